This is an optimization exercise on Yosys and OpenROAD, whose aim is small area, not a production implementation. The RTL was checked by simulation tests, not by an equivalence proof against the original design. Runs are listed by start time; runs that overlapped did not see each other's results, and the first one shown may already differ from the original design. The series may have gaps, and a smaller design here may also do less where the tests do not look. Power and IR drop assume default switching activity.

**design/flow/run.sh**
```bash
#!/bin/bash
# synth_recipe.tcl (not shown) runs the flow's synth.tcl, then flattens the netlist and writes it again
# the make line also repeats each setting of config.mk as NAME=value (left out here)
make -C /OpenROAD-flow-scripts/flow DESIGN_CONFIG=/design/flow/config.mk WORK_HOME=/design/flow/orfs CLKGATE_MAP_FILE= SYNTH_SCRIPT=/design/flow/synth_recipe.tcl finish
```
**design/flow/config.mk**
```make
export PLATFORM = sky130hd
export DESIGN_NAME = pio_machine
export DESIGN_NICKNAME = pio_machine
export VERILOG_FILES = /design/flow/design.v
export SDC_FILE = /design/flow/constraint.sdc
export NUM_CORES = 4
export LEC_CHECK = 0
export ABC_AREA = 1
export CAP_MARGIN = 20
export CORE_MARGIN = 2
export CORE_UTILIZATION = 30
export SLEW_MARGIN = 20
```
**design/flow/constraint.sdc**
```tcl
create_clock -name core_clock -period 10.0 [get_ports {clk}]
set_input_delay 2.0000 -clock core_clock [delete_from_list [all_inputs] [get_ports {clk}]]
set_output_delay 2.0000 -clock core_clock [all_outputs]
set_load 0.01 [all_outputs]
```
**design/flow/design.v**
```verilog
package pio_pkg;
  parameter int PINS = 32;   
  typedef logic [PINS-1:0] word_t;
  typedef logic [15:0]     instr_t;
  typedef logic [4:0]      addr_t;
  typedef logic [5:0]      shift_count_t;   
  typedef enum logic [2:0] {
    op_jmp,
    op_wait,
    op_in,
    op_out,
    op_push_pull,
    op_mov,
    op_irq,
    op_set
  } opcode_e;
  typedef enum logic [1:0] {
    bop_none,
    bop_invert,
    bop_reverse,
    bop_reserved
  } bit_op_e;
  function automatic word_t apply_bit_op(word_t value, logic [1:0] bop);
    word_t reversed;
    for (int i = 0; i < PINS; i++) begin
      reversed[i] = value[PINS-1-i];
    end
    case (bop)
      2'd1:        apply_bit_op = ~value;
      2'd2:        apply_bit_op = reversed;
      default:     apply_bit_op = value;   
    endcase
  endfunction
endpackage
module pio_machine (
  input  logic         clk,
  input  logic         reset,
  input  logic         en,
  input  logic [15:0]  div_int,
  input  logic [15:0]  instr,
  input  logic [31:0]  din,
  input  logic         empty,
  input  logic         full,
  input  logic [31:0]  input_pins,
  input  logic [4:0]   wrap_target,
  input  logic [4:0]   wrap_top,
  input  logic [4:0]   jmp_pin,
  input  logic [4:0]   pins_out_base,
  input  logic [4:0]   pins_set_base,
  input  logic [4:0]   pins_in_base,
  input  logic [5:0]   pins_out_count,
  input  logic [2:0]   pins_set_count,
  input  logic         out_shift_dir,
  input  logic         in_shift_dir,
  input  logic [4:0]   osr_threshold,
  output logic [4:0]   pc,
  output logic         push,
  output logic         pull,
  output logic [31:0]  dout,
  output logic [31:0]  output_pins,
  output logic [31:0]  pin_directions,
  output logic         exec_stalled
);
  function automatic logic [31:0] rotl(logic [31:0] v, logic [4:0] k);
    logic [31:0] t;
    t = v;
    if (k[0]) t = {t[30:0], t[31]};
    if (k[1]) t = {t[29:0], t[31:30]};
    if (k[2]) t = {t[27:0], t[31:28]};
    if (k[3]) t = {t[23:0], t[31:24]};
    if (k[4]) t = {t[15:0], t[31:16]};
    rotl = t;
  endfunction
  function automatic logic [31:0] rev32(logic [31:0] v);
    for (int i = 0; i < 32; i++) rev32[i] = v[31-i];
  endfunction
  function automatic logic [31:0] therm(logic [4:0] n);
    for (int i = 0; i < 32; i++) therm[i] = (5'(i) < n);
  endfunction
  logic [31:0] x, y, isr, osr;
  logic [5:0]  osr_count;
  logic [4:0]  delay_cnt;
  logic [15:0] div_cnt;
  assign dout = isr;
  logic [2:0] op, op1;
  logic [4:0] op2, delay;
  assign op    = instr[15:13];
  assign delay = instr[12:8];
  assign op1   = instr[7:5];
  assign op2   = instr[4:0];
  logic is_jmp, is_wait, is_in, is_out, is_pp, is_mov, is_set;
  assign is_jmp  = (op == 3'd0);
  assign is_wait = (op == 3'd1);
  assign is_in   = (op == 3'd2);
  assign is_out  = (op == 3'd3);
  assign is_pp   = (op == 3'd4);
  assign is_mov  = (op == 3'd5);
  assign is_set  = (op == 3'd7);
  logic tick, slot, step;
  assign tick = (div_cnt == 16'd1);
  assign slot = en && tick;
  assign step = slot && (delay_cnt == 5'd0);
  logic [31:0] lm, hm, omask;
  assign lm    = therm(op2) | {32{op2 == 5'd0}};
  assign hm    = rev32(lm);
  assign omask = out_shift_dir ? lm : hm;   
  logic [2:0]  ssel;
  logic [31:0] src, srcm, r2in, r2out;
  logic [1:0]  bop;
  logic [4:0]  ka, kb, k2;
  logic        kc, kinv;
  logic        mov_src_pins, mov_rev, pin_dst;
  assign mov_src_pins = (op2[2:0] == 3'd0);
  assign mov_rev      = (op2[4:3] == 2'd2);
  assign pin_dst      = (op1 == 3'd0) || (op1 == 3'd4);
  always_comb begin
    case (op)
      3'd2:    ssel = op1;                           
      3'd3:    ssel = 3'd7;                          
      3'd4:    ssel = op1[2] ? 3'd1 : 3'd3;          
      3'd5:    ssel = op2[2:0];                      
      3'd7:    ssel = 3'd3;                          
      default: ssel = 3'd0;                          
    endcase
    case (ssel)
      3'd0:    src = input_pins;
      3'd1:    src = x;
      3'd2:    src = y;
      3'd6:    src = isr;
      3'd7:    src = osr;
      default: src = '0;
    endcase
  end
  assign srcm = (src & (is_out ? omask : '1)) | {27'b0, is_set ? op2 : 5'd0};
  assign bop  = is_mov ? op2[4:3] : 2'd0;
  assign r2in = (bop == 2'd1) ? ~srcm : (bop == 2'd2) ? rev32(srcm) : srcm;
  always_comb begin
    ka   = 5'd0;
    kb   = 5'd0;
    kc   = 1'b0;
    kinv = 1'b0;
    case (op)
      3'd0: begin   
        ka   = jmp_pin;
        kinv = 1'b1;
      end
      3'd1: begin   
        ka   = op2;
        kb   = (op1[1:0] == 2'd1) ? pins_in_base : 5'd0;
        kinv = 1'b1;
      end
      3'd2: begin   
        kb = (op1 == 3'd0) ? ~pins_in_base : 5'd0;
        kc = (op1 == 3'd0);
      end
      3'd3: begin   
        ka = pin_dst ? pins_out_base : 5'd0;
        kb = out_shift_dir ? 5'd0 : op2;
      end
      3'd5: begin   
        ka = (op1 == 3'd0) ? pins_out_base : 5'd0;
        kb = mov_src_pins ? (mov_rev ? pins_in_base : ~pins_in_base) : 5'd0;
        kc = mov_src_pins && !mov_rev;
      end
      3'd7: begin   
        ka = pin_dst ? pins_set_base : 5'd0;
      end
      default: ;
    endcase
  end
  assign k2    = (ka + kb + {4'd0, kc}) ^ {5{kinv}};
  assign r2out = rotl(r2in, k2);
  logic pin_bit;
  assign pin_bit = r2out[31];
  logic xz, yz, xne, osre_n, cond;
  assign xz     = (x == '0);
  assign yz     = (y == '0);
  assign xne    = (x != y);
  assign osre_n = (osr_count < ((osr_threshold == 5'd0) ? 6'd32 : {1'b0, osr_threshold}));
  always_comb begin
    case (op1)
      3'd0:    cond = 1'b1;
      3'd1:    cond = xz;
      3'd2:    cond = !xz;
      3'd3:    cond = yz;
      3'd4:    cond = !yz;
      3'd5:    cond = xne;
      3'd6:    cond = pin_bit;
      default: cond = osre_n;
    endcase
  end
  logic waiting, jmp;
  logic [4:0] jmp_addr;
  assign waiting = step && ((is_wait && !op1[1] && (pin_bit != op1[2])) ||
                            (is_pp && op1[0] && (op1[2] ? empty : full)));
  assign push    = step && is_pp && !op1[2] && !(op1[0] && full);
  assign pull    = step && is_pp && op1[2] && !empty;
  assign jmp     = step && ((is_jmp && cond) || ((is_out || is_mov) && (op1 == 3'd5)));
  assign jmp_addr = is_jmp ? op2 : r2out[4:0];
  logic shift_in, shift_out, osr_ld, isr_ld;
  assign shift_in  = step && is_in;
  assign shift_out = step && is_out;
  assign osr_ld    = step && ((is_pp && op1[2] && !(op1[0] && empty)) || (is_mov && op1 == 3'd7));
  assign isr_ld    = step && (((is_out || is_mov) && op1 == 3'd6) || (is_pp && !op1[2] && !(op1[0] && full)));
  logic [31:0] m1, m2, zmask, r1in, r1out;
  logic [4:0]  k1;
  logic        sdir;
  assign sdir  = is_in ? in_shift_dir : out_shift_dir;
  assign k1    = (shift_in || shift_out) ? (sdir ? (5'd0 - op2) : op2) : 5'd0;
  assign m1    = osr_ld ? '1 : (is_in && in_shift_dir) ? lm : '0;
  assign m2    = isr_ld ? '1 : (is_in && !in_shift_dir) ? lm : '0;
  assign zmask = is_out ? (out_shift_dir ? hm : lm) : '0;
  assign r1in  = is_out ? osr : ((r2out & m1) | (isr & ~m1));
  assign r1out = rotl(r1in, k1);
  logic x_ld, y_ld, x_dec, y_dec;
  assign x_ld  = step && (is_out || is_mov || is_set) && (op1 == 3'd1);
  assign y_ld  = step && (is_out || is_mov || is_set) && (op1 == 3'd2);
  assign x_dec = step && is_jmp && (op1 == 3'd2);
  assign y_dec = step && is_jmp && (op1 == 3'd4);
  always_ff @(posedge clk) begin
    if (reset) begin
      x <= '0;
      y <= '0;
    end else begin
      if (x_ld) x <= r2out;
      else if (x_dec) x <= x - 32'd1;
      if (y_ld) y <= r2out;
      else if (y_dec) y <= y - 32'd1;
    end
  end
  always_ff @(posedge clk) begin
    if (reset) begin
      isr <= '0;
    end else if (shift_in || isr_ld) begin
      isr <= (r2out & m2) | (r1out & ~m2);
    end
  end
  logic [6:0] osr_sum;
  assign osr_sum = {1'b0, osr_count} + {1'b0, (op2 == 5'd0), op2};
  always_ff @(posedge clk) begin
    if (reset) begin
      osr       <= '0;
      osr_count <= 6'd32;
    end else if (osr_ld) begin
      osr       <= pull ? din : r1out;
      osr_count <= '0;
    end else if (shift_out) begin
      osr       <= r1out & ~zmask;
      osr_count <= (osr_sum > 7'd32) ? 6'd32 : osr_sum[5:0];
    end
  end
  logic [4:0]  wbase;
  logic [5:0]  wcount, wend;
  logic [31:0] lb, le, window;
  logic        wr_pins, wr_dirs;
  assign wbase  = is_set ? pins_set_base : pins_out_base;
  assign wcount = is_set ? {3'b000, pins_set_count} : pins_out_count;
  assign wend   = {1'b0, wbase} + {1'b0, wcount[4:0]};
  assign lb     = therm(wbase);
  assign le     = therm(wend[4:0]);
  assign window = wcount[5] ? '1 : wend[5] ? (~lb | le) : (~lb & le);
  assign wr_pins = step && (is_out || is_mov || is_set) && (op1 == 3'd0);
  assign wr_dirs = step && (is_out || is_set) && (op1 == 3'd4);
  always_ff @(posedge clk) begin
    if (reset) begin
      output_pins    <= '0;
      pin_directions <= '0;
    end else begin
      for (int i = 0; i < 32; i++) begin
        if (wr_pins && window[i]) output_pins[i] <= r2out[i];
        if (wr_dirs && window[i]) pin_directions[i] <= r2out[i];
      end
    end
  end
  always_ff @(posedge clk) begin
    if (reset) begin
      pc           <= '0;
      delay_cnt    <= '0;
      exec_stalled <= 1'b0;
    end else if (slot) begin
      if (delay_cnt != 5'd0) begin
        delay_cnt <= delay_cnt - 5'd1;
      end else begin
        exec_stalled <= waiting;
        if (!waiting) begin
          delay_cnt <= delay;
          if (jmp) pc <= jmp_addr;
          else if (pc == wrap_top) pc <= wrap_target;
          else pc <= pc + 5'd1;
        end
      end
    end
  end
  always_ff @(posedge clk) begin
    if (reset) begin
      div_cnt <= div_int;
    end else if (en) begin
      if (tick) div_cnt <= div_int;
      else div_cnt <= div_cnt - 16'd1;
    end
  end
endmodule
```
==> tab_implementation.tex, run 1 <==
\begin{tabular}{lr}
\hline
Metric & Value \\
\hline
\multicolumn{2}{l}{\textbf{Power}} \\
Clock network power share & 33.7\% \\
Sequential fraction of design power & 25.2\% \\
Gate power share & 41.0\% \\
Pint & 2010 µW \\
Leakage & 0.0120 µW \\
Switching power & 1650 µW \\
Sw frac & 45.2\% \\
Pwr per Cell Area & 136 mW/mm² \\
Worst IR drop on VDD & 0.108 mV \\
\multicolumn{2}{l}{\textbf{Die}} \\
I/O pin count & 251 \\
Die Span Y & 275 µm \\
Area of the die & 0.0757 mm² \\
Starting Density & 30.3\% \\
CORE AREA & 0.0728 mm² \\
Die W & 275 µm \\
Number of standard-cell rows in the floorplan & 99 \\
\multicolumn{2}{l}{\textbf{Synthesis}} \\
Area leader, netlist & dfxtp\_1 \\
Total standard cell area after synthesis & 0.0221 mm² \\
FF+latch count, synth & 225 \\
Post-synthesis sequential area ratio & 21.1\% \\
Nets in the synthesized netlist & 4,033 \\
Yosys top cell area share & 19.0\% \\
Count of flip-flops with a built-in enable after synthesis & 16 \\
Syn Inst Count & 3,853 \\
Synthesized area per cell & 5.73 µm² \\
Most used standard cell by instance count after synthesis & nand3\_1 \\
Async S/R FF share, synth & 0\% \\
Distinct cells, synth & 62 \\
Most common library cells after synthesis & nand3\_1, nand2\_1, o21ai\_0, inv\_1, nor2\_1 \\
Most instantiated flip-flop cell in the synthesis netlist & dfxtp\_1 \\
Number of synthesis warnings & 1 \\
Synth area leaders & dfxtp\_1, nand3\_1, nand2\_1 \\
\multicolumn{2}{l}{\textbf{Worst setup path}} \\
Critical path type & primary input to flop \\
Highest fanout seen on the critical path & 17 \\
Worst R2R Path Depth & 28 \\
Startpoint kind of the worst setup timing path & primary input \\
Crit. End Element & flop \\
Endpoint arrival time on the critical path & 8.41 ns \\
Required time of the critical path & 10.51 ns \\
\multicolumn{2}{l}{\textbf{Final layout}} \\
Relative area change from synthesis to final layout & 21.6\% \\
Non-filler cells in the finished layout & 5,004 \\
Nets & 4,198 \\
Finished layout cell area & 0.0268 mm² \\
Fraction of final layout cells with drive strength greater than 1 & 5.91\% \\
\multicolumn{2}{l}{\textbf{Detailed routing}} \\
Avg Vias per Cell & 5.83 \\
Total via count after detailed routing & 29,200 \\
Number of search-and-repair iterations in the first detailed-routing pass & 7 \\
Residual antenna-violating net count after detailed routing & 0 \\
Detailed Route Iter0 Violations & 3,944 \\
WL per Instance & 27.8 µm \\
Residual DRC & 0 \\
Wire length after detailed routing & 139,000 µm \\
\multicolumn{2}{l}{\textbf{Clock network}} \\
Maximum root-to-sink buffer count & 3 \\
Clock tree from TritonCTS & built \\
Reg clk slew, reported paths & 0.06 ns \\
Number of post-CTS setup repair buffers & 0 \\
Count of cells resized by post-cts repair & 0 \\
H-tree depth & 1 \\
Count of hold buffers inserted by post-cts repair & 0 \\
TritonCTS buffer count & 30 \\
CTS Sinks & 225 \\
Cell at the root of the clock tree & clkbuf\_16 \\
Clock Latency Late Sink & 0.63 ns \\
\multicolumn{2}{l}{\textbf{Placement}} \\
Count of input and output buffers & 250 \\
Dpl hpwl & 109,000 µm \\
Post-Place Cells & 4,944 \\
Routability congestion estimate from global placement & 1.05 \\
Placement Cell Area & 0.0257 mm² \\
\multicolumn{2}{l}{\textbf{Run}} \\
Max-capacitance violation count & 0 \\
\multicolumn{2}{l}{\textbf{Timing}} \\
Endpoints failing setup & 0 \\
Period utilization & 79.0\% \\
Final Hold Fails & 0 \\
Setup repair after global routing missed its margin & false \\
Max-slew violation count & 0 \\
Final period demand of the worst path & 7.90 ns \\
Achievable Freq & 127 MHz \\
Final total negative setup slack & 0 ns \\
Worst slew margin & 35.6\% \\
Measured slew at the worst slew-check pin & 0.956 ns \\
Clock Skews & 0.0258 ns \\
\multicolumn{2}{l}{\textbf{Global routing}} \\
Total congestion overflow & 0 \\
First-pass GRT wire length & 196,000 µm \\
Initial antenna violation count & 10 \\
Total routing usage reported by global routing & 35.7\% \\
Number of global-route vias before repair & 26,700 \\
Largest net degree at the start of global routing & 87 \\
\multicolumn{2}{l}{\textbf{Status}} \\
Result of the run & complete, no violations \\
\multicolumn{2}{l}{\textbf{Min path}} \\
Instance count along the most critical hold path & 2 \\
Type of the tightest min-delay check & flop to flop \\
\hline
\end{tabular}
==> routing by layer <==
layer / GRT usage [%] / part of all wire (%)
met1: 47.2 / 41
met2: 53.2 / 42
met3: 8.52 / 10
met4: 19.5 / 6.2
met5: 0 / 0.027
==> power groups by stage <==
stage	sequential [µW]	combinational [µW]	clock [µW]
after floorplan	942	631	0
after global placement	943	1450	0
after detailed placement	943	1440	0
after CTS	923	1440	1240
after global routing	924	1540	1280
final	923	1500	1230
==> cells in the final DEF (no fill, tap or decap), types with 5 or more instances in the layout <==
| cell type | synthesis | layout |
|---|---|---|
| o21a_1 | 8 | 8 |
| inv_2 | 10 | 12 |
| nor2_1 | 348 | 341 |
| xnor2_1 | 44 | 42 |
| clkinv_2 | 0 | 6 |
| inv_1 | 362 | 359 |
| a31oi_1 | 13 | 13 |
| nand4_1 | 50 | 50 |
| or2_2 | 9 | 9 |
| a211oi_1 | 18 | 18 |
| nor4_1 | 10 | 10 |
| o21ai_1 | 9 | 8 |
| clkinv_1 | 6 | 6 |
| nand2_1 | 741 | 740 |
| nand2_2 | 10 | 11 |
| bufinv_16 | 0 | 6 |
| clkdlybuf4s50_1 | 0 | 249 |
| nand3_2 | 5 | 6 |
| nor3_1 | 31 | 31 |
| edfxtp_1 | 16 | 16 |
| nand3b_1 | 19 | 19 |
| xor2_1 | 30 | 28 |
| o22ai_1 | 18 | 18 |
| o21ai_0 | 435 | 435 |
| a21oi_1 | 271 | 270 |
| ha_1 | 29 | 29 |
| o211ai_1 | 17 | 17 |
| nor2_4 | 10 | 16 |
| nor2_2 | 10 | 11 |
| clkbuf_1 | 161 | 5 |
| o31ai_1 | 5 | 5 |
| dfxtp_1 | 209 | 209 |
| buf_4 | 9 | 100 |
| a221oi_1 | 22 | 22 |
| clkbuf_16 | 0 | 30 |
| nor3b_1 | 6 | 6 |
| nand3_1 | 813 | 812 |
==> area by class of cell <==
class | count | area [µm²]
Antenna cell | 3 | 7.51
Clock buffer | 39 | 825
Clock inverter | 17 | 258
Fill cell | 8165 | 46000
Inverter | 379 | 1430
Multi-Input combinational cell | 3031 | 15200
Sequential cell | 225 | 4660
Tap cell | 959 | 1200
Timing Repair Buffer | 351 | 3260
==> cell families after synthesis <==
group / count (synthesis) / synth area share (%)
DFF: 225 / 21.1
AOI/OAI and AO/OA: 841 / 20.6
muxes: 6 / 0.284
and+or+nand+nor: 2072 / 42.3
xor gates and xnor gates: 75 / 3.01
adders and majority gates: 37 / 2.19
buffers and inverters: 597 / 10.5
==> stage by stage <==
stage	power (µW)	hold slack, ns	setup WS (ns)	utilization [%]
4_1_cts	3610	0.510	2.38	36.8
6_report	3660	0.515	2.10	36.8
5_1_grt	3740	0.527	1.86	36.8
3_3_place_gp	2400	0.492	1.72	35.3
3_5_place_dp	2380	0.499	1.73	35.3
2_1_floorplan	1570	0.460	3.72	-
==> state kept, by name, indices dropped and copies added, names as in the netlist <==
name            count
div_cnt            16
y                  32
isr                32
x                  32
osr_count           6
delay_cnt           5
pc                  5
output_pins        32
pin_directions     32
exec_stalled        1
osr                32
==> path summary, 6_finish.rpt <==
check                                               start                   endpoint  slack, ns
worst max-delay path                             instr[5]       isr[27]$_SDFFE_PP0P_       2.10
worst min-delay path            delay_cnt[0]$_SDFFE_PP0P_  delay_cnt[0]$_SDFFE_PP0P_       0.52
worst max register to register       div_cnt[4]$_DFFE_PP_         y[30]$_SDFFE_PP0P_       5.49
worst min register to register  delay_cnt[0]$_SDFFE_PP0P_  delay_cnt[0]$_SDFFE_PP0P_       0.52
==> worst max-delay path: stages <==
cell and delay (ns):
clkdlybuf4s50_1 0.64, nor2_1 0.27, inv_1 0.17, nor2_1 0.24, inv_1 0.09, o22ai_1 0.43
a221oi_1 0.20, fa_1 0.50, inv_1 0.09, fa_1 0.44, xor2_2 0.20, inv_1 0.53
buf_4 0.31, nand3_1 0.17, nand3_1 0.13, nand2_1 0.11, nand2_1 0.10, nand3_1 0.09
nand2_1 0.28, nand2_1 0.09, nand2_1 0.09, nand3_1 0.20, nand3_1 0.17, nand3_1 0.10
nand3_1 0.14, nand3_1 0.33, nand3_1 0.22, a21oi_1 0.08
==> run 2: changes to the inputs <==
--- a/design/flow/design.v
+++ b/design/flow/design.v
@@ -89,13 +89,13 @@
   assign op1   = instr[7:5];
   assign op2   = instr[4:0];
   logic is_jmp, is_wait, is_in, is_out, is_pp, is_mov, is_set;
-  assign is_jmp  = (op == 3'd0);
-  assign is_wait = (op == 3'd1);
-  assign is_in   = (op == 3'd2);
-  assign is_out  = (op == 3'd3);
-  assign is_pp   = (op == 3'd4);
-  assign is_mov  = (op == 3'd5);
-  assign is_set  = (op == 3'd7);
+  assign is_jmp  = !reset && (op == 3'd0);
+  assign is_wait = !reset && (op == 3'd1);
+  assign is_in   = !reset && (op == 3'd2);
+  assign is_out  = !reset && (op == 3'd3);
+  assign is_pp   = !reset && (op == 3'd4);
+  assign is_mov  = !reset && (op == 3'd5);
+  assign is_set  = !reset && (op == 3'd7);
   logic tick, slot, step;
   assign tick = (div_cnt == 16'd1);
   assign slot = en && tick;
@@ -108,24 +108,30 @@
   logic [31:0] src, srcm, r2in, r2out;
   logic [1:0]  bop;
   logic [4:0]  ka, kb, k2;
-  logic        kc, kinv;
+  logic [1:0]  kc;
+  logic        kinv;
   logic        mov_src_pins, mov_rev, pin_dst;
   assign mov_src_pins = (op2[2:0] == 3'd0);
   assign mov_rev      = (op2[4:3] == 2'd2);
   assign pin_dst      = (op1 == 3'd0) || (op1 == 3'd4);
   always_comb begin
     case (op)
-      3'd2:    ssel = op1;                           
-      3'd3:    ssel = 3'd7;                          
-      3'd4:    ssel = op1[2] ? 3'd1 : 3'd3;          
-      3'd5:    ssel = op2[2:0];                      
-      3'd7:    ssel = 3'd3;                          
-      default: ssel = 3'd0;                          
+      3'd2:    ssel = (op1[2:1] == 2'b10) ? 3'd3 : op1;             
+      3'd3:    ssel = 3'd7;                                         
+      3'd4:    ssel = !op1[2] ? 3'd3 : empty ? 3'd1 : 3'd4;         
+      3'd5:    ssel = (op2[2:1] == 2'b10) ? 3'd3 : op2[2:0];       
+      3'd7:    ssel = 3'd3;                                         
+      3'd0:    ssel = (op1 == 3'd1 || op1 == 3'd2) ? 3'd1 :    
+                      (op1 == 3'd3 || op1 == 3'd4) ? 3'd2 :    
+                      3'd0;                                    
+      default: ssel = 3'd0;                                         
     endcase
+    if (reset) ssel = 3'd3;
     case (ssel)
       3'd0:    src = input_pins;
       3'd1:    src = x;
       3'd2:    src = y;
+      3'd4:    src = din;
       3'd6:    src = isr;
       3'd7:    src = osr;
       default: src = '0;
@@ -133,16 +139,39 @@
   end
   assign srcm = (src & (is_out ? omask : '1)) | {27'b0, is_set ? op2 : 5'd0};
   assign bop  = is_mov ? op2[4:3] : 2'd0;
-  assign r2in = (bop == 2'd1) ? ~srcm : (bop == 2'd2) ? rev32(srcm) : srcm;
+  function automatic logic [32:0] zero_prefix(logic [31:0] v);
+    logic [7:0] gz, gp;
+    for (int g = 0; g < 8; g++) gz[g] = (v[4*g +: 4] == 4'd0);
+    gp[0] = 1'b1;
+    for (int g = 1; g < 8; g++) gp[g] = gp[g-1] && gz[g-1];
+    for (int g = 0; g < 8; g++) begin
+      zero_prefix[4*g]   = gp[g];
+      zero_prefix[4*g+1] = gp[g] && !v[4*g];
+      zero_prefix[4*g+2] = gp[g] && (v[4*g +: 2] == 2'd0);
+      zero_prefix[4*g+3] = gp[g] && (v[4*g +: 3] == 3'd0);
+    end
+    zero_prefix[32] = gp[7] && gz[7];
+  endfunction
+  logic [32:0] zx, zy;
+  logic [31:0] flip;
+  logic        x_zero, y_zero, decx, decy;
+  assign zx     = zero_prefix(x);
+  assign zy     = zero_prefix(y);
+  assign x_zero = zx[32];
+  assign y_zero = zy[32];
+  assign decx   = is_jmp && (op1 == 3'd2);
+  assign decy   = is_jmp && (op1 == 3'd4);
+  assign flip   = {32{bop == 2'd1}} | (zx[31:0] & {32{decx}}) | (zy[31:0] & {32{decy}});
+  assign r2in = ((bop == 2'd2) ? rev32(srcm) : srcm) ^ flip;
   always_comb begin
     ka   = 5'd0;
     kb   = 5'd0;
-    kc   = 1'b0;
+    kc   = 2'd0;
     kinv = 1'b0;
     case (op)
       3'd0: begin   
-        ka   = jmp_pin;
-        kinv = 1'b1;
+        ka   = (op1[2] && op1[1]) ? jmp_pin : 5'd0;
+        kinv = op1[2] && op1[1];
       end
       3'd1: begin   
         ka   = op2;
@@ -150,8 +179,14 @@
         kinv = 1'b1;
       end
       3'd2: begin   
-        kb = (op1 == 3'd0) ? ~pins_in_base : 5'd0;
-        kc = (op1 == 3'd0);
+        if (in_shift_dir) begin
+          ka = ~op2;
+          kb = ~((op1 == 3'd0) ? pins_in_base : 5'd0);
+          kc = 2'd2;
+        end else begin
+          kb = (op1 == 3'd0) ? ~pins_in_base : 5'd0;
+          kc = {1'b0, op1 == 3'd0};
+        end
       end
       3'd3: begin   
         ka = pin_dst ? pins_out_base : 5'd0;
@@ -160,7 +195,7 @@
       3'd5: begin   
         ka = (op1 == 3'd0) ? pins_out_base : 5'd0;
         kb = mov_src_pins ? (mov_rev ? pins_in_base : ~pins_in_base) : 5'd0;
-        kc = mov_src_pins && !mov_rev;
+        kc = {1'b0, mov_src_pins && !mov_rev};
       end
       3'd7: begin   
         ka = pin_dst ? pins_set_base : 5'd0;
@@ -168,22 +203,20 @@
       default: ;
     endcase
   end
-  assign k2    = (ka + kb + {4'd0, kc}) ^ {5{kinv}};
+  assign k2    = (ka + kb + {3'd0, kc}) ^ {5{kinv}};
   assign r2out = rotl(r2in, k2);
   logic pin_bit;
   assign pin_bit = r2out[31];
-  logic xz, yz, xne, osre_n, cond;
-  assign xz     = (x == '0);
-  assign yz     = (y == '0);
+  logic xne, osre_n, cond;
   assign xne    = (x != y);
   assign osre_n = (osr_count < ((osr_threshold == 5'd0) ? 6'd32 : {1'b0, osr_threshold}));
   always_comb begin
     case (op1)
       3'd0:    cond = 1'b1;
-      3'd1:    cond = xz;
-      3'd2:    cond = !xz;
-      3'd3:    cond = yz;
-      3'd4:    cond = !yz;
+      3'd1:    cond = x_zero;
+      3'd2:    cond = !x_zero;
+      3'd3:    cond = y_zero;
+      3'd4:    cond = !y_zero;
       3'd5:    cond = xne;
       3'd6:    cond = pin_bit;
       default: cond = osre_n;
@@ -202,15 +235,13 @@
   assign shift_out = step && is_out;
   assign osr_ld    = step && ((is_pp && op1[2] && !(op1[0] && empty)) || (is_mov && op1 == 3'd7));
   assign isr_ld    = step && (((is_out || is_mov) && op1 == 3'd6) || (is_pp && !op1[2] && !(op1[0] && full)));
-  logic [31:0] m1, m2, zmask, r1in, r1out;
+  logic [31:0] m2, r1in, r1out;
   logic [4:0]  k1;
   logic        sdir;
   assign sdir  = is_in ? in_shift_dir : out_shift_dir;
   assign k1    = (shift_in || shift_out) ? (sdir ? (5'd0 - op2) : op2) : 5'd0;
-  assign m1    = osr_ld ? '1 : (is_in && in_shift_dir) ? lm : '0;
-  assign m2    = isr_ld ? '1 : (is_in && !in_shift_dir) ? lm : '0;
-  assign zmask = is_out ? (out_shift_dir ? hm : lm) : '0;
-  assign r1in  = is_out ? osr : ((r2out & m1) | (isr & ~m1));
+  assign m2    = (isr_ld || reset) ? '1 : is_in ? (in_shift_dir ? hm : lm) : '0;
+  assign r1in  = is_out ? (osr & ~omask) : isr;
   assign r1out = rotl(r1in, k1);
   logic x_ld, y_ld, x_dec, y_dec;
   assign x_ld  = step && (is_out || is_mov || is_set) && (op1 == 3'd1);
@@ -218,34 +249,23 @@
   assign x_dec = step && is_jmp && (op1 == 3'd2);
   assign y_dec = step && is_jmp && (op1 == 3'd4);
   always_ff @(posedge clk) begin
-    if (reset) begin
-      x <= '0;
-      y <= '0;
-    end else begin
-      if (x_ld) x <= r2out;
-      else if (x_dec) x <= x - 32'd1;
-      if (y_ld) y <= r2out;
-      else if (y_dec) y <= y - 32'd1;
-    end
+    if (reset || x_ld || x_dec) x <= r2out;
+    if (reset || y_ld || y_dec) y <= r2out;
   end
   always_ff @(posedge clk) begin
-    if (reset) begin
-      isr <= '0;
-    end else if (shift_in || isr_ld) begin
-      isr <= (r2out & m2) | (r1out & ~m2);
-    end
+    if (reset || shift_in || isr_ld) isr <= (r2out & m2) | (r1out & ~m2);
   end
   logic [6:0] osr_sum;
   assign osr_sum = {1'b0, osr_count} + {1'b0, (op2 == 5'd0), op2};
   always_ff @(posedge clk) begin
+    if (reset || osr_ld || shift_out) osr <= (reset || osr_ld) ? r2out : r1out;
+  end
+  always_ff @(posedge clk) begin
     if (reset) begin
-      osr       <= '0;
       osr_count <= 6'd32;
     end else if (osr_ld) begin
-      osr       <= pull ? din : r1out;
       osr_count <= '0;
     end else if (shift_out) begin
-      osr       <= r1out & ~zmask;
       osr_count <= (osr_sum > 7'd32) ? 6'd32 : osr_sum[5:0];
     end
   end
@@ -256,20 +276,17 @@
   assign wbase  = is_set ? pins_set_base : pins_out_base;
   assign wcount = is_set ? {3'b000, pins_set_count} : pins_out_count;
   assign wend   = {1'b0, wbase} + {1'b0, wcount[4:0]};
-  assign lb     = therm(wbase);
+  assign lb     = therm(wbase) & ~{32{wcount[5]}};
   assign le     = therm(wend[4:0]);
-  assign window = wcount[5] ? '1 : wend[5] ? (~lb | le) : (~lb & le);
+  logic wwrap;
+  assign wwrap  = wend[5] || wcount[5];
+  assign window = (~lb & le) | (~lb & {32{wwrap}}) | (le & {32{wwrap}});
   assign wr_pins = step && (is_out || is_mov || is_set) && (op1 == 3'd0);
   assign wr_dirs = step && (is_out || is_set) && (op1 == 3'd4);
   always_ff @(posedge clk) begin
-    if (reset) begin
-      output_pins    <= '0;
-      pin_directions <= '0;
-    end else begin
-      for (int i = 0; i < 32; i++) begin
-        if (wr_pins && window[i]) output_pins[i] <= r2out[i];
-        if (wr_dirs && window[i]) pin_directions[i] <= r2out[i];
-      end
+    for (int i = 0; i < 32; i++) begin
+      if (reset || (wr_pins && window[i])) output_pins[i] <= r2out[i];
+      if (reset || (wr_dirs && window[i])) pin_directions[i] <= r2out[i];
     end
   end
   always_ff @(posedge clk) begin
==> design/flow/flow/run.sh (new file) <==
#!/bin/bash
set -euo pipefail
W=$(pwd)
R=$W/orfs/results/$FLOW_PLATFORM/pio_machine/base

bash standard.sh synth > 1_std_synth.log 2>&1
cp "$R/1_2_yosys.v" std_1_2_yosys.v

# Own synthesis
{ head -n 1 synth_recipe.tcl; sed "s#@ABC_SCRIPT@#$W/flow/area.abc#" flow/abc_override.tcl; tail -n +2 synth_recipe.tcl; } > own_synth.tcl
rm -f "$R/1_2_yosys.v" "$R/1_2_yosys.sdc" "$R/1_synth.odb" "$R/1_synth.sdc"
if bash standard.sh SYNTH_SCRIPT=$W/own_synth.tcl synth > 2_own_synth.log 2>&1 \
   && python3 flow/check_regs.py std_1_2_yosys.v "$R/1_2_yosys.v" > 3_check_regs.log 2>&1; then
  echo "using own synthesis" >> 3_check_regs.log
else
  echo "falling back to the standard synthesis" >> 3_check_regs.log
  rm -f "$R/1_2_yosys.v" "$R/1_2_yosys.sdc" "$R/1_synth.odb" "$R/1_synth.sdc"
  bash standard.sh synth > 2_std_synth_again.log 2>&1
fi

# Layout
bash standard.sh "BUFFER_PORTS_ARGS=-buffer_cell sky130_fd_sc_hd__buf_1" finish > 4_layout.log 2>&1
==> design/flow/flow/abc_override.tcl (new file) <==
# Own synthesis: as synth_recipe.tcl, but ABC maps for area with amap in place of
# ORFS's abc_area.script (which buffers and sizes for delay). Only the abc call changes.
proc abc {args} {
  set i [lsearch -exact $args -script]
  if { $i >= 0 } {
    lset args [expr { $i + 1 }] {@ABC_SCRIPT@}
  }
  yosys abc {*}$args
}
==> design/flow/flow/area.abc (new file) <==
strash
dch -f
amap -F 20 -A 30 -C 1000
topo
==> design/flow/flow/check_regs.py (new file) <==
#!/usr/bin/env python3
"""Compare the flip-flops (instance name and cell type, drive strength aside) of two netlists.
Exit 0 when they match."""
import re, sys

def regs(path):
    out = {}
    pat = re.compile(r'^\s*(sky130_fd_sc_hd__(\w+?))_(\d+)\s+(\S+)\s*\(')
    for line in open(path):
        m = pat.match(line)
        if m and re.match(r'(e?dfx|df|sdf|dl)', m.group(2)):
            out[m.group(4)] = m.group(2)
    return out

a, b = regs(sys.argv[1]), regs(sys.argv[2])
print(f"standard: {len(a)} registers, own: {len(b)} registers")
if a != b:
    for k in sorted(set(a) | set(b)):
        if a.get(k) != b.get(k):
            print("differs:", k, a.get(k), b.get(k))
    sys.exit(1)
print("registers match")
==> design/flow/standard.sh (new file) <==
#!/bin/bash
# synth_recipe.tcl (not shown) runs the flow's synth.tcl, then flattens the netlist and writes it again
# the make line also repeats each setting of config.mk as NAME=value (left out here)
make -C /OpenROAD-flow-scripts/flow DESIGN_CONFIG=/design/flow/config.mk WORK_HOME=/design/flow/orfs CLKGATE_MAP_FILE= SYNTH_SCRIPT=/design/flow/synth_recipe.tcl "${@:-finish}"
--- a/design/flow/config.mk
+++ b/design/flow/config.mk
@@ -8,5 +8,9 @@
 export ABC_AREA = 1
 export CAP_MARGIN = 20
 export CORE_MARGIN = 2
-export CORE_UTILIZATION = 30
+export CORE_UTILIZATION = 40
+export CTS_BUF_LIST = sky130_fd_sc_hd__clkbuf_4 sky130_fd_sc_hd__clkbuf_8
+export GPL_TIMING_DRIVEN = 0
+export PLACE_DENSITY = 0.6
+export SETUP_SLACK_MARGIN = 0.2
 export SLEW_MARGIN = 20
removed: design/flow/run.sh
==> run 2 against run 1 <==
Against the previous run: still clean; wire length is 41% lower; via count decreased by 32%; worst hold slack got worse by 0.025 ns; largest cell class unchanged.
==> tab_implementation.tex, run 2 <==
\begin{tabular}{lr}
\hline
Metric & Value \\
\hline
\multicolumn{2}{l}{\textbf{Synthesis}} \\
Async S/R FF share, synth & 0\% \\
Distinct cells, synth & 48 \\
Total standard cell area after synthesis & 0.0174 mm² \\
Most common library cells after synthesis & o21ai\_0, clkinv\_1, nand2\_1, o22a\_1, edfxtp\_1 \\
Multiplexer share of the synthesized area & 0\% \\
Synthesized-area fraction occupied by ao, oa, aoi and oai cells & 41.3\% \\
Most instantiated flip-flop cell in the synthesis netlist & edfxtp\_1 \\
Area share of and/or/nand/nor cells after synthesis & 12.7\% \\
Most used standard cell by instance count after synthesis & o21ai\_0 \\
Number of synthesis warnings & 1 \\
FF+latch count, synth & 225 \\
Synthesized area per cell & 8.49 µm² \\
Yosys top cell area share & 35.8\% \\
Area share of fa/ha/maj cells after synthesis & 2.66\% \\
Synth area leaders & edfxtp\_1, o22a\_1, o21ai\_0 \\
Post-synthesis sequential area ratio & 37.8\% \\
Count of flip-flops with a built-in enable after synthesis & 208 \\
Area leader, netlist & edfxtp\_1 \\
Post-synthesis xor/xnor area fraction & 0.251\% \\
Syn Inst Count & 2,052 \\
Largest family of logic cells by synthesized area & compound AO/OA/AOI/OAI gates \\
Nets in the synthesized netlist & 2,233 \\
\multicolumn{2}{l}{\textbf{Timing}} \\
Achievable Freq & 106 MHz \\
Max-slew violation count & 0 \\
Clock Skews & 0.0431 ns \\
Measured slew at the worst slew-check pin & 1.12 ns \\
Period utilization & 94.5\% \\
Setup repair after global routing missed its margin & false \\
Endpoints failing setup & 0 \\
Final critical-path setup slack & 0.548 ns \\
Final Hold Fails & 0 \\
Worst slew margin & 25.2\% \\
Minimum hold slack & 0.490 ns \\
Final period demand of the worst path & 9.45 ns \\
\multicolumn{2}{l}{\textbf{Final layout}} \\
Core Util, Final & 48.4\% \\
Most frequent cells in the layout & clkinv\_1, o21ai\_0, buf\_1 \\
Leading cell type in the layout, fill and taps excluded & clkinv\_1 \\
Fraction of final layout cells with drive strength greater than 1 & 6.52\% \\
Nets & 2,572 \\
Finished layout cell area & 0.0209 mm² \\
Relative area change from synthesis to final layout & 19.7\% \\
\multicolumn{2}{l}{\textbf{Placement}} \\
Worst slack at placement & -1.45 ns \\
Dpl hpwl & 64,700 µm \\
Routability congestion estimate from global placement & 1.02 \\
Count of input and output buffers & 250 \\
Placement Cell Area & 0.0199 mm² \\
\multicolumn{2}{l}{\textbf{Clock network}} \\
Reg clk slew, reported paths & 0.06 ns \\
CTS Sinks & 225 \\
Maximum root-to-sink buffer count & 3 \\
H-tree depth & 2 \\
Count of hold buffers inserted by post-cts repair & 0 \\
Cell at the root of the clock tree & clkbuf\_8 \\
Clock Latency Late Sink & 0.65 ns \\
Clock tree from TritonCTS & built \\
TritonCTS buffer count & 44 \\
\multicolumn{2}{l}{\textbf{Worst setup path}} \\
Highest fanout seen on the critical path & 14 \\
Minimum setup slack among reg-to-reg paths & 3.56 ns \\
Most Frequent Cell on Critical Path & nor2\_1 \\
CP max stage delay & 0.68 ns \\
Endpoint arrival time on the critical path & 9.96 ns \\
Startpoint kind of the worst setup timing path & primary input \\
Library cell contributing the largest single delay on the critical path & buf\_1 \\
Required time of the critical path & 10.51 ns \\
Critical path type & primary input to flop \\
Crit. End Element & flop \\
Worst R2R Path Depth & 32 \\
Critical R2R Launch & x[0]\$\_DFFE\_PP\_ \\
Endpoint of the worst-slack reg-to-reg timing path & pc[1]\$\_SDFFE\_PP0P\_ \\
\multicolumn{2}{l}{\textbf{Min path}} \\
Worst hold start & delay\_cnt[4]\$\_SDFFE\_PP0P\_ \\
Endpoint with the worst hold slack & delay\_cnt[4]\$\_SDFFE\_PP0P\_ \\
Instance count along the most critical hold path & 2 \\
Type of the tightest min-delay check & flop to flop \\
\multicolumn{2}{l}{\textbf{Detailed routing}} \\
Residual DRC & 0 \\
Total via count after detailed routing & 19,900 \\
Avg Vias per Cell & 6.63 \\
Wire length after detailed routing & 82,700 µm \\
Number of search-and-repair iterations in the first detailed-routing pass & 9 \\
Detailed Route Iter0 Violations & 2,949 \\
Residual antenna-violating net count after detailed routing & 0 \\
WL per Instance & 27.5 µm \\
\multicolumn{2}{l}{\textbf{Power}} \\
Leakage & 0.00669 µW \\
Pwr per Cell Area & 203 mW/mm² \\
Worst IR drop on VDD & 0.0862 mV \\
\multicolumn{2}{l}{\textbf{Global routing}} \\
Initial antenna violation count & 0 \\
Total congestion overflow & 0 \\
Total routing usage reported by global routing & 35.3\% \\
Number of global-route vias before repair & 18,400 \\
First-pass GRT wire length & 118,000 µm \\
Largest net degree at the start of global routing & 65 \\
\multicolumn{2}{l}{\textbf{Die}} \\
Area of the die & 0.0453 mm² \\
Die W & 213 µm \\
Die Span Y & 213 µm \\
CORE AREA & 0.0431 mm² \\
Starting Density & 40.5\% \\
Number of standard-cell rows in the floorplan & 76 \\
I/O pin count & 251 \\
\multicolumn{2}{l}{\textbf{Status}} \\
Result of the run & complete, no violations \\
\multicolumn{2}{l}{\textbf{Run}} \\
Max-capacitance violation count & 0 \\
\hline
\end{tabular}
[run 2: critical path, delay by kind of cell]
family / cells / cell delay, ns
buffers and inverters: 7 / 2.35
and+or+nand+nor: 11 / 2.11
AOI/OAI and AO/OA: 16 / 3.06
adders and majority gates: 1 / 0.38
[run 2: worst max-delay path by stage]
stage | startpoint | endpoint | slack, ns | depth (start not counted)
after floorplan | reset | pc[1]$_SDFFE_PP0P_ | 0.66 | 28
after global placement | reset | pc[1]$_SDFFE_PP0P_ | -8.22 | 29
after CTS | instr[13] | pc[1]$_SDFFE_PP0P_ | 0.37 | 31
after global routing | instr[3] | pc[0]$_SDFFE_PP0P_ | 0.19 | 35
final | instr[3] | pc[3]$_SDFFE_PP0P_ | 0.55 | 35
after detailed placement | instr[1] | pc[1]$_SDFFE_PP0P_ | -1.45 | 30
[run 2: layout make-up]
type | count | area (µm²)
clock inverters | 15 | 105
fillers | 4315 | 22200
flip-flops and latches | 225 | 6590
diodes | 1 | 2.50
inverters | 247 | 946
well taps | 585 | 732
clock buffers | 64 | 768
repair buffers | 290 | 1510
repair inverters | 1 | 5.00
multi-input cells | 1582 | 10200
[run 2: repair_timing]
item | CTS | global route
endpoints found under the setup margin | 11 | 10
pin swaps | 0 | 1
setup buffers | 0 | 2
resized for setup | 7 | 10
cloned | 1 | 2
[run 2: metrics by stage]
step                TNS (ns)  cells  total power [µW]
finish                     0   3010              4250
global route               0   3009              4410
CTS                        0   3005              4190
detailed placement    -14.81   2925              3220
global placement    -1883.83   2887              3170
floorplan                  0   2052              2490
[run 2: power breakdown]
group          internal (µW)  leakage [µW]  switching (µW)
Clock                    520      0.000467             443
Combinational            563       0.00407            1200
Sequential              1350       0.00216             176
[run 2: logic make-up after synthesis]
| group | Yosys count |
|---|---|
| compound gates | 1014 |
| xor+xnor | 5 |
| fa+ha+maj | 34 |
| buf+inv | 247 |
| flops | 225 |
| simple gates | 527 |
[run 2: routing by layer]
metal  track usage, %  vias up  wire (µm)
met5                0        -          0
li1                 -     9088          -
met2             54.2     1173      36100
met4             18.7        0       4900
met1             46.0     9460      33100
met3             8.69      223       8550
==> run 3: changes to the inputs <==
==> design/flow/run.sh (new file) <==
#!/bin/bash
# synth_recipe.tcl (not shown) runs the flow's synth.tcl, then flattens the netlist and writes it again
# the make line also repeats each setting of config.mk as NAME=value (left out here)
make -C /OpenROAD-flow-scripts/flow DESIGN_CONFIG=/design/flow/config.mk WORK_HOME=/design/flow/orfs CLKGATE_MAP_FILE= SYNTH_SCRIPT=/design/flow/synth_recipe.tcl finish
--- a/design/flow/config.mk
+++ b/design/flow/config.mk
@@ -10,7 +10,5 @@
 export CORE_MARGIN = 2
 export CORE_UTILIZATION = 40
 export CTS_BUF_LIST = sky130_fd_sc_hd__clkbuf_4 sky130_fd_sc_hd__clkbuf_8
-export GPL_TIMING_DRIVEN = 0
 export PLACE_DENSITY = 0.6
-export SETUP_SLACK_MARGIN = 0.2
 export SLEW_MARGIN = 20
removed: design/flow/flow/run.sh
removed: design/flow/flow/abc_override.tcl
removed: design/flow/flow/area.abc
removed: design/flow/flow/check_regs.py
removed: design/flow/standard.sh
==> run 3 against run 2 <==
Against the previous run: maximum frequency up 17%; core utilization is 0.56 points higher; via count grew 24%; worst hold slack better by 0.0021 ns; largest power group unchanged; clock power is 4% higher; setup slack better by 1.4 ns; critical path depth decreased by 11; combinational power up 38%; design area increased by 21%; power is 20% higher; final cell count increased by 38%; non-clock buffer count grew 37.
==> tab_implementation.tex, run 3 <==
\begin{tabular}{lr}
\hline
Metric & Value \\
\hline
\multicolumn{2}{l}{\textbf{Timing}} \\
Final period demand of the worst path & 8.08 ns \\
Clock Skews & 0.0675 ns \\
Measured slew at the worst slew-check pin & 1.23 ns \\
Max-slew violation count & 0 \\
Endpoints failing setup & 0 \\
Final total negative setup slack & 0 ns \\
Achievable Freq & 124 MHz \\
Worst slew margin & 17.3\% \\
Setup repair after global routing missed its margin & false \\
Period utilization & 80.8\% \\
Final Hold Fails & 0 \\
\multicolumn{2}{l}{\textbf{Synthesis}} \\
Yosys top cell area share & 29.8\% \\
Async S/R FF share, synth & 0\% \\
Area leader, netlist & edfxtp\_1 \\
Most used standard cell by instance count after synthesis & nand2\_1 \\
Post-synthesis sequential area ratio & 31.4\% \\
Synthesized area per cell & 6.51 µm² \\
Most instantiated flip-flop cell in the synthesis netlist & edfxtp\_1 \\
Nets in the synthesized netlist & 3,397 \\
Syn Inst Count & 3,216 \\
Post-synthesis xor/xnor area fraction & 2.22\% \\
Count of flip-flops with a built-in enable after synthesis & 208 \\
Multiplexer share of the synthesized area & 1.80\% \\
Synthesized-area fraction occupied by ao, oa, aoi and oai cells & 16.5\% \\
FF+latch count, synth & 225 \\
Number of synthesis warnings & 1 \\
Synth area leaders & edfxtp\_1, nand2\_1, nand3\_1 \\
Most common library cells after synthesis & nand2\_1, inv\_1, nand3\_1, nor2\_1, o21ai\_0 \\
Area share of fa/ha/maj cells after synthesis & 3.07\% \\
Distinct cells, synth & 64 \\
Area share of and/or/nand/nor cells after synthesis & 33.8\% \\
Largest family of logic cells by synthesized area & simple AND/OR/NAND/NOR gates \\
Total standard cell area after synthesis & 0.0209 mm² \\
\multicolumn{2}{l}{\textbf{Die}} \\
Area of the die & 0.0542 mm² \\
Number of standard-cell rows in the floorplan & 83 \\
Die W & 233 µm \\
Starting Density & 40.7\% \\
I/O pin count & 251 \\
Die Span Y & 233 µm \\
CORE AREA & 0.0515 mm² \\
\multicolumn{2}{l}{\textbf{Final layout}} \\
Leading cell type in the layout, fill and taps excluded & nand2\_1 \\
Combined area of the multi-input logic cells & 0.0122 mm² \\
Most frequent cells in the layout & nand2\_1, inv\_1, nand3\_1 \\
Nets & 3,619 \\
Relative area change from synthesis to final layout & 20.5\% \\
Fraction of final layout cells with drive strength greater than 1 & 7.14\% \\
Fill cells & 5,340 \\
Reg area & 0.00659 mm² \\
\multicolumn{2}{l}{\textbf{Clock network}} \\
Clock Latency Late Sink & 0.69 ns \\
Count of cells resized by post-cts repair & 0 \\
Maximum root-to-sink buffer count & 3 \\
Cell at the root of the clock tree & clkbuf\_8 \\
Clock tree from TritonCTS & built \\
H-tree depth & 2 \\
CTS Sinks & 225 \\
Reg clk slew, reported paths & 0.06 ns \\
Number of post-CTS setup repair buffers & 0 \\
TritonCTS buffer count & 44 \\
Count of hold buffers inserted by post-cts repair & 0 \\
\multicolumn{2}{l}{\textbf{Power}} \\
Leakage & 0.0114 µW \\
Worst IR drop on VDD & 0.117 mV \\
Pwr Total & 5090 µW \\
Pwr per Cell Area & 202 mW/mm² \\
\multicolumn{2}{l}{\textbf{Status}} \\
Result of the run & complete, no violations \\
\multicolumn{2}{l}{\textbf{Detailed routing}} \\
WL per Instance & 25.7 µm \\
Number of search-and-repair iterations in the first detailed-routing pass & 9 \\
Residual DRC & 0 \\
Residual antenna-violating net count after detailed routing & 0 \\
Total via count after detailed routing & 24,700 \\
Wire length after detailed routing & 107,000 µm \\
Detailed Route Iter0 Violations & 3,542 \\
Avg Vias per Cell & 5.95 \\
\multicolumn{2}{l}{\textbf{Worst setup path}} \\
Minimum setup slack among reg-to-reg paths & 5.41 ns \\
Endpoint arrival time on the critical path & 8.59 ns \\
Startpoint kind of the worst setup timing path & primary input \\
Library cell contributing the largest single delay on the critical path & mux2i\_1 \\
Highest fanout seen on the critical path & 13 \\
CP max stage delay & 0.88 ns \\
Crit. End Element & flop \\
Required time of the critical path & 10.51 ns \\
Crit path cell chain & clkdlybuf4s50\_1 -> inv\_1 -> ha\_1 -> inv\_1 -> nor2\_1 -> ha\_1 -> buf\_4 -> inv\_1 -> o21ai\_0 -> inv\_1 -> a21oi\_1 -> a21oi\_1 -> o21ai\_0 -> nand3\_1 -> nand2\_1 -> nand2\_1 -> nand2\_1 -> nand2\_1 -> nand3\_1 -> nand3\_1 -> a21oi\_1 -> a31oi\_1 -> mux2i\_1 -> mux2\_2 \\
Critical path type & primary input to flop \\
\multicolumn{2}{l}{\textbf{Global routing}} \\
Total congestion overflow & 0 \\
First-pass GRT wire length & 152,000 µm \\
Number of global-route vias before repair & 22,800 \\
Total routing usage reported by global routing & 38.6\% \\
Largest net degree at the start of global routing & 59 \\
Initial antenna violation count & 6 \\
\multicolumn{2}{l}{\textbf{Placement}} \\
Count of input and output buffers & 250 \\
Dpl hpwl & 82,600 µm \\
Routability congestion estimate from global placement & 1.08 \\
\multicolumn{2}{l}{\textbf{Run}} \\
Max-capacitance violation count & 0 \\
\multicolumn{2}{l}{\textbf{Min path}} \\
Type of the tightest min-delay check & flop to flop \\
\hline
\end{tabular}
[run 3: power by group]
part | internal [µW] | total, µW | leakage [µW] | switching, µW
clock | 521 | 1000 | 0.000475 | 481
combinational | 799 | 2430 | 0.00872 | 1630
sequential | 1410 | 1660 | 0.00221 | 253
total | 2730 | 5090 | 0.0114 | 2360
[run 3: metrics by stage]
step / hold slack [ns] / area, µm² / setup WS, ns / std cells / util (%)
after floorplan: 0.462 / 20900 / 3.35 / 3216 / -
after global placement: 0.480 / 24300 / 1.07 / 4069 / 47.2
after detailed placement: 0.486 / 24300 / 1.59 / 4070 / 47.2
after CTS: 0.494 / 25200 / 2.20 / 4152 / 49.0
after global routing: 0.520 / 25200 / 1.75 / 4154 / 49.0
final: 0.492 / 25200 / 1.92 / 4156 / 49.0
[run 3: area by class of cell]
type / instances / area share [%]
multi-input combinational: 2402 / 48.2
sequential: 225 / 26.1
timing repair buffer: 327 / 12.2
inverter: 438 / 6.54
tap: 680 / 3.37
clock buffer: 56 / 2.78
clock inverter: 26 / 0.788
antenna: 2 / 0.0198
[run 3: final timing paths]
path / endpoint / depth (start not counted) / start
setup / recovery: isr[7]$_DFFE_PP_ / 24 / instr[0]
hold / removal: delay_cnt[4]$_SDFFE_PP0P_ / 2 / delay_cnt[4]$_SDFFE_PP0P_
setup reg to reg: isr[6]$_DFFE_PP_ / 25 / x[4]$_DFFE_PP_
hold reg to reg: delay_cnt[4]$_SDFFE_PP0P_ / 2 / delay_cnt[4]$_SDFFE_PP0P_
[run 3: kinds of logic (layout without fill, tap and decap cells)]
kind of cell             Yosys count  in the layout
XOR/XNOR                          53             53
adder cells (fa/ha/maj)           52             52
AND/OR/NAND/NOR                 1655           1655
buffers and inverters            589            847
flip-flops                       225            225
AO/OA/AOI/OAI                    607            607
multiplexers                      35             35
other                              0              2
[run 3: metal layers]
layer | vias to the layer above | wire length [µm] | global-route usage [%]
li1 | 11200 | - | -
met1 | 11500 | 42500 | 51.2
met2 | 1736 | 43900 | 56.7
met3 | 285 | 12800 | 9.34
met4 | 8 | 7480 | 23.2
met5 | - | 52 | 0
[run 3: worst max-delay path, delay by kind of cell]
family	cells	cell delay, ns
adder cells (fa/ha/maj)	2	0.42
multiplexers	2	1.18
AO/OA/AOI/OAI	6	1.87
AND/OR/NAND/NOR	8	1.11
buffers and inverters	6	1.99
==> run 4: changes to the inputs <==
==> design/flow/flow/run.sh (new file) <==
#!/bin/bash
set -euo pipefail
W=$(pwd)
R=$W/orfs/results/$FLOW_PLATFORM/pio_machine/base

bash standard.sh synth > 1_std_synth.log 2>&1
cp "$R/1_2_yosys.v" std_1_2_yosys.v

# Own synthesis
{ head -n 1 synth_recipe.tcl; sed "s#@ABC_SCRIPT@#$W/flow/area.abc#" flow/abc_override.tcl; tail -n +2 synth_recipe.tcl; } > own_synth.tcl
rm -f "$R/1_2_yosys.v" "$R/1_2_yosys.sdc" "$R/1_synth.odb" "$R/1_synth.sdc"
if bash standard.sh SYNTH_SCRIPT=$W/own_synth.tcl synth > 2_own_synth.log 2>&1 \
   && python3 flow/check_regs.py std_1_2_yosys.v "$R/1_2_yosys.v" > 3_check_regs.log 2>&1; then
  echo "using own synthesis" >> 3_check_regs.log
else
  echo "falling back to the standard synthesis" >> 3_check_regs.log
  rm -f "$R/1_2_yosys.v" "$R/1_2_yosys.sdc" "$R/1_synth.odb" "$R/1_synth.sdc"
  bash standard.sh synth > 2_std_synth_again.log 2>&1
fi

# Layout
bash standard.sh "BUFFER_PORTS_ARGS=-buffer_cell sky130_fd_sc_hd__buf_1" \
  "CTS_ARGS=-sink_clustering_enable -repair_clock_nets -dont_use_dummy_load -buf_list {sky130_fd_sc_hd__clkbuf_4 sky130_fd_sc_hd__clkbuf_8}" \
  finish > 4_layout.log 2>&1
==> design/flow/flow/abc_override.tcl (new file) <==
# Own synthesis: as synth_recipe.tcl, but ABC maps for area with amap in place of
# ORFS's abc_area.script (which buffers and sizes for delay). Only the abc call changes.
proc abc {args} {
  set i [lsearch -exact $args -script]
  if { $i >= 0 } {
    lset args [expr { $i + 1 }] {@ABC_SCRIPT@}
  }
  yosys abc {*}$args
}
==> design/flow/flow/area.abc (new file) <==
strash
dch -f
amap -F 20 -A 30 -C 1000
topo
==> design/flow/flow/check_regs.py (new file) <==
#!/usr/bin/env python3
"""Compare the flip-flops (instance name and cell type, drive strength aside) of two netlists.
Exit 0 when they match."""
import re, sys

def regs(path):
    out = {}
    pat = re.compile(r'^\s*(sky130_fd_sc_hd__(\w+?))_(\d+)\s+(\S+)\s*\(')
    for line in open(path):
        m = pat.match(line)
        if m and re.match(r'(e?dfx|df|sdf|dl)', m.group(2)):
            out[m.group(4)] = m.group(2)
    return out

a, b = regs(sys.argv[1]), regs(sys.argv[2])
print(f"standard: {len(a)} registers, own: {len(b)} registers")
if a != b:
    for k in sorted(set(a) | set(b)):
        if a.get(k) != b.get(k):
            print("differs:", k, a.get(k), b.get(k))
    sys.exit(1)
print("registers match")
==> design/flow/standard.sh (new file) <==
#!/bin/bash
# synth_recipe.tcl (not shown) runs the flow's synth.tcl, then flattens the netlist and writes it again
# the make line also repeats each setting of config.mk as NAME=value (left out here)
make -C /OpenROAD-flow-scripts/flow DESIGN_CONFIG=/design/flow/config.mk WORK_HOME=/design/flow/orfs CLKGATE_MAP_FILE= SYNTH_SCRIPT=/design/flow/synth_recipe.tcl "${@:-finish}"
--- a/design/flow/config.mk
+++ b/design/flow/config.mk
@@ -6,9 +6,11 @@
 export NUM_CORES = 4
 export LEC_CHECK = 0
 export ABC_AREA = 1
-export CAP_MARGIN = 20
+export CAP_MARGIN = 10
 export CORE_MARGIN = 2
 export CORE_UTILIZATION = 40
 export CTS_BUF_LIST = sky130_fd_sc_hd__clkbuf_4 sky130_fd_sc_hd__clkbuf_8
+export GPL_TIMING_DRIVEN = 0
 export PLACE_DENSITY = 0.6
-export SLEW_MARGIN = 20
+export SETUP_SLACK_MARGIN = 0.2
+export SLEW_MARGIN = 10
removed: design/flow/run.sh
==> run 4 against run 3 <==
Against the previous run: largest power group unchanged; non-clock buffer count down 46; count of clock-buffer cells in the layout down 11; first-iteration DRC count is 17% lower; via count shrank 19%; still clean; largest cell class unchanged; power fell by 20%; die area shrank 17%; global-route usage decreased by 3.3 points; critical path depth grew 7; core utilization decreased by 1.5 points; highest routed layer unchanged; synthesized cell count decreased by 36%.
==> tab_implementation.tex, run 4 <==
\begin{tabular}{lr}
\hline
Metric & Value \\
\hline
\multicolumn{2}{l}{\textbf{Die}} \\
Starting Density & 40.5\% \\
Area of the die & 0.0453 mm² \\
Die Span Y & 213 µm \\
CORE AREA & 0.0431 mm² \\
I/O pin count & 251 \\
Number of standard-cell rows in the floorplan & 76 \\
Die W & 213 µm \\
\multicolumn{2}{l}{\textbf{Detailed routing}} \\
Uppermost signal routing layer after detailed routing & met5 \\
Detailed Route Iter0 Violations & 2,941 \\
Met2 Routed Length & 36,200 µm \\
Residual antenna-violating net count after detailed routing & 0 \\
Total via count after detailed routing & 20,000 \\
Wire length after detailed routing & 83,300 µm \\
WL per Instance & 28.1 µm \\
Metal-1 WL & 32,500 µm \\
Number of search-and-repair iterations in the first detailed-routing pass & 9 \\
DR WL met3 & 9360 µm \\
Residual DRC & 0 \\
Avg Vias per Cell & 6.74 \\
\multicolumn{2}{l}{\textbf{Worst setup path}} \\
Worst path bufs/invs & 8 \\
Critical path type & primary input to flop \\
Delay-heaviest family, CP & compound AO/OA/AOI/OAI gates \\
Required time of the critical path & 10.50 ns \\
CP max stage delay & 0.58 ns \\
Endpoint arrival time on the critical path & 9.87 ns \\
Startpoint kind of the worst setup timing path & primary input \\
Crit. End Element & flop \\
Highest fanout seen on the critical path & 32 \\
Library cell contributing the largest single delay on the critical path & a21oi\_4 \\
\multicolumn{2}{l}{\textbf{Placement}} \\
Placement Cell Area & 0.0197 mm² \\
Routability congestion estimate from global placement & 1.02 \\
Dpl hpwl & 64,800 µm \\
Count of input and output buffers & 250 \\
Post-Place Cells & 2,918 \\
Worst slack at placement & -1.18 ns \\
\multicolumn{2}{l}{\textbf{Final layout}} \\
Finished layout cell area & 0.0205 mm² \\
Relative area change from synthesis to final layout & 17.5\% \\
Most frequent cells in the layout & o21ai\_0, buf\_1, clkinv\_1 \\
Core Util, Final & 47.5\% \\
Fraction of final layout cells with drive strength greater than 1 & 5.42\% \\
Non-filler cells in the finished layout & 2,967 \\
Fill cells & 4,305 \\
Combined area of the multi-input logic cells & 0.0102 mm² \\
Leading cell type in the layout, fill and taps excluded & o21ai\_0 \\
Reg area & 0.00659 mm² \\
Nets & 2,564 \\
\multicolumn{2}{l}{\textbf{Synthesis}} \\
Area leader, netlist & edfxtp\_1 \\
Nets in the synthesized netlist & 2,233 \\
Distinct cells, synth & 48 \\
Async S/R FF share, synth & 0\% \\
Most used standard cell by instance count after synthesis & o21ai\_0 \\
Post-synthesis sequential area ratio & 37.8\% \\
Most instantiated flip-flop cell in the synthesis netlist & edfxtp\_1 \\
Synth area leaders & edfxtp\_1, o22a\_1, o21ai\_0 \\
Total standard cell area after synthesis & 0.0174 mm² \\
FF+latch count, synth & 225 \\
Yosys top cell area share & 35.8\% \\
Most common library cells after synthesis & o21ai\_0, clkinv\_1, nand2\_1, o22a\_1, edfxtp\_1 \\
Number of synthesis warnings & 1 \\
Synthesized area per cell & 8.49 µm² \\
Syn Inst Count & 2,052 \\
Count of flip-flops with a built-in enable after synthesis & 208 \\
\multicolumn{2}{l}{\textbf{Clock network}} \\
Clock Latency Late Sink & 0.64 ns \\
CTS Sinks & 225 \\
H-tree depth & 2 \\
TritonCTS buffer count & 45 \\
Cell at the root of the clock tree & clkbuf\_8 \\
Maximum root-to-sink buffer count & 3 \\
Reg clk slew, reported paths & 0.05 ns \\
Clock tree from TritonCTS & built \\
Number of post-CTS setup repair buffers & 0 \\
Count of hold buffers inserted by post-cts repair & 0 \\
\multicolumn{2}{l}{\textbf{Timing}} \\
Final Hold Fails & 0 \\
Achievable Freq & 107 MHz \\
Max-slew violation count & 0 \\
Setup repair after global routing missed its margin & false \\
Measured slew at the worst slew-check pin & 1.18 ns \\
Final total negative setup slack & 0 ns \\
Period utilization & 93.7\% \\
Worst slew margin & 20.2\% \\
Endpoints failing setup & 0 \\
Final period demand of the worst path & 9.37 ns \\
Clock Skews & 0.0584 ns \\
Final critical-path setup slack & 0.633 ns \\
\multicolumn{2}{l}{\textbf{Min path}} \\
Type of the tightest min-delay check & flop to flop \\
\multicolumn{2}{l}{\textbf{Global routing}} \\
Total congestion overflow & 0 \\
Number of global-route vias before repair & 18,400 \\
Total routing usage reported by global routing & 35.3\% \\
Largest net degree at the start of global routing & 72 \\
First-pass GRT wire length & 117,000 µm \\
Initial antenna violation count & 2 \\
\multicolumn{2}{l}{\textbf{Power}} \\
Clock network power share & 19.4\% \\
Switching power & 1780 µW \\
Sequential fraction of design power & 37.5\% \\
Pint & 2300 µW \\
Worst IR drop on VDD & 0.0998 mV \\
Gate power share & 43.1\% \\
Pwr per Cell Area & 199 mW/mm² \\
Sw frac & 43.7\% \\
Leakage & 0.00648 µW \\
\multicolumn{2}{l}{\textbf{Run}} \\
Max-capacitance violation count & 0 \\
\multicolumn{2}{l}{\textbf{Status}} \\
Result of the run & complete, no violations \\
\hline
\end{tabular}
-- run 4: changes by cell type after synthesis, moves of 34 or more --
cell and delta:
nand2_1 -507, o221ai_1 +52, a222oi_1 +82, nor2_1 -221, o22a_1 +227, clkinv_1 +241, inv_1 -413, a21oi_1 -38
nand3_1 -393, clkbuf_1 -96, o22ai_1 +148, o21ai_1 -60, buf_2 -34
-- run 4: routing by layer --
| metal | vias to the layer above | GRT usage (%) |
|---|---|---|
| met1 | 9415 | 46.0 |
| li1 | 9038 | - |
| met3 | 231 | 8.24 |
| met5 | - | 0 |
| met4 | 2 | 19.0 |
| met2 | 1305 | 54.3 |
-- run 4: per-stage QoR --
step / hold WS (ns) / total power, µW
after floorplan: 0.444 / 2490
after global placement: 0.471 / 3170
after detailed placement: 0.474 / 3210
after CTS: 0.478 / 4010
after global routing: 0.503 / 4230
final: 0.478 / 4080
-- run 4: worst paths after layout --
path / start / end / slack (ns) / cells after the start
worst max-delay path: instr[14] / pc[1]$_SDFFE_PP0P_ / 0.63 / 31
worst min-delay path: delay_cnt[4]$_SDFFE_PP0P_ / delay_cnt[4]$_SDFFE_PP0P_ / 0.48 / 2
worst max register to register: x[1]$_DFFE_PP_ / pc[1]$_SDFFE_PP0P_ / 3.44 / 32
worst min register to register: delay_cnt[4]$_SDFFE_PP0P_ / delay_cnt[4]$_SDFFE_PP0P_ / 0.48 / 2
-- run 4: what timing repair did --
action	4_1_cts	5_1_grt
endpoints found under the hold margin	0	0
endpoints found under the setup margin	10	11
pin swaps	0	1
resized for setup	5	26
cloned	0	3
-- run 4: tightest hold or removal path, stage by stage, from the launching register on --
cell and delay [ns]:
dfxtp_1 0.30, o21ai_0 0.07, a21oi_1 0.06
-- run 4: final cells by class --
cell class	instances	share of cell area (%)
multi-input cells	1583	49.9
flip-flops and latches	225	32.2
repair buffers	281	6.63
inverters	247	4.66
well taps	585	3.57
clock buffers	45	3.02
diodes	1	0.0122
-- run 4: power by group through the flow --
stage | registers [µW] | logic (µW) | clock network (µW)
2_1_floorplan | 1520 | 970 | 0
3_3_place_gp | 1540 | 1630 | 0
3_5_place_dp | 1540 | 1670 | 0
4_1_cts | 1520 | 1680 | 806
5_1_grt | 1540 | 1850 | 840
6_report | 1530 | 1760 | 791
-- run 4: logic make-up (layout without fill, tap and decap cells) --
family | after synthesis | after routing | synth area share, %
AOI/OAI and AO/OA | 1014 | 1017 | 41.3
xor gates and xnor gates | 5 | 5 | 0.251
adders and majority gates | 34 | 34 | 2.66
buffers and inverters | 247 | 573 | 5.32
DFF | 225 | 225 | 37.8
other | 0 | 1 | 0
and+or+nand+nor | 527 | 527 | 12.7
==> run 5: changes to the inputs <==
--- a/design/flow/design.v
+++ b/design/flow/design.v
@@ -121,7 +121,7 @@
       3'd4:    ssel = !op1[2] ? 3'd3 : empty ? 3'd1 : 3'd4;         
       3'd5:    ssel = (op2[2:1] == 2'b10) ? 3'd3 : op2[2:0];       
       3'd7:    ssel = 3'd3;                                         
-      3'd0:    ssel = (op1 == 3'd1 || op1 == 3'd2) ? 3'd1 :    
+      3'd0:    ssel = (op1 == 3'd1 || op1 == 3'd2 || op1 == 3'd5) ? 3'd1 :    
                       (op1 == 3'd3 || op1 == 3'd4) ? 3'd2 :    
                       3'd0;                                    
       default: ssel = 3'd0;                                         
@@ -161,7 +161,8 @@
   assign y_zero = zy[32];
   assign decx   = is_jmp && (op1 == 3'd2);
   assign decy   = is_jmp && (op1 == 3'd4);
-  assign flip   = {32{bop == 2'd1}} | (zx[31:0] & {32{decx}}) | (zy[31:0] & {32{decy}});
+  assign flip   = {32{bop == 2'd1}} | (zx[31:0] & {32{decx}}) | (zy[31:0] & {32{decy}}) |
+                  (y & {32{is_jmp && (op1 == 3'd5)}});
   assign r2in = ((bop == 2'd2) ? rev32(srcm) : srcm) ^ flip;
   always_comb begin
     ka   = 5'd0;
@@ -208,7 +209,7 @@
   logic pin_bit;
   assign pin_bit = r2out[31];
   logic xne, osre_n, cond;
-  assign xne    = (x != y);
+  assign xne    = (r2in != '0);   
   assign osre_n = (osr_count < ((osr_threshold == 5'd0) ? 6'd32 : {1'b0, osr_threshold}));
   always_comb begin
     case (op1)
--- a/design/flow/flow/run.sh
+++ b/design/flow/flow/run.sh
@@ -20,5 +20,5 @@
 
 # Layout
 bash standard.sh "BUFFER_PORTS_ARGS=-buffer_cell sky130_fd_sc_hd__buf_1" \
-  "CTS_ARGS=-sink_clustering_enable -repair_clock_nets -dont_use_dummy_load -buf_list {sky130_fd_sc_hd__clkbuf_4 sky130_fd_sc_hd__clkbuf_8}" \
+  "CTS_ARGS=-sink_clustering_enable -repair_clock_nets -dont_use_dummy_load -sink_clustering_size 10 -sink_clustering_max_diameter 80 -buf_list {sky130_fd_sc_hd__clkbuf_4 sky130_fd_sc_hd__clkbuf_8}" \
   finish > 4_layout.log 2>&1
==> design/flow/flow/abc_override.tcl (replaced) <==
# Own synthesis: as synth_recipe.tcl, but ABC maps for area with deepsyn and amap in place of
# ORFS's abc_area.script (which buffers and sizes for delay). Only the abc call changes.
proc abc {args} {
  set i [lsearch -exact $args -script]
  if { $i >= 0 } {
    lset args [expr { $i + 1 }] {@ABC_SCRIPT@}
  }
  yosys abc {*}$args
}
==> design/flow/flow/area.abc (replaced) <==
strash; &get -n; &deepsyn -T 60; &put; dch -f; amap -F 20 -A 30 -C 1000; strash; dch -f; amap -F 20 -A 30 -C 1000; topo
--- a/design/flow/config.mk
+++ b/design/flow/config.mk
@@ -12,5 +12,5 @@
 export CTS_BUF_LIST = sky130_fd_sc_hd__clkbuf_4 sky130_fd_sc_hd__clkbuf_8
 export GPL_TIMING_DRIVEN = 0
 export PLACE_DENSITY = 0.6
-export SETUP_SLACK_MARGIN = 0.2
+export SETUP_SLACK_MARGIN = 0.3
 export SLEW_MARGIN = 10
==> run 5 against run 4 <==
Against the previous run: sequential cell count did not move; setup slack better by 0.088 ns; sequential share of layout area rose by 1.0 points; critical path type unchanged.
==> tab_implementation.tex, run 5 <==
\begin{tabular}{lr}
\hline
Metric & Value \\
\hline
\multicolumn{2}{l}{\textbf{Die}} \\
I/O pin count & 251 \\
Starting Density & 40.6\% \\
Area of the die & 0.0442 mm² \\
CORE AREA & 0.0419 mm² \\
Die W & 210 µm \\
Die Span Y & 210 µm \\
Number of standard-cell rows in the floorplan & 75 \\
\multicolumn{2}{l}{\textbf{Worst setup path}} \\
CP max stage delay & 0.70 ns \\
Startpoint kind of the worst setup timing path & primary input \\
Worst R2R Path Depth & 26 \\
Endpoint of the worst-slack reg-to-reg timing path & pc[1]\$\_SDFFE\_PP0P\_ \\
Critical path type & primary input to flop \\
Library cell contributing the largest single delay on the critical path & clkinv\_1 \\
Required time of the critical path & 10.48 ns \\
Critical R2R Launch & x[0]\$\_DFFE\_PP\_ \\
Minimum setup slack among reg-to-reg paths & 2.96 ns \\
Endpoint arrival time on the critical path & 9.75 ns \\
Highest fanout seen on the critical path & 13 \\
Most Frequent Cell on Critical Path & nor2\_1 \\
Crit. End Element & flop \\
\multicolumn{2}{l}{\textbf{Placement}} \\
Dpl hpwl & 67,700 µm \\
Routability congestion estimate from global placement & 0.999 \\
Count of input and output buffers & 250 \\
Placement Cell Area & 0.0192 mm² \\
\multicolumn{2}{l}{\textbf{Synthesis}} \\
Area leader, netlist & edfxtp\_1 \\
Yosys top cell area share & 36.7\% \\
FF+latch count, synth & 225 \\
Synth area leaders & edfxtp\_1, o22ai\_1, o21ai\_0 \\
Count of flip-flops with a built-in enable after synthesis & 208 \\
Total standard cell area after synthesis & 0.0170 mm² \\
Nets in the synthesized netlist & 2,257 \\
Most common library cells after synthesis & o21ai\_0, o22ai\_1, clkinv\_1, nor2\_1, edfxtp\_1 \\
Most used standard cell by instance count after synthesis & o21ai\_0 \\
Post-synthesis sequential area ratio & 38.7\% \\
Syn Inst Count & 2,076 \\
Distinct cells, synth & 50 \\
Async S/R FF share, synth & 0\% \\
Most instantiated flip-flop cell in the synthesis netlist & edfxtp\_1 \\
Number of synthesis warnings & 1 \\
Synthesized area per cell & 8.19 µm² \\
\multicolumn{2}{l}{\textbf{Final layout}} \\
Nets & 2,579 \\
Relative area change from synthesis to final layout & 16.6\% \\
Most frequent cells in the layout & o21ai\_0, buf\_1, o22ai\_1 \\
Leading cell type in the layout, fill and taps excluded & o21ai\_0 \\
Finished layout cell area & 0.0198 mm² \\
Core Util, Final & 47.3\% \\
Fraction of final layout cells with drive strength greater than 1 & 5.09\% \\
\multicolumn{2}{l}{\textbf{Detailed routing}} \\
Residual antenna-violating net count after detailed routing & 0 \\
Residual DRC & 0 \\
Total via count after detailed routing & 19,800 \\
WL per Instance & 29.1 µm \\
Wire length after detailed routing & 85,600 µm \\
Number of search-and-repair iterations in the first detailed-routing pass & 9 \\
Avg Vias per Cell & 6.76 \\
Detailed Route Iter0 Violations & 2,710 \\
\multicolumn{2}{l}{\textbf{Timing}} \\
Endpoints failing setup & 0 \\
Achievable Freq & 108 MHz \\
Setup repair after global routing missed its margin & false \\
Worst slew margin & 3.77\% \\
Period utilization & 92.8\% \\
Final Hold Fails & 0 \\
Max-slew violation count & 0 \\
Clock Skews & 0.0501 ns \\
Measured slew at the worst slew-check pin & 1.44 ns \\
Final period demand of the worst path & 9.28 ns \\
\multicolumn{2}{l}{\textbf{Clock network}} \\
Clock Latency Late Sink & 0.63 ns \\
Count of hold buffers inserted by post-cts repair & 0 \\
Clock tree from TritonCTS & built \\
Cell at the root of the clock tree & clkbuf\_8 \\
TritonCTS buffer count & 28 \\
Reg clk slew, reported paths & 0.07 ns \\
H-tree depth & 1 \\
CTS Sinks & 225 \\
Maximum root-to-sink buffer count & 3 \\
\multicolumn{2}{l}{\textbf{Power}} \\
Worst IR drop on VDD & 0.106 mV \\
Pwr per Cell Area & 197 mW/mm² \\
Switching power & 1780 µW \\
Sequential fraction of design power & 39.5\% \\
Leakage & 0.00614 µW \\
Pint & 2130 µW \\
Clock network power share & 15.2\% \\
Sw frac & 45.5\% \\
Gate power share & 45.3\% \\
\multicolumn{2}{l}{\textbf{Global routing}} \\
Most utilized layer in the global route result & met2 \\
Number of global-route vias before repair & 17,800 \\
Total congestion overflow & 0 \\
Total routing usage reported by global routing & 37.4\% \\
Met1 usage in global routing & 52.1\% \\
Initial antenna violation count & 2 \\
Met3 track demand over resource in global routing & 5.74\% \\
Largest net degree at the start of global routing & 69 \\
First-pass GRT wire length & 121,000 µm \\
Global-route met2 utilization & 56.5\% \\
\multicolumn{2}{l}{\textbf{Min path}} \\
Instance count along the most critical hold path & 2 \\
Worst hold start & exec\_stalled\$\_SDFFE\_PP0P\_ \\
Endpoint with the worst hold slack & exec\_stalled\$\_SDFFE\_PP0P\_ \\
Type of the tightest min-delay check & flop to flop \\
\multicolumn{2}{l}{\textbf{Status}} \\
Result of the run & complete, no violations \\
\multicolumn{2}{l}{\textbf{Run}} \\
Max-capacitance violation count & 0 \\
\hline
\end{tabular}
run 5: cell types whose count changed in the layout (fill, tap and decap cells not counted), sizes merged, moves of 39 or more:
| cell | change |
|---|---|
| o22a | -86 |
| o221ai | -39 |
| o21ai | +52 |
| a222oi | -64 |
| nor2 | +45 |
| o22ai | +47 |
run 5: power by group through the flow:
stage                     sequential, µW  clock (µW)  combinational (µW)
after floorplan                     1530           0                 920
after global placement              1560           0                1640
after detailed placement            1550           0                1670
after CTS                           1530         597                1690
after global routing                1550         630                1860
final                               1540         595                1770
run 5: layout make-up:
class / count / area [µm²]
timing repair buffer: 291 / 1470
inverter: 240 / 933
sequential: 225 / 6590
tap: 539 / 674
multi-input combinational: 1612 / 9780
fill: 4258 / 22100
clock buffer: 28 / 385
antenna: 1 / 2.50
run 5: routing by layer:
layer	part of all wire, %	wire length [µm]
met5	0.012	10
met4	6.0	5120
met3	11	9010
met2	43	36600
met1	41	34800
run 5: logic make-up after synthesis:
group,Yosys count,share of synthesized area (%)
flip-flops,225,38.7
adder cells (fa/ha/maj),34,2.72
buffers and inverters,240,5.30
AND/OR/NAND/NOR,561,14.1
AO/OA/AOI/OAI,1016,39.1
run 5: worst max-delay path, delay by kind of cell:
kind	cells	cell delay, ns
AO/OA/AOI/OAI	13	2.39
adder cells (fa/ha/maj)	1	0.60
buffers and inverters	8	2.28
AND/OR/NAND/NOR	11	2.44
run 5: timing repair:
item | CTS | global route
setup buffers | 0 | 17
cloned | 0 | 1
pin swaps | 0 | 2
gates resized for setup | 10 | 24
endpoints found under the setup margin | 20 | 11
run 5: metrics by stage:
stage | instances | TNS, ns | setup slack, ns | hold slack [ns] | total power [µW]
CTS | 2917 | 0 | 0.329 | 0.493 | 3820
detailed placement | 2889 | -26.63 | -1.63 | 0.464 | 3230
global route | 2936 | 0 | 0.332 | 0.530 | 4050
floorplan | 2076 | 0 | 0.666 | 0.466 | 2450
global placement | 2865 | -785.98 | -5.13 | 0.458 | 3190
finish | 2936 | 0 | 0.721 | 0.499 | 3900
run 5: worst max-delay path by stage:
stage | end | cells after the start | slack [ns] | start
after floorplan | delay_cnt[3]$_SDFFE_PP0P_ | 26 | 0.67 | instr[15]
after global placement | pc[2]$_SDFFE_PP0P_ | 26 | -5.13 | reset
after detailed placement | pc[2]$_SDFFE_PP0P_ | 24 | -1.63 | instr[13]
after CTS | pc[2]$_SDFFE_PP0P_ | 30 | 0.33 | instr[14]
after global routing | pc[1]$_SDFFE_PP0P_ | 33 | 0.33 | instr[14]
final | pc[0]$_SDFFE_PP0P_ | 33 | 0.72 | instr[4]

[what the ideal ports hide]
Ports are ideal in the flow. The routed layouts listed here were re-timed in OpenROAD.
Step 1 (the two cells are an assumption about what drives the block):
set clk [get_ports {clk}]
set_driving_cell -lib_cell sky130_fd_sc_hd__clkbuf_16 $clk
set_driving_cell -lib_cell sky130_fd_sc_hd__buf_2 [delete_from_list [all_inputs] $clk]
Step 2 times the ports against the registers' clock, not the clock port: input delays grow and output delays shrink by t, the midpoint of the rising clock arrivals with the driver on.
a / b / c = no drivers / after step 1 / after step 2; a / b = the first two.
run | shift t [ns] | slack for setup (ns) | cell pins on the clock port's net
run 1 | 0.682 | 2.103 / 2.147 / 1.465 | 1
run 2 | 0.677 | 0.548 / 0.575 / -0.102 | 1
run 3 | 0.710 | 1.924 / 1.938 / 1.228 | 1
run 4 | 0.660 | 0.633 / 0.665 / 0.004 | 1
run 5 | 0.662 | 0.721 / 0.739 / 0.077 | 1
Met with ideal ports but missed after step 2: setup timing in run 2. For run 3, which loses most, drivers alone change the setup slack by +0.014 ns; drivers and shift together by -0.696 ns.
